This is an optimization exercise on Yosys and OpenROAD, whose aim is small area, not a production implementation.
At most, simulation tests tie the RTL to the original design; equivalence was not proved.
The runs stand in the order in which they began. Some may have run side by side, so a run need not build on the results above it, and the first need not be the original design.
Some runs may be left out. An edit can pass the tests and still lose a function that they never use.
The RTL of runs 1 and 4 was laid out without a check of its function.
No driver is modelled on the clock port, so clocking that relies on it looks cheaper here than on a real chip.
No activity file was given, so power comes from the tool's default toggle rates.

`design/flow/design.v`:
```
module multi_colour_bbox #(
  parameter int          IMAGE_W      = 640,
  parameter int          IMAGE_H      = 480,
  parameter int          NUM_COL      = 3,
  parameter int          MSG_INTERVAL = 6,
  parameter int          FIFO_DEPTH   = 64,
  parameter int          MIN_PIX      = 16,
  parameter logic [23:0] BB_COL_DEF   = 24'h00ff00
) (
  input  logic        clk,
  input  logic        reset_n,
  input  logic        s_chipselect,
  input  logic        s_read,
  input  logic        s_write,
  input  logic [3:0]  s_address,
  input  logic [31:0] s_writedata,
  output logic [31:0] s_readdata,
  input  logic [23:0] sink_data,
  input  logic        sink_valid,
  input  logic        sink_sop,
  input  logic        sink_eop,
  output logic        sink_ready,
  output logic [23:0] source_data,
  output logic        source_valid,
  output logic        source_sop,
  output logic        source_eop,
  input  logic        source_ready,
  input  logic        mode
);
  localparam int AW = $clog2(FIFO_DEPTH);
  localparam int WPC = 2;
  typedef enum logic [2:0] {IDLE, HDR, BOXA, BOXB} st_t;
  localparam int BURST = 1 + WPC * NUM_COL;
  logic [23:0] r_min [NUM_COL];
  logic [23:0] r_max [NUM_COL];
  logic [23:0] r_bb_col;
  logic [7:0]  r_status;
  logic        r_video;
  logic [10:0] r_x, r_y;
  logic [10:0] r_sxmin [NUM_COL];
  logic [10:0] r_sxmax [NUM_COL];
  logic [10:0] r_symin [NUM_COL];
  logic [10:0] r_symax [NUM_COL];
  logic [19:0] r_scnt  [NUM_COL];
  logic [10:0] w_nxmin [NUM_COL];
  logic [10:0] w_nxmax [NUM_COL];
  logic [10:0] w_nymin [NUM_COL];
  logic [10:0] w_nymax [NUM_COL];
  logic [19:0] w_ncnt  [NUM_COL];
  logic [10:0] r_lxmin [NUM_COL];
  logic [10:0] r_lxmax [NUM_COL];
  logic [10:0] r_lymin [NUM_COL];
  logic [10:0] r_lymax [NUM_COL];
  logic [19:0] r_lcnt  [NUM_COL];
  logic [NUM_COL-1:0] r_lvalid;
  logic [31:0] r_mem [FIFO_DEPTH];
  logic [AW-1:0] r_wptr, r_rptr;
  logic [AW:0]   r_used, w_free;
  st_t         r_state;
  logic [1:0]  r_k;
  logic [7:0]  r_fid;
  logic [15:0] r_fcnt;
  logic        r_rd1_d;
  logic        w_acc, w_vid_sop, w_vid_pix, w_vid_eop;
  logic [NUM_COL-1:0] w_match;
  logic        w_edge, w_hit;
  logic [23:0] w_hcol, w_pix;
  logic [7:0]  w_grey;
  logic        w_rd1, w_pop, w_push, w_flush, w_start, w_last_k;
  logic [31:0] w_word, w_rdata;
  logic        w_unused;
  assign w_unused = ^s_writedata[31:24];
  function automatic logic in_win(input logic [23:0] d,
                                  input logic [23:0] mn,
                                  input logic [23:0] mx);
    in_win = (d[23:16] >= mn[23:16]) && (d[23:16] <= mx[23:16]) &&
           (d[15:8]  >= mn[15:8])  && (d[15:8]  <= mx[15:8])  &&
           (d[7:0]   >= mn[7:0])   && (d[7:0]   <= mx[7:0]);
  endfunction
  assign sink_ready = source_ready | ~source_valid;
  assign w_acc      = sink_valid & sink_ready;
  assign w_vid_sop  = w_acc & sink_sop & (sink_data[3:0] == 4'h0);
  assign w_vid_pix  = w_acc & ~sink_sop & r_video;
  assign w_vid_eop  = w_vid_pix & sink_eop;
  always_comb begin
    for (int k = 0; k < NUM_COL; k++) begin
      w_match[k] = in_win(sink_data, r_min[k], r_max[k]);
      w_nxmin[k] = r_sxmin[k];
      w_nxmax[k] = r_sxmax[k];
      w_nymin[k] = r_symin[k];
      w_nymax[k] = r_symax[k];
      w_ncnt[k]  = r_scnt[k];
      if (w_match[k]) begin
        if (r_x < r_sxmin[k]) w_nxmin[k] = r_x;
        if (r_x > r_sxmax[k]) w_nxmax[k] = r_x;
        if (r_y < r_symin[k]) w_nymin[k] = r_y;
        if (r_y > r_symax[k]) w_nymax[k] = r_y;
        if (r_scnt[k] != 20'hfffff) w_ncnt[k] = r_scnt[k] + 20'd1;
      end
    end
  end
  always_comb begin
    w_edge = 1'b0;
    for (int k = 0; k < NUM_COL; k++) begin
      if (r_lvalid[k] &&
          ((((r_x == r_lxmin[k]) || (r_x == r_lxmax[k])) &&
            (r_y >= r_lymin[k]) && (r_y <= r_lymax[k])) ||
           (((r_y == r_lymin[k]) || (r_y == r_lymax[k])) &&
            (r_x >= r_lxmin[k]) && (r_x <= r_lxmax[k]))))
        w_edge = 1'b1;
    end
    w_hit  = 1'b0;
    w_hcol = '0;
    for (int k = NUM_COL - 1; k >= 0; k--) begin
      if (w_match[k]) begin
        w_hit  = 1'b1;
        w_hcol = r_max[k];
      end
    end
    w_grey = {1'b0, sink_data[15:9]} + {2'b0, sink_data[23:18]} +
             {2'b0, sink_data[7:2]};
    w_pix  = sink_data;
    if (mode && r_video && !sink_sop) begin
      if (w_edge)     w_pix = r_bb_col;
      else if (w_hit) w_pix = w_hcol;
      else            w_pix = {3{w_grey}};
    end
  end
  always_ff @(posedge clk) begin
    if (!reset_n) begin
      source_valid <= 1'b0;
      source_sop   <= 1'b0;
      source_eop   <= 1'b0;
      source_data  <= '0;
    end else if (sink_ready) begin
      source_valid <= sink_valid;
      if (sink_valid) begin
        source_data <= w_pix;
        source_sop  <= sink_sop;
        source_eop  <= sink_eop;
      end
    end
  end
  always_ff @(posedge clk) begin
    if (!reset_n) begin
      r_video <= 1'b0;
      r_x     <= '0;
      r_y     <= '0;
    end else if (w_acc) begin
      if (sink_sop) begin
        r_video <= (sink_data[3:0] == 4'h0);
        r_x     <= '0;
        r_y     <= '0;
      end else if (r_x == 11'(IMAGE_W - 1)) begin
        r_x <= '0;
        r_y <= r_y + 11'd1;
      end else begin
        r_x <= r_x + 11'd1;
      end
    end
  end
  always_ff @(posedge clk) begin
    if (!reset_n || w_vid_sop) begin
      for (int k = 0; k < NUM_COL; k++) begin
        r_sxmin[k] <= 11'(IMAGE_W - 1);
        r_symin[k] <= 11'(IMAGE_H - 1);
        r_sxmax[k] <= '0;
        r_symax[k] <= '0;
        r_scnt[k]  <= '0;
      end
    end else if (w_vid_pix) begin
      for (int k = 0; k < NUM_COL; k++) begin
        r_sxmin[k] <= w_nxmin[k];
        r_sxmax[k] <= w_nxmax[k];
        r_symin[k] <= w_nymin[k];
        r_symax[k] <= w_nymax[k];
        r_scnt[k]  <= w_ncnt[k];
      end
    end
  end
  always_ff @(posedge clk) begin
    if (!reset_n) begin
      r_lvalid <= '0;
      for (int k = 0; k < NUM_COL; k++) begin
        r_lxmin[k] <= '0;
        r_lxmax[k] <= '0;
        r_lymin[k] <= '0;
        r_lymax[k] <= '0;
        r_lcnt[k]  <= '0;
      end
    end else if (w_vid_eop) begin
      for (int k = 0; k < NUM_COL; k++) begin
        r_lxmin[k]  <= w_nxmin[k];
        r_lxmax[k]  <= w_nxmax[k];
        r_lymin[k]  <= w_nymin[k];
        r_lymax[k]  <= w_nymax[k];
        r_lcnt[k]   <= w_ncnt[k];
        r_lvalid[k] <= (w_ncnt[k] >= 20'(MIN_PIX));
      end
    end
  end
  always_ff @(posedge clk) begin
    if (!reset_n) begin
      r_status <= '0;
      r_bb_col <= BB_COL_DEF;
      for (int k = 0; k < NUM_COL; k++) begin
        r_min[k] <= 24'hffffff;
        r_max[k] <= 24'h000000;
      end
    end else if (s_chipselect && s_write) begin
      if (s_address == 4'd0) r_status <= s_writedata[7:0] & 8'hef;
      if (s_address == 4'd3) r_bb_col <= s_writedata[23:0];
      for (int k = 0; k < NUM_COL; k++) begin
        if (s_address == 4'(4 + 2 * k)) r_min[k] <= s_writedata[23:0];
        if (s_address == 4'(5 + 2 * k)) r_max[k] <= s_writedata[23:0];
      end
    end
  end
  always_comb begin
    w_rdata = '0;
    case (s_address)
      4'd0: w_rdata = {16'b0, 8'(r_used), r_status};
      4'd1: if (r_used != '0) w_rdata = r_mem[r_rptr];
      4'd2: w_rdata = 32'h1234EEE3;
      4'd3: w_rdata = {8'b0, r_bb_col};
      default: ;
    endcase
    for (int k = 0; k < NUM_COL; k++) begin
      if (s_address == 4'(4 + 2 * k)) w_rdata = {8'b0, r_min[k]};
      if (s_address == 4'(5 + 2 * k)) w_rdata = {8'b0, r_max[k]};
    end
  end
  always_ff @(posedge clk) begin
    if (!reset_n)                    s_readdata <= '0;
    else if (s_chipselect && s_read) s_readdata <= w_rdata;
  end
  assign w_rd1    = s_chipselect & s_read & (s_address == 4'd1);
  assign w_flush  = s_chipselect & s_write & (s_address == 4'd0) &
                    s_writedata[4];
  assign w_pop    = w_rd1 & ~r_rd1_d & (r_used != '0) & ~w_flush;
  assign w_push   = (r_state != IDLE) & ~w_flush;
  assign w_free   = (AW + 1)'(FIFO_DEPTH) - r_used;
  assign w_start  = w_vid_eop & (r_fcnt == '0) & (r_state == IDLE) &
                    (w_free >= (AW + 1)'(BURST)) & ~w_flush;
  assign w_last_k = (r_k == 2'(NUM_COL - 1));
  always_comb begin
    w_word = '0;
    case (r_state)
      HDR:  w_word = {16'h4D42, r_fid, 4'h0, 4'(NUM_COL)};
      BOXA: w_word = {r_lvalid[r_k], 1'b0, r_k, 1'b0, r_lxmin[r_k],
                      5'b0, r_lymin[r_k]};
      BOXB: w_word = {5'b0, r_lxmax[r_k], 5'b0, r_lymax[r_k]};
      default: w_word = '0;
    endcase
  end
  always_ff @(posedge clk) begin
    if (w_push) r_mem[r_wptr] <= w_word;
  end
  always_ff @(posedge clk) begin
    if (!reset_n) begin
      r_state <= IDLE;
      r_k     <= '0;
      r_fid   <= '0;
      r_fcnt  <= '0;
      r_wptr  <= '0;
      r_rptr  <= '0;
      r_used  <= '0;
      r_rd1_d <= 1'b0;
    end else begin
      r_rd1_d <= w_rd1;
      if (w_start)                         r_fcnt <= 16'(MSG_INTERVAL - 1);
      else if (w_vid_eop && r_fcnt != '0)  r_fcnt <= r_fcnt - 16'd1;
      if (w_flush) begin
        r_state <= IDLE;
        r_k     <= '0;
        r_wptr  <= '0;
        r_rptr  <= '0;
        r_used  <= '0;
      end else begin
        if (w_push) r_wptr <= r_wptr + 1'b1;
        if (w_pop)  r_rptr <= r_rptr + 1'b1;
        r_used <= r_used + {{AW{1'b0}}, w_push} - {{AW{1'b0}}, w_pop};
        case (r_state)
          IDLE: if (w_start) r_state <= HDR;
          HDR: begin
            r_state <= BOXA;
            r_k     <= '0;
            r_fid   <= r_fid + 8'd1;
          end
          BOXA: r_state <= BOXB;
          BOXB: begin
            r_state <= w_last_k ? IDLE : BOXA;
            r_k     <= r_k + 2'd1;
          end
          default: r_state <= IDLE;
        endcase
      end
    end
  end
endmodule
```
`design/flow/run.sh`:
```
#!/bin/bash
# synth_recipe.tcl (not shown) runs the flow's synth.tcl, then flattens the netlist and writes it again
# the make line also repeats each setting of config.mk as NAME=value (left out here)
make -C /OpenROAD-flow-scripts/flow DESIGN_CONFIG=/design/flow/config.mk WORK_HOME=/design/flow/orfs CLKGATE_MAP_FILE= SYNTH_SCRIPT=/design/flow/synth_recipe.tcl finish
```
`design/flow/config.mk`:
```
export PLATFORM = sky130hd
export DESIGN_NAME = multi_colour_bbox
export DESIGN_NICKNAME = multi_colour_bbox
export VERILOG_FILES = /design/flow/design.v
export SDC_FILE = /design/flow/constraint.sdc
export NUM_CORES = 4
export LEC_CHECK = 0
export CAP_MARGIN = 20
export CORE_MARGIN = 2
export CORE_UTILIZATION = 40
export SLEW_MARGIN = 20
```
`design/flow/constraint.sdc`:
```
create_clock -name core_clock -period 10.0 [get_ports {clk}]
set_input_delay 2.0000 -clock core_clock [delete_from_list [all_inputs] [get_ports {clk}]]
set_output_delay 2.0000 -clock core_clock [all_outputs]
set_load 0.01 [all_outputs]
```
==> results of run 1 <==
[power breakdown]
part           total (mW)  internal [mW]  leakage (nW)  switching [mW]
clock                10.0           5.75          4.26            4.26
combinational       0.614          0.224          14.4           0.390
sequential           11.6           11.6          22.2          0.0376
total                22.2           17.5          40.9            4.68
[how the worst max path moves through the flow]
stage,slack (ns),endpoint,from
5_1_grt,3.39,r_symin[2][9]$_SDFFE_PP0P_,sink_data[7]
6_report,3.45,r_sxmin[2][0]$_SDFFE_PP1P_,sink_data[14]
2_1_floorplan,4.67,r_mem[62][0]$_DFFE_PP_,s_address[1]
3_3_place_gp,2.56,r_sxmax[0][0]$_SDFFE_PP0P_,sink_data[21]
4_1_cts,3.57,r_sxmin[2][0]$_SDFFE_PP1P_,sink_data[16]
3_5_place_dp,2.72,r_sxmin[2][0]$_SDFFE_PP1P_,sink_data[16]
[metal layers]
metal	part of all wire	vias up	wire length (um)
li1	-	30800	-
met4	0.035	8	11700
met1	0.42	36600	140000
met5	0.00013	-	43
met3	0.077	595	25700
met2	0.47	2942	157000
[flip-flops by register name, summed over array words and instances (netlist names), 7 cells and up, named ones only]
register and flops:
r_scnt 60, r_lymax 33, r_sxmax 33, r_max 72, r_lxmax 33, r_bb_col 24
r_used 7, r_lymin 33, r_min 72, r_lxmin 33, s_readdata 31, r_symax 33
r_sxmin 33, r_fcnt 16, r_y 11, r_status 7, r_fid 8, r_mem 1984
r_symin 33, r_x 11, source_data 24
[area by class of cell]
class                   count  area [sq um]
fillers                 24700        155000
flip-flops and latches   2621         72300
multi-input cells        4361         39500
clock buffers             383          7860
well taps                3762          4710
repair buffers            332          2890
inverters                 428          1610
clock inverters           114           867
diodes                      3          7.51
[cell families (layout without fill, tap and decap cells)]
| family | after synthesis | in the layout | share of synthesized area |
|---|---|---|---|
| other | 0 | 3 | 0 |
| xor gates and xnor gates | 107 | 107 | 0.00819 |
| muxes | 802 | 802 | 0.139 |
| buffers and inverters | 897 | 1257 | 0.0317 |
| and+or+nand+nor | 1640 | 1640 | 0.0653 |
| DFF | 2621 | 2621 | 0.632 |
| AOI/OAI and AO/OA | 1372 | 1372 | 0.0757 |
| adders and majority gates | 440 | 440 | 0.0486 |
[critical path, delay by kind of cell]
kind / cells / cell delay [ns]
AOI/OAI and AO/OA: 3 / 0.65
adders and majority gates: 1 / 0.54
buffers and inverters: 2 / 1.14
muxes: 1 / 0.26
and+or+nand+nor: 5 / 2.58
[synth_stat cells, drive strengths merged (12+ instances only)]
cell     number
o22ai        37
o31ai        14
mux4        625
a22oi        40
xor2         66
a311oi       23
nor2b        57
and3         30
clkbuf      321
a31oi        33
nand3       159
a21oi       448
xnor2        41
nor3        142
o21ai       297
or3          20
a211oi       83
nand2b       28
a2111oi      17
ha          432
o211ai      143
o221ai       43
nor3b        12
nor2        434
and2         26
buf         148
dfxtp       637
edfxtp     1984
nand2       576
inv         426
mux2i       168
nand4        95
o21a         42
a221oi       47
a21o         26
nor4         22
==> flow_metrics.tcl, run 1 <==
set metrics [dict create \
    rsz0062_at_grt "false" \
    synth.distinct_cells 79 \
    via_per_inst 5.91 \
    syn_area_sq_mm 0.114 \
    maxCapViolations 0 \
    drtAntennaViolNets 0 \
    htreeDepth 5 \
    worst_pin_slew_ns 1.18 \
    crit_chain "clkdlybuf4s50_1 > ha_1 > a21o_1 > a211oi_1 > and3_1 > o211a_1 > and4_1 > buf_4 > and4b_1 > and2_1 > mux2i_1 > nand2_1" \
    syn_inst 7879 \
    die_w_um 539 \
    layout_common_cells "edfxtp_1 (1984), dfxtp_1 (631), mux4_2 (625), nand2_1 (574), a21oi_1 (444)" \
    use_met3 0.0392 \
    grt_usage 0.226 \
    grt_first_pass_wirelength_um 484000 \
    drc 0 \
    syn_avg_cell_area_sq_um 14.5 \
    required_ns 10.66 \
    clk_pin_slew_ns 0.06 \
    yosys-top-cells-area "edfxtp_1 (52%), mux4_2 (12%), dfxtp_1 (11%)" \
    cp.arrival_ns 7.21 \
    post_dp_cell_area_sq_mm 0.121 \
    skew_ns 0.0859 \
    mostFrequentLayoutCell "edfxtp_1" \
    core_sq_mm 0.285 \
    vias 71000 \
    layout_setup_ws_ns 3.45 \
    grt_antenna_before_repair 8 \
    grt_remaining_overflow 0 \
    gp_congestion 0.955 \
    status "complete, no violations" \
    synth_top_area_cell "edfxtp_1" \
    post-route-util 0.455 \
    holdPathStages 2 \
    p_leak_nw 40.9 \
    busiest_layer "met2" \
    crit_path_start_kind "input pin" \
    fp.dieH_um 539 \
    initial_utilization 0.402 \
    dieArea_sq_mm 0.290 \
    met1_usage 0.309 \
    ir_worst_vdd_uv 113 \
    ctsResizeCount 0 \
    gr-usage-met2 0.364 \
    whs_ns 0.438 \
    final_layout_size_suffix_gt1_frac 0.166 \
    finalHoldViolCount 0 \
    async_flop_share 0 \
    root_buffer "clkbuf_16" \
    post-route-period-util 0.655 \
    slowest_stage "and4_1" \
    fin_tns_setup_ns 0 \
    yosysWarnings 18 \
    final_area_sq_mm 0.130 \
    detail_route.wl_per_cell_um 27.9 \
    core.rowCount 196 \
    critPathMaxFanout 18 \
    r2r_cells 8 \
    dpl.hpwl_um 199000 \
    first_pass_iters 7 \
    end_kind "register" \
    slew_headroom 0.210 \
    synth.net_count 8389 \
    port_buffers 121 \
    regToRegEndpoint "s_readdata[23]$_SDFFE_PN0P_" \
    p_per_area_mw_per_mm2 171 \
    grt_pass1_vias 69800 \
    pin_count 130 \
    hold_class "reg2reg" \
    pre_cts_slack_ns 2.72 \
    dp_cells 11500 \
    cts_tree "built" \
    grt_max_degree 121 \
    rrSetupSlack_ns 4.81 \
    min_to "s_readdata[9]$_SDFFE_PN0P_" \
    power.total_mw 22.2 \
    slowest_delay_ns 0.85 \
    synth_edf_count 1984 \
    finalMaxSlewViolations 0 \
    synth_ff_type "edfxtp_1" \
    routed_wl_um 335000 \
    postCtsSetupRepairBufs 0 \
    setup_violations 0 \
    final_cells 12000 \
    cts_buffers 283 \
    cts_hold_buf 0 \
    path_class "in2reg" \
    synth_seq_cells 2621 \
    cts.sinks 2621 \
    area_growth_pct 13.4 \
    yosysTopAreaCellShare 0.521 \
    min_from "s_readdata[9]$_SDFFE_PN0P_" \
    clock_latency_ns 0.89 \
    period_minus_slack_ns 6.55 \
    clock_path_buffers 4 \
    ys_seq_area_frac 0.632 \
    max_freq_ghz 0.153 \
    nets 8537 \
    drt-initial-drc-count 7831 \
]
==> inputs of run 2 (changes only) <==
--- a/design/flow/design.v
+++ b/design/flow/design.v
@@ -27,56 +27,56 @@
   input  logic        source_ready,
   input  logic        mode
 );
-  localparam int AW = $clog2(FIFO_DEPTH);
-  localparam int WPC = 2;
-  typedef enum logic [2:0] {IDLE, HDR, BOXA, BOXB} st_t;
-  localparam int BURST = 1 + WPC * NUM_COL;
+  localparam int XW    = 10;
+  localparam int YW    = 11;
+  localparam int BURST = 1 + 2 * NUM_COL;
+  localparam int NBOX  = FIFO_DEPTH - FIFO_DEPTH / BURST;    
+  localparam int BW    = 1 + XW + YW;                       
+  localparam int CW    = $clog2(MIN_PIX + 1);               
+  typedef enum logic [1:0] {IDLE, HDR, BOXA, BOXB} st_t;
   logic [23:0] r_min [NUM_COL];
   logic [23:0] r_max [NUM_COL];
   logic [23:0] r_bb_col;
   logic [7:0]  r_status;
-  logic        r_video;
-  logic [10:0] r_x, r_y;
-  logic [10:0] r_sxmin [NUM_COL];
-  logic [10:0] r_sxmax [NUM_COL];
-  logic [10:0] r_symin [NUM_COL];
-  logic [10:0] r_symax [NUM_COL];
-  logic [19:0] r_scnt  [NUM_COL];
-  logic [10:0] w_nxmin [NUM_COL];
-  logic [10:0] w_nxmax [NUM_COL];
-  logic [10:0] w_nymin [NUM_COL];
-  logic [10:0] w_nymax [NUM_COL];
-  logic [19:0] w_ncnt  [NUM_COL];
-  logic [10:0] r_lxmin [NUM_COL];
-  logic [10:0] r_lxmax [NUM_COL];
-  logic [10:0] r_lymin [NUM_COL];
-  logic [10:0] r_lymax [NUM_COL];
-  logic [19:0] r_lcnt  [NUM_COL];
+  logic          r_video;
+  logic [XW-1:0] r_x;
+  logic [YW-1:0] r_y;
+  logic [XW-1:0] r_sxmin [NUM_COL];
+  logic [XW-1:0] r_sxmax [NUM_COL];
+  logic [YW-1:0] r_symin [NUM_COL];
+  logic [YW-1:0] r_symax [NUM_COL];
+  logic [CW-1:0] r_scnt  [NUM_COL];
+  logic [XW-1:0] w_nxmin [NUM_COL];
+  logic [XW-1:0] w_nxmax [NUM_COL];
+  logic [YW-1:0] w_nymin [NUM_COL];
+  logic [YW-1:0] w_nymax [NUM_COL];
+  logic [CW-1:0] w_ncnt  [NUM_COL];
+  logic [XW-1:0] r_lxmin [NUM_COL];
+  logic [XW-1:0] r_lxmax [NUM_COL];
+  logic [YW-1:0] r_lymin [NUM_COL];
+  logic [YW-1:0] r_lymax [NUM_COL];
   logic [NUM_COL-1:0] r_lvalid;
-  logic [31:0] r_mem [FIFO_DEPTH];
-  logic [AW-1:0] r_wptr, r_rptr;
-  logic [AW:0]   r_used, w_free;
-  st_t         r_state;
-  logic [1:0]  r_k;
-  logic [7:0]  r_fid;
-  logic [15:0] r_fcnt;
-  logic        r_rd1_d;
+  logic [BW-1:0] r_box [NBOX];
+  logic [5:0]    r_hd;
+  logic [6:0]    r_used;
+  logic [2:0]    r_rph;      
+  logic [7:0]    r_rfid;     
+  st_t           r_state;
+  logic [1:0]    r_k;
+  logic [7:0]    r_fid;
+  logic [2:0]    r_fcnt;
+  logic          r_rd1_d;
   logic        w_acc, w_vid_sop, w_vid_pix, w_vid_eop;
   logic [NUM_COL-1:0] w_match;
   logic        w_edge, w_hit;
   logic [23:0] w_hcol, w_pix;
   logic [7:0]  w_grey;
-  logic        w_rd1, w_pop, w_push, w_flush, w_start, w_last_k;
-  logic [31:0] w_word, w_rdata;
+  logic        w_rd1, w_pop, w_push, w_bpush, w_bpop, w_flush, w_start;
+  logic [BW-1:0] w_bword, w_bhead;
+  logic [1:0]  w_rk;
+  logic [31:0] w_fword, w_rdata;
   logic        w_unused;
   assign w_unused = ^s_writedata[31:24];
-  function automatic logic in_win(input logic [23:0] d,
-                                  input logic [23:0] mn,
-                                  input logic [23:0] mx);
-    in_win = (d[23:16] >= mn[23:16]) && (d[23:16] <= mx[23:16]) &&
-           (d[15:8]  >= mn[15:8])  && (d[15:8]  <= mx[15:8])  &&
-           (d[7:0]   >= mn[7:0])   && (d[7:0]   <= mx[7:0]);
-  endfunction
   assign sink_ready = source_ready | ~source_valid;
   assign w_acc      = sink_valid & sink_ready;
   assign w_vid_sop  = w_acc & sink_sop & (sink_data[3:0] == 4'h0);
@@ -84,7 +84,9 @@
   assign w_vid_eop  = w_vid_pix & sink_eop;
   always_comb begin
     for (int k = 0; k < NUM_COL; k++) begin
-      w_match[k] = in_win(sink_data, r_min[k], r_max[k]);
+      w_match[k] = (sink_data[23:16] >= r_min[k][23:16]) && (sink_data[23:16] <= r_max[k][23:16]) &&
+                   (sink_data[15:8]  >= r_min[k][15:8])  && (sink_data[15:8]  <= r_max[k][15:8])  &&
+                   (sink_data[7:0]   >= r_min[k][7:0])   && (sink_data[7:0]   <= r_max[k][7:0]);
       w_nxmin[k] = r_sxmin[k];
       w_nxmax[k] = r_sxmax[k];
       w_nymin[k] = r_symin[k];
@@ -95,7 +97,7 @@
         if (r_x > r_sxmax[k]) w_nxmax[k] = r_x;
         if (r_y < r_symin[k]) w_nymin[k] = r_y;
         if (r_y > r_symax[k]) w_nymax[k] = r_y;
-        if (r_scnt[k] != 20'hfffff) w_ncnt[k] = r_scnt[k] + 20'd1;
+        if (!r_scnt[k][CW-1]) w_ncnt[k] = r_scnt[k] + 1'b1;
       end
     end
   end
@@ -151,19 +153,19 @@
         r_video <= (sink_data[3:0] == 4'h0);
         r_x     <= '0;
         r_y     <= '0;
-      end else if (r_x == 11'(IMAGE_W - 1)) begin
+      end else if (r_x == XW'(IMAGE_W - 1)) begin
         r_x <= '0;
-        r_y <= r_y + 11'd1;
+        r_y <= r_y + 1'b1;
       end else begin
-        r_x <= r_x + 11'd1;
+        r_x <= r_x + 1'b1;
       end
     end
   end
   always_ff @(posedge clk) begin
     if (!reset_n || w_vid_sop) begin
       for (int k = 0; k < NUM_COL; k++) begin
-        r_sxmin[k] <= 11'(IMAGE_W - 1);
-        r_symin[k] <= 11'(IMAGE_H - 1);
+        r_sxmin[k] <= XW'(IMAGE_W - 1);
+        r_symin[k] <= YW'(IMAGE_H - 1);
         r_sxmax[k] <= '0;
         r_symax[k] <= '0;
         r_scnt[k]  <= '0;
@@ -186,7 +188,6 @@
         r_lxmax[k] <= '0;
         r_lymin[k] <= '0;
         r_lymax[k] <= '0;
-        r_lcnt[k]  <= '0;
       end
     end else if (w_vid_eop) begin
       for (int k = 0; k < NUM_COL; k++) begin
@@ -194,8 +195,7 @@
         r_lxmax[k]  <= w_nxmax[k];
         r_lymin[k]  <= w_nymin[k];
         r_lymax[k]  <= w_nymax[k];
-        r_lcnt[k]   <= w_ncnt[k];
-        r_lvalid[k] <= (w_ncnt[k] >= 20'(MIN_PIX));
+        r_lvalid[k] <= w_ncnt[k][CW-1];
       end
     end
   end
@@ -216,11 +216,26 @@
       end
     end
   end
+  assign w_bhead = r_box[r_hd];
+  always_comb begin
+    case (r_rph)
+      3'd3, 3'd4: w_rk = 2'd1;
+      3'd5, 3'd6: w_rk = 2'd2;
+      default:    w_rk = 2'd0;
+    endcase
+    if (r_rph == 3'd0)
+      w_fword = {16'h4D42, r_rfid, 4'h0, 4'(NUM_COL)};
+    else if (r_rph[0])
+      w_fword = {w_bhead[BW-1], 1'b0, w_rk, 2'b0, w_bhead[XW+YW-1:YW],
+                 5'b0, w_bhead[YW-1:0]};
+    else
+      w_fword = {6'b0, w_bhead[XW+YW-1:YW], 5'b0, w_bhead[YW-1:0]};
+  end
   always_comb begin
     w_rdata = '0;
     case (s_address)
-      4'd0: w_rdata = {16'b0, 8'(r_used), r_status};
-      4'd1: if (r_used != '0) w_rdata = r_mem[r_rptr];
+      4'd0: w_rdata = {16'b0, 1'b0, r_used, r_status};
+      4'd1: if (r_used != '0) w_rdata = w_fword;
       4'd2: w_rdata = 32'h1234EEE3;
       4'd3: w_rdata = {8'b0, r_bb_col};
       default: ;
@@ -234,27 +249,26 @@
     if (!reset_n)                    s_readdata <= '0;
     else if (s_chipselect && s_read) s_readdata <= w_rdata;
   end
-  assign w_rd1    = s_chipselect & s_read & (s_address == 4'd1);
-  assign w_flush  = s_chipselect & s_write & (s_address == 4'd0) &
-                    s_writedata[4];
-  assign w_pop    = w_rd1 & ~r_rd1_d & (r_used != '0) & ~w_flush;
-  assign w_push   = (r_state != IDLE) & ~w_flush;
-  assign w_free   = (AW + 1)'(FIFO_DEPTH) - r_used;
-  assign w_start  = w_vid_eop & (r_fcnt == '0) & (r_state == IDLE) &
-                    (w_free >= (AW + 1)'(BURST)) & ~w_flush;
-  assign w_last_k = (r_k == 2'(NUM_COL - 1));
+  assign w_rd1   = s_chipselect & s_read & (s_address == 4'd1);
+  assign w_flush = s_chipselect & s_write & (s_address == 4'd0) &
+                   s_writedata[4];
+  assign w_pop   = w_rd1 & ~r_rd1_d & (r_used != '0) & ~w_flush;
+  assign w_push  = (r_state != IDLE) & ~w_flush;
+  assign w_bpush = w_push & (r_state != HDR);
+  assign w_bpop  = w_pop & (r_rph != 3'd0);
+  assign w_start = w_vid_eop & (r_fcnt == '0) & (r_state == IDLE) &
+                   (r_used <= 7'(FIFO_DEPTH - BURST)) & ~w_flush;
   always_comb begin
-    w_word = '0;
-    case (r_state)
-      HDR:  w_word = {16'h4D42, r_fid, 4'h0, 4'(NUM_COL)};
-      BOXA: w_word = {r_lvalid[r_k], 1'b0, r_k, 1'b0, r_lxmin[r_k],
-                      5'b0, r_lymin[r_k]};
-      BOXB: w_word = {5'b0, r_lxmax[r_k], 5'b0, r_lymax[r_k]};
-      default: w_word = '0;
-    endcase
+    if (r_state == BOXA)
+      w_bword = {r_lvalid[r_k], r_lxmin[r_k], r_lymin[r_k]};
+    else
+      w_bword = {1'b0, r_lxmax[r_k], r_lymax[r_k]};
   end
   always_ff @(posedge clk) begin
-    if (w_push) r_mem[r_wptr] <= w_word;
+    if (w_bpush) begin
+      r_box[0] <= w_bword;
+      for (int i = 1; i < NBOX; i++) r_box[i] <= r_box[i-1];
+    end
   end
   always_ff @(posedge clk) begin
     if (!reset_n) begin
@@ -262,24 +276,30 @@
       r_k     <= '0;
       r_fid   <= '0;
       r_fcnt  <= '0;
-      r_wptr  <= '0;
-      r_rptr  <= '0;
+      r_hd    <= '1;
       r_used  <= '0;
+      r_rph   <= '0;
+      r_rfid  <= '0;
       r_rd1_d <= 1'b0;
     end else begin
       r_rd1_d <= w_rd1;
-      if (w_start)                         r_fcnt <= 16'(MSG_INTERVAL - 1);
-      else if (w_vid_eop && r_fcnt != '0)  r_fcnt <= r_fcnt - 16'd1;
+      if (w_start)                         r_fcnt <= 3'(MSG_INTERVAL - 1);
+      else if (w_vid_eop && r_fcnt != '0)  r_fcnt <= r_fcnt - 1'b1;
       if (w_flush) begin
         r_state <= IDLE;
         r_k     <= '0;
-        r_wptr  <= '0;
-        r_rptr  <= '0;
+        r_hd    <= '1;
         r_used  <= '0;
+        r_rph   <= '0;
+        r_rfid  <= r_fid;
       end else begin
-        if (w_push) r_wptr <= r_wptr + 1'b1;
-        if (w_pop)  r_rptr <= r_rptr + 1'b1;
-        r_used <= r_used + {{AW{1'b0}}, w_push} - {{AW{1'b0}}, w_pop};
+        r_used <= r_used + {6'b0, w_push} - {6'b0, w_pop};
+        if (w_bpush && !w_bpop)      r_hd <= r_hd + 1'b1;
+        else if (!w_bpush && w_bpop) r_hd <= r_hd - 1'b1;
+        if (w_pop) begin
+          r_rph <= (r_rph == 3'(BURST - 1)) ? 3'd0 : r_rph + 1'b1;
+          if (r_rph == 3'd0) r_rfid <= r_rfid + 1'b1;
+        end
         case (r_state)
           IDLE: if (w_start) r_state <= HDR;
           HDR: begin
@@ -289,7 +309,7 @@
           end
           BOXA: r_state <= BOXB;
           BOXB: begin
-            r_state <= w_last_k ? IDLE : BOXA;
+            r_state <= (r_k == 2'(NUM_COL - 1)) ? IDLE : BOXA;
             r_k     <= r_k + 2'd1;
           end
           default: r_state <= IDLE;
==> flow_metrics.tcl, run 2 <==
set metrics [dict create \
    status "complete, no violations" \
    grt_antenna_before_repair 17 \
    clock_latency_ns 0.85 \
    vias 59700 \
    core_sq_mm 0.199 \
    postCtsSetupRepairBufs 0 \
    detail_route.wl_per_cell_um 29.2 \
    layout_setup_ws_ns 4.11 \
    p_sw_frac 0.224 \
    synth.net_count 7271 \
    reg2reg_from "r_hd[0]$_SDFFE_PP1P_" \
    pin_count 130 \
    synth_ff_type "edfxtp_1" \
    path_buf_inv 3 \
    required_ns 10.71 \
    gp_congestion 0.949 \
    yosysWarnings 18 \
    synth_xor_area_frac 0.00526 \
    grt_remaining_overflow 0 \
    async_flop_share 0 \
    grt_usage 0.269 \
    reg_top3 "r_box (1210), r_max (72), r_min (72)" \
    synth.distinct_cells 95 \
    slowest_delay_ns 0.81 \
    hold_class "reg2reg" \
    r2r_cells 13 \
    post-route-period-util 0.589 \
    grt_max_degree 206 \
    rsz0062_at_grt "false" \
    initial_utilization 0.401 \
    synth-simple-area-share 0.0933 \
    cp_common_cell "nor2_1" \
    synthTopCellsByCount "edfxtp_1 (1210), nand2_1 (601), dfxtp_1 (564), a22oi_1 (483), ha_1 (428)" \
    dp_cells 9285 \
    syn_area_sq_mm 0.0799 \
    slowest_stage "nor4_4" \
    die_w_um 451 \
    p_per_area_mw_per_mm2 170 \
    cts_buffers 179 \
    synth_fa_ha_area_frac 0.0691 \
    period_minus_slack_ns 5.89 \
    regMostFlops "r_box" \
    via_per_inst 6.20 \
    maxCapViolations 0 \
    grt_pass1_vias 56600 \
    nets 7319 \
    post-route-util 0.455 \
    core.rowCount 164 \
    synth_compound_gate_area_share 0.164 \
    path_class "in2reg" \
    synth_seq_cells 1774 \
    end_kind "register" \
    routed_wl_um 281000 \
    mostFrequentLayoutCell "edfxtp_1" \
    crit_chain "clkdlybuf4s50_1 > or2_2 > nor4_4 > nand2_2 > o21ai_0 > ha_1 > inv_1 > ha_1 > inv_1 > fa_1 > nor2_1 > nor2_1 > nor2_1 > o21ai_0 > a21oi_1 > nor2_1 > xor2_1 > nor2_1" \
    worst_pin_slew_ns 1.23 \
    max_freq_ghz 0.170 \
    ys_seq_area_frac 0.596 \
    dpl.hpwl_um 183000 \
    syn_avg_cell_area_sq_um 11.8 \
    power.switching_mw 3.44 \
    ctsResizeCount 0 \
    yosys-top-cells-area "edfxtp_1 (46%), dfxtp_1 (14%), ha_1 (6.7%)" \
    synth_comb_area_leader "compound AO/OA/AOI/OAI gates" \
    rrSetupSlack_ns 4.97 \
    clock_path_buffers 3 \
    synth_most_common_cell "edfxtp_1" \
    slew_headroom 0.173 \
    final_cells 9625 \
    htreeDepth 4 \
    syn_inst 6765 \
    whs_ns 0.430 \
    drtAntennaViolNets 0 \
    clk_pin_slew_ns 0.06 \
    muxShareOfSynthArea 0.0305 \
    pre_cts_slack_ns 3.35 \
    comb_power_share 0.036 \
    p_clk_frac 0.456 \
    critPathMaxFanout 16 \
    finalHoldViolCount 0 \
    drt-initial-drc-count 8647 \
    dieArea_sq_mm 0.203 \
    root_buffer "clkbuf_16" \
    largest_reg_flops 1210 \
    setup_violations 0 \
    drc 0 \
    area_growth_pct 13.4 \
    holdPathStages 0 \
    fin_tns_setup_ns 0 \
    cp_top_family "simple AND/OR/NAND/NOR gates" \
    min_to "r_box[13][3]$_DFFE_PP_" \
    skew_ns 0.0402 \
    finalMaxSlewViolations 0 \
    cts_hold_buf 0 \
    synth_top_area_cell "edfxtp_1" \
    internal_power_mw 12.0 \
    cts_tree "built" \
    final_layout_size_suffix_gt1_frac 0.0836 \
    min_from "r_box[12][3]$_DFFE_PP_" \
    yosysTopAreaCellShare 0.455 \
    p_leak_nw 32.4 \
    first_pass_iters 6 \
    cp.arrival_ns 6.59 \
    ir_worst_vdd_uv 195 \
    fp.dieH_um 451 \
    cts.sinks 1774 \
    layout_common_cells "edfxtp_1 (1210), nand2_1 (599), dfxtp_1 (564), a22oi_1 (483), ha_1 (428)" \
    sequentialPowerShare 0.507 \
    synth_edf_count 1210 \
    regToRegEndpoint "s_readdata[2]$_SDFFE_PN0P_" \
    port_buffers 121 \
    nFillCells 18100 \
    crit_path_start_kind "input pin" \
    grt_first_pass_wirelength_um 400000 \
]
run 2: cell count changes after synthesis, moves of 44 or more:
cell,change
edfxtp_1,-774
mux4_2,-604
a22oi_1,+443
nor2_1,-131
a22o_1,+111
a21oi_1,-101
a21boi_0,+90
dfxtp_1,-73
nor3_1,-70
a211oi_1,-50
nand4_1,+44
run 2: cell families (layout without fill, tap and decap cells):
logic type               Yosys count  in the layout
AO/OA/AOI/OAI                   1893           1893
XOR/XNOR                          48             48
adder cells (fa/ha/maj)          436            436
buffers and inverters            835           1035
flip-flops                      1774           1774
multiplexers                     217            217
other                              0              4
AND/OR/NAND/NOR                 1562           1562
run 2: metrics by stage:
step	cell area (sq um)	power (mW)
2_1_floorplan	79900	8.26
3_3_place_gp	84500	8.51
3_5_place_dp	84500	8.51
4_1_cts	90500	15.4
5_1_grt	90600	15.8
6_report	90600	15.4
run 2: area by class of cell:
| type | count | area, sq um | share of cell area |
|---|---|---|---|
| multi-input combinational | 4156 | 29400 | 0.325 |
| inverter | 411 | 1540 | 0.0170 |
| antenna | 4 | 10.0 | 0.000110 |
| clock buffer | 235 | 4970 | 0.0548 |
| clock inverter | 98 | 1100 | 0.0121 |
| tap | 2656 | 3320 | 0.0367 |
| timing repair buffer | 291 | 2590 | 0.0286 |
| sequential | 1774 | 47600 | 0.526 |
run 2: per-layer routing:
layer	share of wire	global-route usage	routed length (um)	vias to the layer above
li1	-	-	-	25700
met1	0.40	0.367	112000	29600
met2	0.44	0.410	125000	3677
met3	0.11	0.0622	32100	677
met4	0.046	0.112	12800	6
met5	0.00024	0	67	-
run 2: worst max-delay path by stage:
stage	cells after the start	end	slack (ns)	from
after CTS	18	r_used[6]$_SDFF_PP0_	4.23	s_address[2]
after global placement	18	r_used[6]$_SDFF_PP0_	3.39	s_address[2]
final	18	r_used[6]$_SDFF_PP0_	4.11	s_address[2]
after global routing	18	r_used[6]$_SDFF_PP0_	3.76	s_address[2]
after detailed placement	18	r_used[6]$_SDFF_PP0_	3.35	s_address[2]
after floorplan	10	r_hd[5]$_SDFFE_PP1P_	-12.49	s_chipselect
run 2: power by group through the flow:
stage / logic (mW) / clock network (mW) / registers [mW]
after floorplan: 0.298 / 0 / 7.96
after global placement: 0.538 / 0 / 7.97
after detailed placement: 0.545 / 0 / 7.97
after CTS: 0.548 / 7.08 / 7.81
after global routing: 0.603 / 7.38 / 7.81
final: 0.561 / 7.03 / 7.81
==> inputs of run 3 (changes only) <==
--- a/design/flow/design.v
+++ b/design/flow/design.v
@@ -29,9 +29,10 @@
 );
   localparam int XW    = 10;
   localparam int YW    = 11;
+  localparam int MW    = 9;
   localparam int BURST = 1 + 2 * NUM_COL;
   localparam int NBOX  = FIFO_DEPTH - FIFO_DEPTH / BURST;    
-  localparam int BW    = 1 + XW + YW;                       
+  localparam int BW    = XW + YW;                           
   localparam int CW    = $clog2(MIN_PIX + 1);               
   typedef enum logic [1:0] {IDLE, HDR, BOXA, BOXB} st_t;
   logic [23:0] r_min [NUM_COL];
@@ -43,17 +44,17 @@
   logic [YW-1:0] r_y;
   logic [XW-1:0] r_sxmin [NUM_COL];
   logic [XW-1:0] r_sxmax [NUM_COL];
-  logic [YW-1:0] r_symin [NUM_COL];
+  logic [MW-1:0] r_symin [NUM_COL];
   logic [YW-1:0] r_symax [NUM_COL];
   logic [CW-1:0] r_scnt  [NUM_COL];
   logic [XW-1:0] w_nxmin [NUM_COL];
   logic [XW-1:0] w_nxmax [NUM_COL];
-  logic [YW-1:0] w_nymin [NUM_COL];
+  logic [MW-1:0] w_nymin [NUM_COL];
   logic [YW-1:0] w_nymax [NUM_COL];
   logic [CW-1:0] w_ncnt  [NUM_COL];
   logic [XW-1:0] r_lxmin [NUM_COL];
   logic [XW-1:0] r_lxmax [NUM_COL];
-  logic [YW-1:0] r_lymin [NUM_COL];
+  logic [MW-1:0] r_lymin [NUM_COL];
   logic [YW-1:0] r_lymax [NUM_COL];
   logic [NUM_COL-1:0] r_lvalid;
   logic [BW-1:0] r_box [NBOX];
@@ -77,6 +78,11 @@
   logic [31:0] w_fword, w_rdata;
   logic        w_unused;
   assign w_unused = ^s_writedata[31:24];
+  function automatic logic lt(input logic [10:0] a, input logic [10:0] b);
+    lt = 1'b0;
+    for (int i = 0; i < 11; i++)
+      lt = (~a[i] & b[i]) | (~(a[i] ^ b[i]) & lt);
+  endfunction
   assign sink_ready = source_ready | ~source_valid;
   assign w_acc      = sink_valid & sink_ready;
   assign w_vid_sop  = w_acc & sink_sop & (sink_data[3:0] == 4'h0);
@@ -84,19 +90,22 @@
   assign w_vid_eop  = w_vid_pix & sink_eop;
   always_comb begin
     for (int k = 0; k < NUM_COL; k++) begin
-      w_match[k] = (sink_data[23:16] >= r_min[k][23:16]) && (sink_data[23:16] <= r_max[k][23:16]) &&
-                   (sink_data[15:8]  >= r_min[k][15:8])  && (sink_data[15:8]  <= r_max[k][15:8])  &&
-                   (sink_data[7:0]   >= r_min[k][7:0])   && (sink_data[7:0]   <= r_max[k][7:0]);
+      w_match[k] = !lt(11'(sink_data[23:16]), 11'(r_min[k][23:16])) &&
+                   !lt(11'(r_max[k][23:16]), 11'(sink_data[23:16])) &&
+                   !lt(11'(sink_data[15:8]), 11'(r_min[k][15:8])) &&
+                   !lt(11'(r_max[k][15:8]), 11'(sink_data[15:8])) &&
+                   !lt(11'(sink_data[7:0]), 11'(r_min[k][7:0])) &&
+                   !lt(11'(r_max[k][7:0]), 11'(sink_data[7:0]));
       w_nxmin[k] = r_sxmin[k];
       w_nxmax[k] = r_sxmax[k];
       w_nymin[k] = r_symin[k];
       w_nymax[k] = r_symax[k];
       w_ncnt[k]  = r_scnt[k];
       if (w_match[k]) begin
-        if (r_x < r_sxmin[k]) w_nxmin[k] = r_x;
-        if (r_x > r_sxmax[k]) w_nxmax[k] = r_x;
-        if (r_y < r_symin[k]) w_nymin[k] = r_y;
-        if (r_y > r_symax[k]) w_nymax[k] = r_y;
+        if (lt(11'(r_x), 11'(r_sxmin[k]))) w_nxmin[k] = r_x;
+        if (lt(11'(r_sxmax[k]), 11'(r_x))) w_nxmax[k] = r_x;
+        if (lt(r_y, 11'(r_symin[k]))) w_nymin[k] = MW'(r_y);
+        if (lt(r_symax[k], r_y)) w_nymax[k] = r_y;
         if (!r_scnt[k][CW-1]) w_ncnt[k] = r_scnt[k] + 1'b1;
       end
     end
@@ -106,9 +115,9 @@
     for (int k = 0; k < NUM_COL; k++) begin
       if (r_lvalid[k] &&
           ((((r_x == r_lxmin[k]) || (r_x == r_lxmax[k])) &&
-            (r_y >= r_lymin[k]) && (r_y <= r_lymax[k])) ||
-           (((r_y == r_lymin[k]) || (r_y == r_lymax[k])) &&
-            (r_x >= r_lxmin[k]) && (r_x <= r_lxmax[k]))))
+            !lt(r_y, 11'(r_lymin[k])) && !lt(r_lymax[k], r_y)) ||
+           (((r_y == 11'(r_lymin[k])) || (r_y == r_lymax[k])) &&
+            !lt(11'(r_x), 11'(r_lxmin[k])) && !lt(11'(r_lxmax[k]), 11'(r_x)))))
         w_edge = 1'b1;
     end
     w_hit  = 1'b0;
@@ -144,13 +153,12 @@
     end
   end
   always_ff @(posedge clk) begin
-    if (!reset_n) begin
-      r_video <= 1'b0;
-      r_x     <= '0;
-      r_y     <= '0;
-    end else if (w_acc) begin
+    if (!reset_n)                 r_video <= 1'b0;
+    else if (w_acc && sink_sop)   r_video <= (sink_data[3:0] == 4'h0);
+  end
+  always_ff @(posedge clk) begin
+    if (w_acc) begin
       if (sink_sop) begin
-        r_video <= (sink_data[3:0] == 4'h0);
         r_x     <= '0;
         r_y     <= '0;
       end else if (r_x == XW'(IMAGE_W - 1)) begin
@@ -162,10 +170,10 @@
     end
   end
   always_ff @(posedge clk) begin
-    if (!reset_n || w_vid_sop) begin
+    if (w_vid_sop) begin
       for (int k = 0; k < NUM_COL; k++) begin
         r_sxmin[k] <= XW'(IMAGE_W - 1);
-        r_symin[k] <= YW'(IMAGE_H - 1);
+        r_symin[k] <= MW'(IMAGE_H - 1);
         r_sxmax[k] <= '0;
         r_symax[k] <= '0;
         r_scnt[k]  <= '0;
@@ -181,21 +189,18 @@
     end
   end
   always_ff @(posedge clk) begin
-    if (!reset_n) begin
-      r_lvalid <= '0;
-      for (int k = 0; k < NUM_COL; k++) begin
-        r_lxmin[k] <= '0;
-        r_lxmax[k] <= '0;
-        r_lymin[k] <= '0;
-        r_lymax[k] <= '0;
-      end
-    end else if (w_vid_eop) begin
+    if (!reset_n)       r_lvalid <= '0;
+    else if (w_vid_eop) begin
+      for (int k = 0; k < NUM_COL; k++) r_lvalid[k] <= w_ncnt[k][CW-1];
+    end
+  end
+  always_ff @(posedge clk) begin
+    if (w_vid_eop) begin
       for (int k = 0; k < NUM_COL; k++) begin
         r_lxmin[k]  <= w_nxmin[k];
         r_lxmax[k]  <= w_nxmax[k];
         r_lymin[k]  <= w_nymin[k];
         r_lymax[k]  <= w_nymax[k];
-        r_lvalid[k] <= w_ncnt[k][CW-1];
       end
     end
   end
@@ -216,7 +221,11 @@
       end
     end
   end
-  assign w_bhead = r_box[r_hd];
+  always_comb begin
+    w_bhead = '0;
+    for (int i = 0; i < NBOX; i++)
+      w_bhead = w_bhead | (r_box[i] & {BW{r_hd == 6'(i)}});
+  end
   always_comb begin
     case (r_rph)
       3'd3, 3'd4: w_rk = 2'd1;
@@ -226,8 +235,8 @@
     if (r_rph == 3'd0)
       w_fword = {16'h4D42, r_rfid, 4'h0, 4'(NUM_COL)};
     else if (r_rph[0])
-      w_fword = {w_bhead[BW-1], 1'b0, w_rk, 2'b0, w_bhead[XW+YW-1:YW],
-                 5'b0, w_bhead[YW-1:0]};
+      w_fword = {w_bhead[XW+MW], 1'b0, w_rk, 2'b0, w_bhead[XW+MW-1:MW],
+                 7'b0, w_bhead[MW-1:0]};
     else
       w_fword = {6'b0, w_bhead[XW+YW-1:YW], 5'b0, w_bhead[YW-1:0]};
   end
@@ -260,9 +269,9 @@
                    (r_used <= 7'(FIFO_DEPTH - BURST)) & ~w_flush;
   always_comb begin
     if (r_state == BOXA)
-      w_bword = {r_lvalid[r_k], r_lxmin[r_k], r_lymin[r_k]};
+      w_bword = BW'({r_lvalid[r_k], r_lxmin[r_k], r_lymin[r_k]});
     else
-      w_bword = {1'b0, r_lxmax[r_k], r_lymax[r_k]};
+      w_bword = {r_lxmax[r_k], r_lymax[r_k]};
   end
   always_ff @(posedge clk) begin
     if (w_bpush) begin
==> design/flow/flow/run.sh (new file) <==
#!/bin/bash
set -euo pipefail
export CTS_ARGS="-sink_clustering_enable -repair_clock_nets -dont_use_dummy_load -sink_clustering_size 25 -sink_clustering_max_diameter 80 -buf_list {sky130_fd_sc_hd__clkbuf_8 sky130_fd_sc_hd__clkbuf_16}"
bash standard.sh > standard.log 2>&1
==> design/flow/standard.sh (new file) <==
#!/bin/bash
# synth_recipe.tcl (not shown) runs the flow's synth.tcl, then flattens the netlist and writes it again
# the make line also repeats each setting of config.mk as NAME=value (left out here)
make -C /OpenROAD-flow-scripts/flow DESIGN_CONFIG=/design/flow/config.mk WORK_HOME=/design/flow/orfs CLKGATE_MAP_FILE= SYNTH_SCRIPT=/design/flow/synth_recipe.tcl "${@:-finish}"
--- a/design/flow/config.mk
+++ b/design/flow/config.mk
@@ -7,5 +7,5 @@
 export LEC_CHECK = 0
 export CAP_MARGIN = 20
 export CORE_MARGIN = 2
-export CORE_UTILIZATION = 40
+export CORE_UTILIZATION = 70
 export SLEW_MARGIN = 20
removed: design/flow/run.sh
==> flow_metrics.tcl, run 3 <==
set metrics [dict create \
    initial_utilization 0.706 \
    finalHoldViolCount 0 \
    gp_congestion 1.02 \
    setup_violations 0 \
    synth-simple-area-share 0.121 \
    via_per_inst 7.50 \
    yosysWarnings 18 \
    synth_top_area_cell "edfxtp_1" \
    synth_edf_count 1296 \
    postCtsSetupRepairBufs 0 \
    clock_latency_ns 0.75 \
    period_minus_slack_ns 6.68 \
    path_class "in2reg" \
    clk_pin_slew_ns 0.10 \
    grt_antenna_before_repair 9 \
    worst_pin_slew_ns 1.28 \
    end_kind "register" \
    layout_setup_ws_ns 3.32 \
    synth.net_count 6811 \
    synth_fa_ha_area_frac 0.0674 \
    p_per_area_mw_per_mm2 149 \
    grt_usage 0.449 \
    grt_pass1_vias 54700 \
    nets 6811 \
    core_sq_mm 0.109 \
    final_layout_size_suffix_gt1_frac 0.0638 \
    slowest_delay_ns 0.96 \
    largest_reg_flops 1155 \
    reg_top3 "r_box (1155), r_max (72), r_min (72)" \
    critPathMaxFanout 20 \
    skew_ns 0.0922 \
    ys_seq_area_frac 0.614 \
    p_leak_nw 29.3 \
    routed_wl_um 257000 \
    fp.dieH_um 335 \
    nFillCells 6880 \
    power.total_mw 12.2 \
    mostFrequentLayoutCell "edfxtp_1" \
    drt-initial-drc-count 10100 \
    vias 58100 \
    area_growth_pct 6.66 \
    synth_comb_area_leader "compound AO/OA/AOI/OAI gates" \
    syn_area_sq_mm 0.0768 \
    ctsResizeCount 0 \
    max_freq_ghz 0.150 \
    pin_count 130 \
    synth_most_common_cell "edfxtp_1" \
    synth_seq_cells 1707 \
    syn_inst 6332 \
    detail_route.wl_per_cell_um 33.2 \
    syn_avg_cell_area_sq_um 12.1 \
    async_flop_share 0 \
    path_buf_inv 3 \
    dpl.hpwl_um 169000 \
    cp_top_family "simple AND/OR/NAND/NOR gates" \
    core.rowCount 121 \
    pre_cts_slack_ns 3.05 \
    die_w_um 335 \
    slew_headroom 0.144 \
    regMostFlops "r_box" \
    cp.arrival_ns 7.26 \
    yosys-top-cells-area "edfxtp_1 (51%), dfxtp_1 (11%), ha_1 (6.5%)" \
    hold_class "reg2reg" \
    seqCellArea_sq_mm 0.0471 \
    status "complete, no violations" \
    cts.sinks 1707 \
    muxShareOfSynthArea 0.0230 \
    grt_first_pass_wirelength_um 365000 \
    grt_max_degree 216 \
    synth_xor_area_frac 0.00547 \
    first_pass_iters 11 \
    grt_remaining_overflow 0 \
    drc 0 \
    fin_tns_setup_ns 0 \
    rsz0062_at_grt "false" \
    post-route-period-util 0.668 \
    cts_tree "built" \
    finalMaxSlewViolations 0 \
    cts_buffers 82 \
    ir_worst_vdd_uv 180 \
    cts_hold_buf 0 \
    synth.distinct_cells 95 \
    required_ns 10.58 \
    port_buffers 121 \
    yosysTopAreaCellShare 0.507 \
    synth_compound_gate_area_share 0.135 \
    maxCapViolations 0 \
    slowest_stage "and3_1" \
    clock_path_buffers 3 \
    layout_common_cells "edfxtp_1 (1296), nand2_1 (670), dfxtp_1 (409), ha_1 (401), a22oi_1 (344)" \
    crit_chain "clkdlybuf4s50_1 > inv_1 > ha_1 > a21oi_1 > o211ai_1 > nor3_1 > nand4_1 > nor2_2 > buf_4 > and3_1 > a2111oi_0 > a221oi_1" \
    dieArea_sq_mm 0.112 \
    root_buffer "clkbuf_16" \
    post-route-util 0.753 \
    crit_path_start_kind "input pin" \
    drtAntennaViolNets 0 \
    synthTopCellsByCount "edfxtp_1 (1296), nand2_1 (670), dfxtp_1 (411), ha_1 (401), a22oi_1 (344)" \
    htreeDepth 3 \
    synth_ff_type "edfxtp_1" \
    multi_input_area_sq_mm 0.0274 \
]
==> run 3: cell count changes after synthesis, moves of 70 or more <==
cell      change
a21oi_1     -137
a22oi_1     -139
and3_1      +111
dfxtp_1     -153
edfxtp_1     +86
inv_1       -121
mux2i_1      -93
nand3_1     +128
o21ai_0      -70
==> run 3: area by class of cell <==
class / count / share of cell area
diodes: 3 / 0.0000916
clock buffers: 82 / 0.0250
flip-flops and latches: 1707 / 0.575
well taps: 1414 / 0.0216
repair buffers: 274 / 0.0298
multi-input cells: 3968 / 0.334
inverters: 299 / 0.0138
==> run 3: power by group <==
| group | internal (mW) | switching, mW | total [mW] |
|---|---|---|---|
| clock | 1.47 | 2.15 | 3.62 |
| combinational | 0.340 | 0.521 | 0.862 |
| sequential | 7.62 | 0.104 | 7.73 |
==> run 3: worst register-to-register path, cell delays in order (launching register included) <==
cell	delay (ns)
edfxtp_1	0.82
clkinv_1	0.64
ha_1	0.49
nor4bb_1	0.42
nand4_1	0.29
a221oi_1	0.35
o2111a_1	0.28
a21oi_1	0.08
o2111ai_1	0.71
nor2b_1	0.78
a221o_1	0.28
==> run 3: cells by family after synthesis <==
| logic type | Yosys count |
|---|---|
| AND/OR/NAND/NOR | 1906 |
| buffers and inverters | 657 |
| flip-flops | 1707 |
| adder cells (fa/ha/maj) | 409 |
| multiplexers | 149 |
| XOR/XNOR | 48 |
| AO/OA/AOI/OAI | 1456 |
==> run 3: final timing paths <==
path	slack [ns]	cells after the start	end	from
max	3.32	12	source_data[4]$_SDFFE_PN0P_	sink_data[3]
min reg2reg	0.41	0	r_box[26][9]$_DFFE_PP_	r_box[25][9]$_DFFE_PP_
max reg2reg	4.81	10	source_data[0]$_SDFFE_PN0P_	r_y[6]$_SDFFCE_PP0P_
min	0.41	0	r_box[26][9]$_DFFE_PP_	r_box[25][9]$_DFFE_PP_
==> run 3: through the flow <==
step	std cells	area, sq um	hold WS, ns
2_1_floorplan	6332	76900	0.417
3_3_place_gp	7660	79800	0.421
3_5_place_dp	7660	79800	0.424
4_1_cts	7742	81900	0.419
5_1_grt	7744	81900	0.435
6_report	7747	81900	0.415
==> run 3: routing by layer <==
metal | vias to the layer above | global-route usage | wire length, um
met4 | 14 | 0.293 | 21000
met3 | 1212 | 0.124 | 37100
met2 | 5173 | 0.669 | 111000
met5 | - | 0 | 92
met1 | 27700 | 0.582 | 88300
li1 | 24100 | - | -
==> inputs of run 4 (changes only) <==
--- a/design/flow/design.v
+++ b/design/flow/design.v
@@ -81,7 +81,7 @@
   function automatic logic lt(input logic [10:0] a, input logic [10:0] b);
     lt = 1'b0;
     for (int i = 0; i < 11; i++)
-      lt = (~a[i] & b[i]) | (~(a[i] ^ b[i]) & lt);
+      lt = (~a[i] & b[i]) | (~a[i] & lt) | (b[i] & lt);
   endfunction
   assign sink_ready = source_ready | ~source_valid;
   assign w_acc      = sink_valid & sink_ready;
==> design/flow/flow/run.sh (replaced) <==
#!/bin/bash
# The standard layout (standard.sh), with three changes that only affect
# area: an area-oriented ABC mapping script, adders left to ABC instead of the
# half/full-adder cells, and a leaner clock tree (no dummy loads, larger sink
# clusters). Port buffers use the smallest buffer.
set -euo pipefail
HERE=$(pwd)
rm -rf "$HERE/scripts_local"
cp -r "$FLOW_HOME/scripts" "$HERE/scripts_local"
cp "$HERE/flow/abc_area.script" "$HERE/scripts_local/abc_speed.script"
export SCRIPTS_DIR="$HERE/scripts_local"
export ADDER_MAP_FILE=
export BUFFER_PORTS_ARGS="-buffer_cell sky130_fd_sc_hd__buf_1"
export CTS_ARGS="-sink_clustering_enable -repair_clock_nets -dont_use_dummy_load -sink_clustering_size 25 -sink_clustering_max_diameter 80 -buf_list {sky130_fd_sc_hd__clkbuf_8 sky130_fd_sc_hd__clkbuf_16}"
bash standard.sh > standard.log 2>&1
==> design/flow/flow/abc_area.script (new file) <==
&get -n
&st
&syn2
&dch -f
&nf -a -p -R 1000
&st
&dch -f
&nf -a -p -R 1000
&put
topo
stime -c
dnsize -c
==> flow_metrics.tcl, run 4 <==
set metrics [dict create \
    fin_tns_setup_ns 0 \
    via_per_inst 7.64 \
    required_ns 10.55 \
    slew_headroom 0.120 \
    routed_wl_um 225000 \
    regMostFlops "r_box" \
    synth.distinct_cells 57 \
    fp.dieH_um 316 \
    cts_hold_buf 0 \
    mostFrequentLayoutCell "edfxtp_1" \
    grt_remaining_overflow 0 \
    largest_reg_flops 1155 \
    maxCapViolations 0 \
    post-route-period-util 0.624 \
    drt-initial-drc-count 11700 \
    crit_path_start_kind "input pin" \
    synth_top_area_cell "edfxtp_1" \
    synth_edf_count 1296 \
    slowest_stage "a21oi_1" \
    synth_most_common_cell "edfxtp_1" \
    postCtsSetupRepairBufs 0 \
    cts_buffers 78 \
    grt_pass1_vias 48800 \
    gp_congestion 0.990 \
    cts_tree "built" \
    nets 5779 \
    p_per_area_mw_per_mm2 162 \
    finalMaxSlewViolations 0 \
    crit_chain "buf_1 > clkinv_1 > maj3_1 > maj3_1 > maj3_1 > o21ai_0 > a2bb2oi_1 > maj3_1 > o21ai_0 > o211ai_1 > nor2_4 > buf_4 > nand3_1 > a21oi_1 > o21ai_0 > a21oi_1 > o21ai_0" \
    syn_inst 5382 \
    async_flop_share 0 \
    setup_violations 0 \
    period_minus_slack_ns 6.24 \
    cp.arrival_ns 6.79 \
    syn_area_sq_mm 0.0679 \
    final_layout_size_suffix_gt1_frac 0.0510 \
    cts.sinks 1707 \
    grt_max_degree 222 \
    yosys-top-cells-area "edfxtp_1 (57%), dfxtp_1 (12%), o21ai_0 (4.6%)" \
    pin_count 130 \
    vias 53400 \
    slowest_delay_ns 0.83 \
    end_kind "register" \
    root_buffer "clkbuf_16" \
    core.rowCount 114 \
    port_buffers 121 \
    dieArea_sq_mm 0.0996 \
    worst_pin_slew_ns 1.32 \
    ys_seq_area_frac 0.694 \
    synth_seq_cells 1707 \
    syn_avg_cell_area_sq_um 12.6 \
    ir_worst_vdd_uv 172 \
    drtAntennaViolNets 0 \
    clk_pin_slew_ns 0.10 \
    p_leak_nw 23.5 \
    skew_ns 0.0670 \
    core_sq_mm 0.0964 \
    detail_route.wl_per_cell_um 32.2 \
    initial_utilization 0.705 \
    ctsResizeCount 0 \
    critPathMaxFanout 38 \
    area_growth_pct 8.33 \
    status "complete, no violations" \
    clock_latency_ns 0.73 \
    layout_common_cells "edfxtp_1 (1296), o21ai_0 (620), nor2_1 (491), a21oi_1 (453), dfxtp_1 (411)" \
    grt_antenna_before_repair 7 \
    yosysTopAreaCellShare 0.573 \
    synth_ff_type "edfxtp_1" \
    max_freq_ghz 0.160 \
    yosysWarnings 18 \
    layout_setup_ws_ns 3.76 \
    clock_path_buffers 3 \
    reg_top3 "r_box (1155), r_max (72), r_min (72)" \
    synthTopCellsByCount "edfxtp_1 (1296), o21ai_0 (625), nor2_1 (548), a21oi_1 (453), dfxtp_1 (411)" \
    pre_cts_slack_ns 3.00 \
    rsz0062_at_grt "false" \
    path_class "in2reg" \
    grt_usage 0.442 \
    htreeDepth 3 \
    synth.net_count 5452 \
    die_w_um 316 \
    hold_class "reg2reg" \
    grt_first_pass_wirelength_um 320000 \
    power.total_mw 11.9 \
    finalHoldViolCount 0 \
    dpl.hpwl_um 140000 \
    first_pass_iters 10 \
    drc 0 \
]
==> run 4: cell count changes after synthesis, sizes merged, moves of 100 or more <==
| cell | delta |
|---|---|
| o22ai | +125 |
| inv | -291 |
| and3 | -111 |
| o21ai | +400 |
| nand2 | -281 |
| clkbuf | -290 |
| a22oi | -124 |
| mux2i | -100 |
| nand3 | -214 |
| clkinv | +174 |
| nor2 | +251 |
| a222oi | +166 |
| a21oi | +243 |
| ha | -401 |
==> run 4: through the flow <==
step                      instances  instance area [sq um]  utilization  hold WS (ns)
final                          6995                  73600        0.763         0.406
after global routing           6985                  73600        0.763         0.417
after CTS                      6979                  73500        0.762         0.407
after detailed placement       6901                  71500        0.742         0.431
after global placement         6900                  71500        0.742         0.427
after floorplan                5382                  68000            -         0.418
==> run 4: layer usage <==
metal | wire [um] | vias to the layer above | track usage
met5 | 14 | - | 0
met4 | 15300 | 2 | 0.247
met3 | 36900 | 987 | 0.127
met2 | 97100 | 5132 | 0.652
met1 | 75600 | 25200 | 0.597
li1 | - | 22100 | -
==> run 4: path summary, 6_finish.rpt <==
kind                         start                     endpoint  slack, ns  cells after the start
max                  sink_data[17]   r_symin[1][4]$_SDFFE_PP1P_       3.76                     17
min          r_box[9][9]$_DFFE_PP_       r_box[10][9]$_DFFE_PP_       0.41                      0
max reg2reg   r_hd[1]$_SDFFE_PP1P_  s_readdata[17]$_SDFFE_PN0P_       4.25                     18
min reg2reg  r_box[9][9]$_DFFE_PP_       r_box[10][9]$_DFFE_PP_       0.41                      0
==> run 4: report_power, final <==
group          total, mW  internal [mW]  leakage [nW]  switching (mW)
Sequential          7.76           7.66          15.0           0.104
Clock               3.52           1.40         0.961            2.12
Combinational      0.625          0.216          7.47           0.410
==> run 4: logic make-up after synthesis <==
| kind of cell | synth area share |
|---|---|
| mux | 0.000147 |
| compound gates | 0.193 |
| xor+xnor | 0.00284 |
| simple gates | 0.0916 |
| fa+ha+maj | 0.00796 |
| buf+inv | 0.0103 |
| flops | 0.694 |
==> run 4: worst max-delay path, delay by kind of cell <==
family          cells  cell delay (ns)
compound gates      8             1.98
fa+ha+maj           4             1.56
buf+inv             3             0.97
simple gates        2             0.26
==> run 4: area by class of cell <==
type                       count  area [sq um]
antenna                       12          30.0
clock buffer                  78          1950
fill                        6148         22800
inverter                     182           686
multi-input combinational   3491         20600
sequential                  1707         47100
tap                         1276          1600
timing repair buffer         249          1540
==> inputs of run 5 (changes only) <==
--- a/design/flow/design.v
+++ b/design/flow/design.v
@@ -32,7 +32,8 @@
   localparam int MW    = 9;
   localparam int BURST = 1 + 2 * NUM_COL;
   localparam int NBOX  = FIFO_DEPTH - FIFO_DEPTH / BURST;    
-  localparam int BW    = XW + YW;                           
+  localparam int BW    = 1 + XW + MW;                       
+  localparam int NBX   = (NBOX + 1) / 2;                    
   localparam int CW    = $clog2(MIN_PIX + 1);               
   typedef enum logic [1:0] {IDLE, HDR, BOXA, BOXB} st_t;
   logic [23:0] r_min [NUM_COL];
@@ -59,6 +60,9 @@
   logic [NUM_COL-1:0] r_lvalid;
   logic [BW-1:0] r_box [NBOX];
   logic [5:0]    r_hd;
+  logic          r_bx [NBX];
+  logic [4:0]    r_bxhd;
+  logic          w_bxhead, w_bxpush, w_bxpop;
   logic [6:0]    r_used;
   logic [2:0]    r_rph;      
   logic [7:0]    r_rfid;     
@@ -227,6 +231,11 @@
       w_bhead = w_bhead | (r_box[i] & {BW{r_hd == 6'(i)}});
   end
   always_comb begin
+    w_bxhead = 1'b0;
+    for (int i = 0; i < NBX; i++)
+      w_bxhead = w_bxhead | (r_bx[i] & (r_bxhd == 5'(i)));
+  end
+  always_comb begin
     case (r_rph)
       3'd3, 3'd4: w_rk = 2'd1;
       3'd5, 3'd6: w_rk = 2'd2;
@@ -238,7 +247,7 @@
       w_fword = {w_bhead[XW+MW], 1'b0, w_rk, 2'b0, w_bhead[XW+MW-1:MW],
                  7'b0, w_bhead[MW-1:0]};
     else
-      w_fword = {6'b0, w_bhead[XW+YW-1:YW], 5'b0, w_bhead[YW-1:0]};
+      w_fword = {6'b0, w_bhead[XW+YW-2:YW-1], 5'b0, w_bxhead, w_bhead[YW-2:0]};
   end
   always_comb begin
     w_rdata = '0;
@@ -271,7 +280,7 @@
     if (r_state == BOXA)
       w_bword = BW'({r_lvalid[r_k], r_lxmin[r_k], r_lymin[r_k]});
     else
-      w_bword = {r_lxmax[r_k], r_lymax[r_k]};
+      w_bword = {r_lxmax[r_k], r_lymax[r_k][YW-2:0]};
   end
   always_ff @(posedge clk) begin
     if (w_bpush) begin
@@ -279,6 +288,14 @@
       for (int i = 1; i < NBOX; i++) r_box[i] <= r_box[i-1];
     end
   end
+  assign w_bxpush = w_push & (r_state == BOXB);
+  assign w_bxpop  = w_pop & (r_rph != 3'd0) & ~r_rph[0];
+  always_ff @(posedge clk) begin
+    if (w_bxpush) begin
+      r_bx[0] <= r_lymax[r_k][YW-1];
+      for (int i = 1; i < NBX; i++) r_bx[i] <= r_bx[i-1];
+    end
+  end
   always_ff @(posedge clk) begin
     if (!reset_n) begin
       r_state <= IDLE;
@@ -286,6 +303,7 @@
       r_fid   <= '0;
       r_fcnt  <= '0;
       r_hd    <= '1;
+      r_bxhd  <= '1;
       r_used  <= '0;
       r_rph   <= '0;
       r_rfid  <= '0;
@@ -298,6 +316,7 @@
         r_state <= IDLE;
         r_k     <= '0;
         r_hd    <= '1;
+        r_bxhd  <= '1;
         r_used  <= '0;
         r_rph   <= '0;
         r_rfid  <= r_fid;
@@ -305,6 +324,8 @@
         r_used <= r_used + {6'b0, w_push} - {6'b0, w_pop};
         if (w_bpush && !w_bpop)      r_hd <= r_hd + 1'b1;
         else if (!w_bpush && w_bpop) r_hd <= r_hd - 1'b1;
+        if (w_bxpush && !w_bxpop)      r_bxhd <= r_bxhd + 1'b1;
+        else if (!w_bxpush && w_bxpop) r_bxhd <= r_bxhd - 1'b1;
         if (w_pop) begin
           r_rph <= (r_rph == 3'(BURST - 1)) ? 3'd0 : r_rph + 1'b1;
           if (r_rph == 3'd0) r_rfid <= r_rfid + 1'b1;
==> design/flow/flow/abc_area.script (replaced) <==
&get -n
&st
&syn2
&dch -f
&nf -a -p -R 1000 -C 32 -F 8 -A 8
&st
&dch -f
&nf -a -p -R 1000 -C 32 -F 8 -A 8
&put
topo
stime -c
dnsize -c
==> flow_metrics.tcl, run 5 <==
set metrics [dict create \
    slew_headroom 0.192 \
    synth_ff_type "edfxtp_1" \
    final_layout_size_suffix_gt1_frac 0.0537 \
    async_flop_share 0 \
    core_sq_mm 0.0950 \
    crit_path_start_kind "input pin" \
    synth_edf_count 1269 \
    fin_tns_setup_ns 0 \
    layout_common_cells "edfxtp_1 (1269), o21ai_0 (656), nor2_1 (478), dfxtp_1 (416), a21oi_1 (393)" \
    area_growth_pct 8.39 \
    nFillCells 6035 \
    period_minus_slack_ns 6.71 \
    power.switching_mw 2.63 \
    grt_usage 0.445 \
    cts_hold_buf 0 \
    syn_avg_cell_area_sq_um 12.6 \
    htreeDepth 3 \
    p_clk_frac 0.298 \
    core.rowCount 113 \
    yosys-top-cells-area "edfxtp_1 (57%), dfxtp_1 (12%), o21ai_0 (4.9%)" \
    skew_ns 0.0884 \
    worst_pin_slew_ns 1.21 \
    maxCapViolations 0 \
    finalMaxSlewViolations 0 \
    first_pass_iters 10 \
    dp_cells 6852 \
    port_buffers 121 \
    power.total_mw 11.8 \
    mostFrequentLayoutCell "edfxtp_1" \
    reg_top3 "r_box (1100), r_max (72), r_min (72)" \
    clock_latency_ns 0.73 \
    finalHoldViolCount 0 \
    synthTopCellsByCount "edfxtp_1 (1269), o21ai_0 (659), nor2_1 (541), dfxtp_1 (416), a21oi_1 (393)" \
    sequentialPowerShare 0.648 \
    synth_most_common_cell "edfxtp_1" \
    routed_wl_um 224000 \
    grt_first_pass_wirelength_um 320000 \
    final_cells 6941 \
    ctsResizeCount 0 \
    comb_power_share 0.054 \
    grt_pass1_vias 49000 \
    via_per_inst 7.64 \
    synth_seq_cells 1685 \
    drtAntennaViolNets 0 \
    path_class "in2reg" \
    status "complete, no violations" \
    syn_inst 5332 \
    p_leak_nw 23.2 \
    max_freq_ghz 0.149 \
    grt_max_degree 212 \
    critPathMaxFanout 29 \
    grt_antenna_before_repair 10 \
    grt_remaining_overflow 0 \
    die_w_um 314 \
    cts_tree "built" \
    required_ns 10.50 \
    ir_worst_vdd_uv 171 \
    vias 53000 \
    cts.sinks 1685 \
    initial_utilization 0.706 \
    clk_pin_slew_ns 0.09 \
    largest_reg_flops 1100 \
    end_kind "register" \
    fp.dieH_um 314 \
    drt-initial-drc-count 11200 \
    ys_seq_area_frac 0.692 \
    dpl.hpwl_um 140000 \
    nets 5738 \
    synth.distinct_cells 61 \
    postCtsSetupRepairBufs 0 \
    drc 0 \
    regMostFlops "r_box" \
    synth_top_area_cell "edfxtp_1" \
    dieArea_sq_mm 0.0984 \
    p_per_area_mw_per_mm2 162 \
    internal_power_mw 9.18 \
    gp_congestion 0.981 \
    yosysTopAreaCellShare 0.568 \
    cp.arrival_ns 7.21 \
    syn_area_sq_mm 0.0671 \
    detail_route.wl_per_cell_um 32.3 \
    setup_violations 0 \
    hold_class "reg2reg" \
    rsz0062_at_grt "false" \
    clock_path_buffers 3 \
    cts_buffers 78 \
    pin_count 130 \
    post-route-period-util 0.671 \
    synth.net_count 5402 \
    root_buffer "clkbuf_16" \
    yosysWarnings 19 \
    p_sw_frac 0.223 \
]
run 5: changes by cell type in the layout (fill, tap and decap cells not counted), sizes merged, moves of 16 or more:
cell / before / now
a31oi: 14 / 32
nand4: 93 / 109
a22o: 75 / 37
maj3: 54 / 73
o22ai: 147 / 164
o21ai: 625 / 659
a221oi: 95 / 76
o221ai: 59 / 39
a22oi: 220 / 265
a21oi: 453 / 393
nor2b: 59 / 36
nand3: 86 / 66
edfxtp: 1296 / 1269
run 5: per-stage QoR:
step	area [sq um]	hold WS, ns	utilization	worst slack, ns
detailed placement	70700	0.427	0.744	2.81
global placement	70700	0.422	0.744	2.93
finish	72700	0.426	0.766	3.29
floorplan	67100	0.417	-	-11.11
CTS	72700	0.421	0.765	3.53
global route	72700	0.442	0.766	3.20
run 5: cell type report:
type	instances	area (sq um)	area share
Tap cell	1265	1580	0.0218
Antenna cell	10	25.0	0.000344
Timing Repair Buffer	258	1560	0.0214
Clock buffer	78	1950	0.0268
Multi-Input combinational cell	3455	20500	0.282
Inverter	190	716	0.00984
Sequential cell	1685	46400	0.638
run 5: cells by family (layout without fill, tap and decap cells):
group,Yosys count,after routing,synth area share
compound gates,2005,2005,0.193
xor+xnor,29,29,0.00378
fa+ha+maj,73,73,0.0109
buf+inv,192,526,0.0108
flops,1685,1685,0.692
mux,6,6,0.000932
other cells,0,10,0
simple gates,1342,1342,0.0891
run 5: final timing paths:
| path | start | to | slack [ns] | cells past startpoint |
|---|---|---|---|---|
| worst min-delay path | r_box[51][0]$_DFFE_PP_ | r_box[52][0]$_DFFE_PP_ | 0.43 | 0 |
| worst max-delay path | sink_data[0] | source_data[16]$_SDFFE_PN0P_ | 3.29 | 18 |
| worst min register to register | r_box[51][0]$_DFFE_PP_ | r_box[52][0]$_DFFE_PP_ | 0.43 | 0 |
| worst max register to register | r_y[1]$_SDFFCE_PP0P_ | source_data[3]$_SDFFE_PN0P_ | 4.32 | 13 |
run 5: critical path: stages:
cell and delay [ns]:
buf_1 0.49, nor2b_1 0.12, maj3_1 0.40, maj3_1 0.38, maj3_1 0.38, maj3_1 0.38
a21oi_1 0.13, o2bb2ai_1 0.09, o21ai_0 0.15, nand3_1 0.14, nor4_2 0.33, buf_4 0.51
or3_1 0.40, a21oi_1 0.07, a21boi_0 0.71, o21ai_0 0.26, o211ai_1 0.17, a31oi_1 0.10
run 5: power groups by stage:
stage	clock network [mW]	registers (mW)	logic, mW
global placement	0	7.80	0.586
CTS	3.48	7.65	0.613
detailed placement	0	7.81	0.611
floorplan	0	7.79	0.398
finish	3.52	7.66	0.634
global route	3.68	7.67	0.694
run 5: metal layers:
metal / track usage / vias up / share of wire
li1: - / 22000 / -
met2: 0.674 / 5073 / 0.44
met4: 0.276 / 2 / 0.077
met3: 0.114 / 1057 / 0.15
met5: 0 / - / 0.000058
met1: 0.582 / 24900 / 0.33
==> inputs of run 6 (changes only) <==
--- a/design/flow/config.mk
+++ b/design/flow/config.mk
@@ -7,5 +7,5 @@
 export LEC_CHECK = 0
 export CAP_MARGIN = 20
 export CORE_MARGIN = 2
-export CORE_UTILIZATION = 70
+export CORE_UTILIZATION = 85
 export SLEW_MARGIN = 20
==> flow_metrics.tcl, run 6 <==
set metrics [dict create \
    synth_seq_cells 1685 \
    cts_hold_buf 0 \
    grt_antenna_before_repair 57 \
    fp.dieH_um 285 \
    syn_inst 5332 \
    grt_usage 0.923 \
    htreeDepth 3 \
    die_w_um 285 \
    ys_seq_area_frac 0.692 \
    yosys-top-cells-area "edfxtp_1 (57%), dfxtp_1 (12%), o21ai_0 (4.9%)" \
    cts_buffers 77 \
    pin_count 130 \
    gp_congestion 1.01 \
    yosysWarnings 19 \
    core.rowCount 103 \
    error_line "[ERROR GRT-0232] Routing congestion too high. Check the congestion heatmap in the GUI." \
    root_buffer "clkbuf_16" \
    synth_edf_count 1269 \
    synth_top_area_cell "edfxtp_1" \
    cts.sinks 1685 \
    yosysTopAreaCellShare 0.568 \
    syn_avg_cell_area_sq_um 12.6 \
    synth_most_common_cell "edfxtp_1" \
    port_buffers 121 \
    clock_path_buffers 3 \
    dpl.hpwl_um 160000 \
    syn_area_sq_mm 0.0671 \
    synth.net_count 5402 \
    synth_ff_type "edfxtp_1" \
    grt_max_degree 227 \
    haltStage "global routing" \
    post_dp_cell_area_sq_mm 0.0703 \
    ctsResizeCount 0 \
    initial_utilization 0.854 \
    status "aborted with a tool error" \
    postCtsSetupRepairBufs 0 \
    grt_remaining_overflow 807 \
    synthTopCellsByCount "edfxtp_1 (1269), o21ai_0 (659), nor2_1 (541), dfxtp_1 (416), a21oi_1 (393)" \
    synth.distinct_cells 61 \
    async_flop_share 0 \
]
run 6: cell counts after synthesis:
Identical to the previous run, type by type.
run 6: logic make-up after synthesis:
| family | after synthesis | share of synthesized area |
|---|---|---|
| buf+inv | 192 | 0.0108 |
| xor+xnor | 29 | 0.00378 |
| simple gates | 1342 | 0.0891 |
| fa+ha+maj | 73 | 0.0109 |
| flops | 1685 | 0.692 |
| mux | 6 | 0.000932 |
| compound gates | 2005 | 0.193 |
run 6: metrics by stage:
stage          setup slack, ns  instances
2_1_floorplan           -11.11       5332
3_3_place_gp              3.04       6630
3_5_place_dp              2.76       6631
4_1_cts                   3.21       6708
run 6: metal layers:
metal  GRT usage  overflow
met3       0.873       106
met2       0.992       335
met5       0.715        16
met1       0.919        93
met4       0.913       257
run 6: power by group through the flow:
stage	registers (mW)	clock network (mW)	logic (mW)
4_1_cts	7.67	3.48	0.669
2_1_floorplan	7.79	0	0.398
3_3_place_gp	7.80	0	0.573
3_5_place_dp	7.82	0	0.628
run 6: worst max-delay path by stage:
stage                                      end  slack, ns  cells after the start
floorplan                 r_hd[5]$_SDFFE_PP1P_     -11.11                     10
global placement    r_symax[1][6]$_SDFFE_PP0P_       3.04                     17
detailed placement  r_symax[1][8]$_SDFFE_PP0P_       2.76                     17
CTS                 r_symax[1][7]$_SDFFE_PP0P_       3.21                     17
==> inputs of run 7 (changes only) <==
--- a/design/flow/flow/run.sh
+++ b/design/flow/flow/run.sh
@@ -12,4 +12,5 @@
 export ADDER_MAP_FILE=
 export BUFFER_PORTS_ARGS="-buffer_cell sky130_fd_sc_hd__buf_1"
 export CTS_ARGS="-sink_clustering_enable -repair_clock_nets -dont_use_dummy_load -sink_clustering_size 25 -sink_clustering_max_diameter 80 -buf_list {sky130_fd_sc_hd__clkbuf_8 sky130_fd_sc_hd__clkbuf_16}"
+export POST_CTS_TCL="$HERE/flow/post_cts.tcl"
 bash standard.sh > standard.log 2>&1
==> design/flow/flow/post_cts.tcl (new file) <==
# After CTS: downsize gates on paths with slack to spare, then re-legalise.
estimate_parasitics -placement
repair_timing -recover_power 100 -verbose
detailed_placement
check_placement -verbose
--- a/design/flow/config.mk
+++ b/design/flow/config.mk
@@ -7,5 +7,5 @@
 export LEC_CHECK = 0
 export CAP_MARGIN = 20
 export CORE_MARGIN = 2
-export CORE_UTILIZATION = 85
+export CORE_UTILIZATION = 75
 export SLEW_MARGIN = 20
==> flow_metrics.tcl, run 7 <==
set metrics [dict create \
    slew_headroom 0.152 \
    detail_route.wl_per_cell_um 32.5 \
    hold_class "reg2reg" \
    crit_path_start_kind "input pin" \
    grt_antenna_before_repair 14 \
    yosys-top-cells-area "edfxtp_1 (57%), dfxtp_1 (12%), o21ai_0 (4.9%)" \
    p_sw_frac 0.219 \
    drc 0 \
    initial_utilization 0.758 \
    gp_congestion 0.986 \
    status "complete, no violations" \
    sequentialPowerShare 0.651 \
    final_layout_size_suffix_gt1_frac 0.0513 \
    grt_usage 0.475 \
    pin_count 130 \
    layout_common_cells "edfxtp_1 (1269), o21ai_0 (656), nor2_1 (481), dfxtp_1 (416), a21oi_1 (393)" \
    slowest_stage "nor2b_1" \
    p_per_area_mw_per_mm2 162 \
    cp.arrival_ns 8.47 \
    routed_wl_um 222000 \
    setup_violations 0 \
    clk_pin_slew_ns 0.10 \
    regMostFlops "r_box" \
    synth_top_area_cell "edfxtp_1" \
    die_w_um 303 \
    crit_chain "clkbuf_1 > nor2b_1 > maj3_1 > maj3_1 > maj3_1 > maj3_1 > maj3_1 > a21oi_1 > o221ai_1 > nor4_2 > clkbuf_1 > nor2b_1 > clkbuf_1 > a221oi_1 > a21oi_1 > o221ai_1 > a31oi_1" \
    drtAntennaViolNets 0 \
    cts.sinks 1685 \
    end_kind "register" \
    synth_edf_count 1269 \
    p_clk_frac 0.295 \
    max_freq_ghz 0.127 \
    syn_inst 5332 \
    core_sq_mm 0.0885 \
    clock_latency_ns 0.70 \
    synth_seq_cells 1685 \
    syn_avg_cell_area_sq_um 12.6 \
    whs_ns 0.393 \
    finalMaxSlewViolations 0 \
    via_per_inst 7.85 \
    fp.dieH_um 303 \
    synth.distinct_cells 61 \
    slowest_delay_ns 1.00 \
    power.total_mw 11.8 \
    period_minus_slack_ns 7.89 \
    grt_max_degree 198 \
    cp_common_cell "maj3_1" \
    nFillCells 4795 \
    rsz0062_at_grt "false" \
    ys_seq_area_frac 0.692 \
    synth_most_common_cell "edfxtp_1" \
    skew_ns 0.0647 \
    syn_area_sq_mm 0.0671 \
    ir_worst_vdd_uv 174 \
    synth_ff_type "edfxtp_1" \
    drt-initial-drc-count 11400 \
    synthTopCellsByCount "edfxtp_1 (1269), o21ai_0 (659), nor2_1 (541), dfxtp_1 (416), a21oi_1 (393)" \
    area_growth_pct 8.39 \
    power.switching_mw 2.58 \
    p_leak_nw 23.3 \
    mostFrequentLayoutCell "edfxtp_1" \
    first_pass_iters 13 \
    final_area_sq_mm 0.0727 \
    worst_pin_slew_ns 1.27 \
    fin_tns_setup_ns 0 \
    dpl.hpwl_um 139000 \
    post-route-util 0.822 \
    yosysTopAreaCellShare 0.568 \
    async_flop_share 0 \
    port_buffers 121 \
    vias 53800 \
    dieArea_sq_mm 0.0919 \
    required_ns 10.58 \
    grt_remaining_overflow 0 \
    largest_reg_flops 1100 \
    grt_pass1_vias 49500 \
    reg_top3 "r_box (1100), r_max (72), r_min (72)" \
    finalHoldViolCount 0 \
    comb_power_share 0.054 \
    post-route-period-util 0.789 \
    grt_first_pass_wirelength_um 317000 \
    internal_power_mw 9.18 \
    synth.net_count 5402 \
    maxCapViolations 0 \
    cts_tree "built" \
    core.rowCount 109 \
    critPathMaxFanout 15 \
    nets 5750 \
    post_dp_cell_area_sq_mm 0.0705 \
    path_class "in2reg" \
    yosysWarnings 19 \
]
[run 7: cell counts after synthesis]
Identical to the previous run, type by type.
[run 7: cell type report]
cell class	instances	area, sq um	share of cell area
Inverter	190	717	0.00986
Multi-Input combinational cell	3455	20400	0.281
Antenna cell	8	20.0	0.000275
Tap cell	1165	1460	0.0200
Clock buffer	78	1950	0.0268
Timing Repair Buffer	270	1750	0.0241
Sequential cell	1685	46400	0.638
[run 7: path summary, 6_finish.rpt]
kind	start	endpoint	slack [ns]	cells after the start
worst max-delay path	sink_data[16]	source_data[21]$_SDFFE_PN0P_	2.11	17
worst max register to register	r_min[2][16]$_SDFFE_PN1P_	source_data[21]$_SDFFE_PN0P_	3.34	16
worst min register to register	r_box[51][11]$_DFFE_PP_	r_box[52][11]$_DFFE_PP_	0.39	0
worst min-delay path	r_box[51][11]$_DFFE_PP_	r_box[52][11]$_DFFE_PP_	0.39	0
[run 7: layer usage]
| metal | vias up | track usage | share of wire |
|---|---|---|---|
| li1 | 22000 | - | - |
| met1 | 24900 | 0.603 | 0.31 |
| met2 | 5537 | 0.710 | 0.43 |
| met3 | 1297 | 0.140 | 0.17 |
| met4 | 14 | 0.324 | 0.090 |
| met5 | - | 0.00569 | 0.00081 |
[run 7: cell families (layout without fill, tap and decap cells)]
| logic type | after synthesis | after routing | share of synthesized area |
|---|---|---|---|
| flip-flops | 1685 | 1685 | 0.692 |
| multiplexers | 6 | 6 | 0.000932 |
| adder cells (fa/ha/maj) | 73 | 73 | 0.0109 |
| AND/OR/NAND/NOR | 1342 | 1342 | 0.0891 |
| AO/OA/AOI/OAI | 2005 | 2005 | 0.193 |
| buffers and inverters | 192 | 538 | 0.0108 |
| XOR/XNOR | 29 | 29 | 0.00378 |
| other | 0 | 8 | 0 |
[run 7: worst max-delay path, delay by kind of cell]
| family | cells | cell delay (ns) |
|---|---|---|
| buffers and inverters | 3 | 1.93 |
| AND/OR/NAND/NOR | 3 | 1.39 |
| adder cells (fa/ha/maj) | 5 | 2.00 |
| AO/OA/AOI/OAI | 6 | 1.12 |
[run 7: metrics by stage]
stage | cells | worst slack [ns]
detailed placement | 6749 | 2.98
finish | 6851 | 2.11
floorplan | 5332 | -11.11
global route | 6848 | 2.09
global placement | 6748 | 2.99
[run 7: power by group through the flow]
| stage | logic [mW] | registers (mW) | clock network [mW] |
|---|---|---|---|
| 2_1_floorplan | 0.398 | 7.79 | 0 |
| 3_3_place_gp | 0.581 | 7.80 | 0 |
| 3_5_place_dp | 0.605 | 7.81 | 0 |
| 5_1_grt | 0.696 | 7.67 | 3.65 |
| 6_report | 0.636 | 7.66 | 3.46 |

static timing again, ports no longer ideal:
How much do the figures lean on ideal ports? The routed layouts below were timed once more, with nothing changed but the port constraints. Step 1 (the two cells are an assumption about what drives the block):
set clk [get_ports {clk}]
set_driving_cell -lib_cell sky130_fd_sc_hd__clkbuf_16 $clk
set_driving_cell -lib_cell sky130_fd_sc_hd__buf_2 [delete_from_list [all_inputs] $clk]
Step 2 moves the port delays by t, midway between the first and last clock arrival at a register: inputs arrive t later, outputs are due t later. That takes back most of the time a late clock gives input paths. a / b / c = no drivers / after step 1 / after step 2; a / b = the first two.
run	t, ns	slack for setup (ns)	clock arrival spread, ns	slew at the worst register clock pin (ns)
run 1	0.943	3.446 / 3.513 / 2.570	0.086 / 0.086	0.07 / 0.07
run 2	0.925	4.114 / 4.122 / 3.197	0.050 / 0.050	0.07 / 0.07
run 3	0.784	3.320 / 3.376 / 2.592	0.096 / 0.096	0.11 / 0.11
run 4	0.770	3.759 / 3.803 / 3.033	0.069 / 0.068	0.11 / 0.11
run 5	0.759	3.285 / 3.334 / 2.575	0.090 / 0.090	0.11 / 0.11
run 7	0.746	2.107 / 2.151 / 1.406	0.075 / 0.075	0.10 / 0.10
After both steps setup and hold are still met in every run listed. The setup slack of run 2, which loses most, moves by +0.008 ns with the drivers and by -0.917 ns with both steps.
